What follows belongs to an exercise in optimizing a design on an open flow for small area; a production flow would make more cautious choices. The RTL was checked by simulation tests, not by an equivalence proof against the original design. The runs stand in the order in which they began. Some may have run side by side, so a run need not build on the results above it, and the first need not be the original design. Some runs may be left out. An edit can pass the tests and still lose a function that they never use. Power and IR drop assume default switching activity.

==> flow/run.sh <==
#!/bin/bash
# synth_recipe.tcl (not shown) runs the flow's synth.tcl, then flattens the netlist and writes it again
# the make line also repeats each setting of config.mk as NAME=value (left out here)
make -C /OpenROAD-flow-scripts/flow DESIGN_CONFIG=/design/flow/config.mk WORK_HOME=/design/flow/orfs CLKGATE_MAP_FILE= SYNTH_SCRIPT=/design/flow/synth_recipe.tcl finish
==> flow/design.v <==
`timescale 1ns/10ps
package rcu_pkg;
    typedef struct packed {
        logic                   valid;
        logic [32-1:0]   pc;
        logic [5-1:0] rs1;
        logic [5-1:0] rs2;
        logic [5-1:0] rd;
        logic                   uses_rs1;
        logic                   uses_rs2;
        logic                   uses_rd;
    } dispatch_t;
    typedef struct packed {
        logic [6-1:0] prs1;
        logic [6-1:0] prs2;
        logic [6-1:0] prd;
        logic [6-1:0] lprd;
    } renamed_t;
    typedef struct packed {
        logic                   valid;
        logic [3-1:0]  line;
        logic [32-1:0]   pc;
        logic [6-1:0] prs1;
        logic [6-1:0] prs2;
        logic [6-1:0] prd;
    } issue_t;
    typedef struct packed {
        logic                   valid;
        logic [3-1:0]  line;
        logic [6-1:0] prd;
    } wb_t;
    typedef struct packed {
        logic                   valid;
        logic [32-1:0]   pc;
        logic [5-1:0] rd;
        logic [6-1:0] prd;
        logic [6-1:0] lprd;
    } commit_t;
endpackage
`timescale 1ns/10ps
module rename_map (
    input  logic      clk,
    input  logic      reset,
    input  logic      trapped,
    input  rcu_pkg::dispatch_t dispatch,
    input  logic      accept,
    input  rcu_pkg::commit_t   commit,
    output rcu_pkg::renamed_t  renamed,
    output logic      free_empty
);
    logic [6-1:0] spec_map [32];
    logic [6-1:0] comm_map [32];
    logic [64-1:0] free_bits;
    logic [64-1:0] comm_busy;
    logic [6-1:0] free_pick;
    logic                   has_rd;
    always_comb begin
        free_pick = '0;
        for (int i = 64 - 1; i > 0; i--) begin
            if (free_bits[i]) begin
                free_pick = i[6-1:0];
            end
        end
    end
    assign free_empty = ~|free_bits;
    assign has_rd = dispatch.uses_rd && (dispatch.rd != '0);
    always_comb begin
        renamed.prs1 = dispatch.uses_rs1 ? spec_map[dispatch.rs1] : '0;
        renamed.prs2 = dispatch.uses_rs2 ? spec_map[dispatch.rs2] : '0;
        renamed.prd  = has_rd ? free_pick : '0;
        renamed.lprd = has_rd ? spec_map[dispatch.rd] : '0;
    end
    always_ff @(posedge clk) begin
        if (reset) begin
            for (int i = 0; i < 32; i++) begin
                spec_map[i] <= '0;
            end
            free_bits <= {{(64 - 1){1'b1}}, 1'b0};
        end else if (trapped) begin
            for (int i = 0; i < 32; i++) begin
                spec_map[i] <= comm_map[i];
            end
            free_bits <= {~comm_busy[64-1:1], 1'b0};
        end else begin
            if (accept && has_rd) begin
                spec_map[dispatch.rd] <= free_pick;
                free_bits[free_pick] <= 1'b0;
            end
            if (commit.valid && (commit.lprd != '0)) begin
                free_bits[commit.lprd] <= 1'b1;
            end
        end
    end
    always_ff @(posedge clk) begin
        if (reset) begin
            for (int i = 0; i < 32; i++) begin
                comm_map[i] <= '0;
            end
            comm_busy <= '0;
        end else if (commit.valid) begin
            if (commit.lprd != '0) begin
                comm_busy[commit.lprd] <= 1'b0;
            end
            if (commit.prd != '0) begin
                comm_map[commit.rd] <= commit.prd;
                comm_busy[commit.prd] <= 1'b1;
            end
        end
    end
endmodule
`timescale 1ns/10ps
module issue_select (
    input  logic                  clk,
    input  logic                  reset,
    input  logic                  trapped,
    input  logic                  accept,
    input  logic [3-1:0] accept_line,
    input  rcu_pkg::dispatch_t             dispatch,
    input  rcu_pkg::renamed_t              renamed,
    input  logic [3-1:0] head_line,
    input  logic [3-1:0] tail_line,
    input  logic                  fu_ready,
    input  rcu_pkg::wb_t                   writeback,
    output rcu_pkg::issue_t                issue
);
    logic [32-1:0]   ent_pc   [8];
    logic [6-1:0] ent_prs1 [8];
    logic [6-1:0] ent_prs2 [8];
    logic [6-1:0] ent_prd  [8];
    logic [8-1:0] pending;
    logic [8-1:0] issued;
    logic [64-1:0] phys_ready;
    logic                  sel_found;
    logic [3-1:0] sel_line;
    logic [3-1:0] scan_line;
    logic                  scan_stop;
    logic                  fire;
    always_comb begin
        sel_found = 1'b0;
        sel_line  = head_line;
        scan_line = head_line;
        scan_stop = 1'b0;
        for (int k = 0; k < 8; k++) begin
            scan_line = head_line + k[3-1:0];
            if ((k != 0) && (scan_line == tail_line)) begin
                scan_stop = 1'b1;
            end
            if (!scan_stop && !sel_found && pending[scan_line] && !issued[scan_line]
                    && phys_ready[ent_prs1[scan_line]] && phys_ready[ent_prs2[scan_line]]) begin
                sel_found = 1'b1;
                sel_line  = scan_line;
            end
        end
    end
    always_comb begin
        issue.valid = sel_found && !trapped;
        issue.line  = sel_line;
        issue.pc    = ent_pc[sel_line];
        issue.prs1  = ent_prs1[sel_line];
        issue.prs2  = ent_prs2[sel_line];
        issue.prd   = ent_prd[sel_line];
    end
    assign fire = issue.valid && fu_ready;
    always_ff @(posedge clk) begin
        if (reset || trapped) begin
            pending <= '0;
            issued  <= '0;
        end else begin
            if (fire) begin
                issued[sel_line] <= 1'b1;
            end
            if (writeback.valid) begin
                pending[writeback.line] <= 1'b0;
            end
            if (accept) begin
                pending[accept_line] <= 1'b1;
                issued[accept_line]  <= 1'b0;
            end
        end
    end
    always_ff @(posedge clk) begin
        if (reset || trapped) begin
            phys_ready <= '1;
        end else begin
            if (writeback.valid) begin
                phys_ready[writeback.prd] <= 1'b1;
            end
            if (accept && (renamed.prd != '0)) begin
                phys_ready[renamed.prd] <= 1'b0;
            end
        end
    end
    always_ff @(posedge clk) begin
        if (accept) begin
            ent_pc[accept_line]   <= dispatch.pc;
            ent_prs1[accept_line] <= renamed.prs1;
            ent_prs2[accept_line] <= renamed.prs2;
            ent_prd[accept_line]  <= renamed.prd;
        end
    end
endmodule
`timescale 1ns/10ps
module rob_commit (
    input  logic                  clk,
    input  logic                  reset,
    input  logic                  trapped,
    input  rcu_pkg::dispatch_t             dispatch,
    input  rcu_pkg::renamed_t              renamed,
    input  logic                  free_empty,
    input  rcu_pkg::wb_t                   writeback,
    output logic                  dispatch_ready,
    output logic                  accept,
    output logic [3-1:0] head_line,
    output logic [3-1:0] tail_line,
    output rcu_pkg::commit_t               commit
);
    logic [3-1:0] head;
    logic [3-1:0] tail;
    logic [8-1:0] used;
    logic [8-1:0] finished;
    logic [32-1:0]   ent_pc   [8];
    logic [5-1:0] ent_rd   [8];
    logic [6-1:0] ent_prd  [8];
    logic [6-1:0] ent_lprd [8];
    logic do_commit;
    assign head_line = head;
    assign tail_line = tail;
    assign dispatch_ready = !used[tail] && !free_empty;
    assign accept = dispatch.valid && dispatch_ready && !trapped;
    assign do_commit = used[head] && finished[head] && !trapped;
    always_comb begin
        commit.valid = do_commit;
        commit.pc    = ent_pc[head];
        commit.rd    = ent_rd[head];
        commit.prd   = ent_prd[head];
        commit.lprd  = ent_lprd[head];
    end
    always_ff @(posedge clk) begin
        if (reset || trapped) begin
            head     <= '0;
            tail     <= '0;
            used     <= '0;
            finished <= '0;
        end else begin
            if (writeback.valid) begin
                finished[writeback.line] <= 1'b1;
            end
            if (do_commit) begin
                used[head]     <= 1'b0;
                finished[head] <= 1'b0;
                head           <= head + 1'b1;
            end
            if (accept) begin
                used[tail]     <= 1'b1;
                finished[tail] <= 1'b0;
                tail           <= tail + 1'b1;
            end
        end
    end
    always_ff @(posedge clk) begin
        if (accept) begin
            ent_pc[tail]   <= dispatch.pc;
            ent_rd[tail]   <= dispatch.uses_rd ? dispatch.rd : '0;
            ent_prd[tail]  <= renamed.prd;
            ent_lprd[tail] <= renamed.lprd;
        end
    end
endmodule
`timescale 1ns/10ps
module rcu_top (
    input  logic                   clk,
    input  logic                   reset,
    input  logic                   trapped,
    input  logic                   fu_ready,
    input  logic                   dispatch_valid,
    input  logic [32-1:0]   dispatch_pc,
    input  logic [5-1:0] dispatch_rs1,
    input  logic [5-1:0] dispatch_rs2,
    input  logic [5-1:0] dispatch_rd,
    input  logic                   dispatch_uses_rs1,
    input  logic                   dispatch_uses_rs2,
    input  logic                   dispatch_uses_rd,
    input  logic                   wb_valid,
    input  logic [3-1:0]  wb_line,
    input  logic [6-1:0] wb_prd,
    output logic                   dispatch_ready,
    output logic                   issue_valid,
    output logic [3-1:0]  issue_line,
    output logic [32-1:0]   issue_pc,
    output logic [6-1:0] issue_prs1,
    output logic [6-1:0] issue_prs2,
    output logic [6-1:0] issue_prd,
    output logic                   commit_valid,
    output logic [32-1:0]   commit_pc,
    output logic [5-1:0] commit_rd,
    output logic [6-1:0] commit_prd,
    output logic [6-1:0] commit_lprd
);
    rcu_pkg::dispatch_t             dispatch;
    rcu_pkg::wb_t                   writeback;
    rcu_pkg::issue_t                issue;
    rcu_pkg::commit_t               commit;
    logic                  accept;
    logic                  free_empty;
    logic [3-1:0] head_line;
    logic [3-1:0] tail_line;
    rcu_pkg::renamed_t              renamed;
    assign dispatch.valid    = dispatch_valid;
    assign dispatch.pc       = dispatch_pc;
    assign dispatch.rs1      = dispatch_rs1;
    assign dispatch.rs2      = dispatch_rs2;
    assign dispatch.rd       = dispatch_rd;
    assign dispatch.uses_rs1 = dispatch_uses_rs1;
    assign dispatch.uses_rs2 = dispatch_uses_rs2;
    assign dispatch.uses_rd  = dispatch_uses_rd;
    assign writeback.valid = wb_valid;
    assign writeback.line  = wb_line;
    assign writeback.prd   = wb_prd;
    assign issue_valid = issue.valid;
    assign issue_line  = issue.line;
    assign issue_pc    = issue.pc;
    assign issue_prs1  = issue.prs1;
    assign issue_prs2  = issue.prs2;
    assign issue_prd   = issue.prd;
    assign commit_valid = commit.valid;
    assign commit_pc    = commit.pc;
    assign commit_rd    = commit.rd;
    assign commit_prd   = commit.prd;
    assign commit_lprd  = commit.lprd;
    rename_map u_rename (
        .clk        (clk),
        .reset      (reset),
        .trapped    (trapped),
        .dispatch   (dispatch),
        .accept     (accept),
        .commit     (commit),
        .renamed    (renamed),
        .free_empty (free_empty)
    );
    issue_select u_issue (
        .clk         (clk),
        .reset       (reset),
        .trapped     (trapped),
        .accept      (accept),
        .accept_line (tail_line),
        .dispatch    (dispatch),
        .renamed     (renamed),
        .head_line   (head_line),
        .tail_line   (tail_line),
        .fu_ready    (fu_ready),
        .writeback   (writeback),
        .issue       (issue)
    );
    rob_commit u_rob (
        .clk            (clk),
        .reset          (reset),
        .trapped        (trapped),
        .dispatch       (dispatch),
        .renamed        (renamed),
        .free_empty     (free_empty),
        .writeback      (writeback),
        .dispatch_ready (dispatch_ready),
        .accept         (accept),
        .head_line      (head_line),
        .tail_line      (tail_line),
        .commit         (commit)
    );
endmodule
==> flow/config.mk <==
export PLATFORM = sky130hd
export DESIGN_NAME = rcu_top
export DESIGN_NICKNAME = rcu_top
export VERILOG_FILES = /design/flow/design.v
export SDC_FILE = /design/flow/constraint.sdc
export NUM_CORES = 4
export LEC_CHECK = 0
export CAP_MARGIN = 20
export CORE_MARGIN = 2
export CORE_UTILIZATION = 40
export SLEW_MARGIN = 20
==> flow/constraint.sdc <==
create_clock -name core_clock -period 10.0 [get_ports {clk}]
set_input_delay 2.0000 -clock core_clock [delete_from_list [all_inputs] [get_ports {clk}]]
set_output_delay 2.0000 -clock core_clock [all_outputs]
set_load 0.01 [all_outputs]
==> summary.txt, run 1 <==
The pin count of the biggest net entering global routing is 172. After detailed routing, the number of vias per cell comes to 6.555. Headroom to the max-slew limit came out at 0.1934. The endpoint identified for the worst register-to-register timing path is u_issue.issued[0]. The net switching power of the design came out at 2.452 mW. Averaged over all synthesized cells, the footprint is 11.38 µm². The class of the worst hold path is reg -> reg.

The final count of hold timing violations came out at 0. The synthesized netlist cell count came out at 6,154. The global-route usage over all layers came out at 0.2800. For this run, the share of the core covered by cells in the final layout is 0.4511. The signal on the critical path passes through buf_4 > xor2_4 > buf_4 > mux2i_4 > mux2i_1 > mux2i_1 > o22ai_1 > nor3_1 > nor4_4 > nor2_2 > o311ai_1 > nand3_1 > a311oi_2 > nor2_2 > bufinv_16 > nand2_1 > buf_12 > o22a_1 > o221ai_1 > clkdlybuf4s50_1.

STA classifies the critical path startpoint as a register. The number of different library cells used by synthesis comes to 111. The last weighted congestion value of the routability-driven placer is 1.007. The mapped netlist covers 70,060 µm². The initial antenna violation count was 10. The clock-pin slew on the worst setup and hold paths is 80 ps.

Of the total power, registers draw 0.497. The final worst-path setup slack came out at 196.0 ps. The largest single stage delay on the critical path is 680 ps. The die height came out at 422.5 µm. Buffers inserted to repair hold after CTS numbered 0. The post-placement setup slack came out at 445.2 ps. The clock tree from TritonCTS is built. For this block, the routed nets add up to 258,800 µm of wire.

The critical path in this run is classified as reg -> out. The first global-routing pass estimated 371,700 µm of wire. The cell area power density came out at 131.1 nW/µm².

The data required time at the worst endpoint is 8000 ps. Cell internal power was estimated by the tool at 7.842 mW. The primary flip-flop cell chosen by synthesis mapping is edfxtp_1. Ranked by instance count, the synthesized netlist is headed by 872 x edfxtp_1, 797 x mux2i_1, 637 x nand2_1, 487 x nor2_1, 417 x mux4_2.

The share of cells above drive strength 1 is 0.1729. Across the run, the number of max-cap violations was 0. Setup repair after global routing left no endpoint under its margin.

The combinational cell fraction of total power is 0.072. The multi-input combinational cells in the finished layout cover a total of 36,890 µm². The worst hold path begins at u_rename.comm_busy[16]. The largest voltage drop on the vdd net is 0.1562 mV.

The number of DRC violations after detailed-routing iteration 0 is 7,472. Subtracting the final worst setup slack from the clock period gives 9804 ps. The mean routed wirelength per cell is 30.29 µm.

The final setup violation count is 0. The startpoint identified for the worst register-to-register timing path is u_rob.head[0]. Ranked by total cell area, the synthesized netlist is headed by edfxtp_1 37%, mux4_2 13%, mux2i_1 11%. The floorplan step set the die width to 422.5 µm. The biggest area contributor in the post-synthesis netlist is edfxtp_1.

For hold timing, the worst endpoint is u_rename.free_bits[16]. Counting flops and latches in the post-synthesis netlist gives 1,104. The reg-to-reg setup timing slack came out at 3230 ps. The maximum buffer depth of the clock tree came out at 3.

In this run the worst path has a maximum fanout of 31. After floorplanning, the core was divided into 153 placement rows. Counting every sink on the clock net gives 1,104.

The global-route congestion overflow total came out at 0. The layout overhead on the synthesized area came out at 12.05%. Of all flip-flops after synthesis, the portion carrying an async set or reset was 0.

The total area of sequential cells came out at 30,850 µm². The area of the die is 178,500 µm². The number of global-route vias before repair came out at 53,517. The timing-limited maximum frequency is 102.0 MHz. In this run the remaining antenna-violating nets after routing total 0.

The root buffer cell chosen for the clock tree is clkbuf_16. The max-slew violation count was 0. Counting instances, the worst hold path has a depth of 1.

The data arrival time of the critical path is 7800 ps. The starting density of the core is 0.4026. The count of TritonRoute iterations in the first routing pass came out at 6. After the last flow step, the layout net total stands at 6,215. The number of buffers created by CTS came out at 114. The flow ran to the end and the layout has no timing, DRC or antenna violations. Yosys printed 3 warnings. STA classifies the critical path endpoint as a primary output. The depth of the most critical reg-to-reg path is 15. Counting flops with a built-in enable in the synthesized netlist gives 872. During I/O placement, the number of pins put on the boundary was 170.

Hold is met by 402.4 ps. The remaining design rule violation count is 0. In the final timing run, aggregate negative setup slack is 0 ps.

The post-detailed-placement half-perimeter wirelength is 172,400 µm. The actual transition at the worst max-transition pin came out at 1207 ps. The final worst-path cycle share is 0.9804. In this run the standard cell core region covers 174,000 µm². In this run the static leakage power is 26.87 nW. The total number of H-tree levels is 3. For this design, the slowest cell found on the critical path is xor2_4.

The portion of total power attributed to the clock network came out at 0.432. The count of filler cells inserted in the layout came out at 15,874. The share of the synthesized area in the top cell type is 0.3738. Across the routed clock network, the largest skew measured is 85.38 ps. Clock latency on the worst-skew pair, taken at its later pin, is 810 ps.

In this run the tool buffered the top-level ports with 169 buffer cells. The share of the Yosys chip area taken by registers is 0.4401. The dominant cell by count in the synthesized netlist is edfxtp_1. The switching part of the total power is 0.2382. The routed via count is 56,002.
[what timing repair did]
item / CTS / global route
endpoints found under the setup margin: 47 / 49
gates resized for setup: 9 / 16
gates cloned: 2 / 1
pin swaps: 4 / 3
setup buffers: 5 / 23
[cells by family (layout without fill, tap and decap cells)]
group | Yosys count | count (layout) | synth area share
AOI/OAI and AO/OA | 1188 | 1188 | 0.1155
xor gates and xnor gates | 36 | 37 | 0.004715
adders and majority gates | 36 | 36 | 0.006429
buffers and inverters | 637 | 693 | 0.04118
DFF | 1104 | 1104 | 0.4401
muxes | 1324 | 1325 | 0.2684
other | 0 | 6 | 0
and+or+nand+nor | 1829 | 1830 | 0.1237
[state kept, by name, indices dropped and copies added (netlist names), named ones only]
signal,flops
u_issue.ent_prs1,48
u_issue.ent_prs2,48
u_issue.issued,8
u_issue.pending,8
u_issue.phys_ready,64
u_rename.comm_busy,63
u_rename.comm_map,192
u_rename.free_bits,64
u_rename.spec_map,192
u_rob.ent_lprd,48
u_rob.ent_pc,256
u_rob.ent_prd,48
u_rob.ent_rd,40
u_rob.finished,8
u_rob.head,3
u_rob.tail,3
u_rob.used,8
[power groups by stage]
stage	logic, mW	registers [mW]	clock network, mW
CTS	0.726	5.11	4.50
detailed placement	0.724	5.21	0
global route	0.772	5.12	4.67
floorplan	0.433	5.18	0
finish	0.736	5.12	4.44
global placement	0.718	5.21	0
[stage by stage]
stage | cells | total power, mW | area (µm²)
3_5_place_dp | 8292 | 5.934 | 74100
6_report | 8544 | 10.29 | 78500
2_1_floorplan | 6154 | 5.612 | 70060
5_1_grt | 8542 | 10.56 | 78500
4_1_cts | 8514 | 10.34 | 78120
3_3_place_gp | 8292 | 5.925 | 74100
[final cells by class]
type	instances	share of cell area
inverter	79	0.004208
clock inverter	83	0.01211
multi-input combinational	4416	0.4699
timing repair buffer	399	0.04622
tap	2325	0.03706
antenna	6	0.0001913
sequential	1104	0.3930
clock buffer	132	0.03733
[layer usage]
metal / share of wire / vias to the layer above / track usage
li1: - / 23771 / -
met1: 0.38 / 28125 / 0.3627
met2: 0.46 / 3347 / 0.4379
met3: 0.10 / 751 / 0.06253
met4: 0.061 / 8 / 0.1489
met5: 0.00019 / - / 0
[worst max-delay path, delay by kind of cell (launching register included)]
family / cells / cell delay (ps)
compound gates: 5 / 1170
xor+xnor: 1 / 680
flops: 1 / 630
simple gates: 6 / 1490
mux: 3 / 1060
buf+inv: 5 / 1950
[cell usage in the layout, fill, tap and decap left out, drive strengths merged, types with 28 or more instances in the layout]
cell / synthesis / layout
and3: 49 / 49
nand3b: 109 / 109
mux4: 417 / 418
dfxtp: 232 / 232
a21oi: 173 / 173
o21ai: 322 / 322
mux2: 84 / 84
nor2b: 57 / 57
nor2: 493 / 494
o211ai: 40 / 40
clkinv: 2 / 57
mux2i: 823 / 823
inv: 77 / 80
nand2b: 71 / 71
or3: 28 / 28
buf: 216 / 237
a221oi: 64 / 64
a32oi: 40 / 40
o22ai: 65 / 65
and2: 61 / 61
nor3: 78 / 78
clkbuf: 342 / 132
a22o: 47 / 47
a211oi: 60 / 60
ha: 36 / 36
a31oi: 50 / 50
nand4: 28 / 28
clkdlybuf4s50: 0 / 162
nand2: 638 / 638
edfxtp: 872 / 872
nand3: 126 / 126
a22oi: 179 / 179
[how the worst max path moves through the flow]
| stage | to | cells past startpoint | startpoint |
|---|---|---|---|
| 3_5_place_dp | issue_prd[2] | 20 | u_rob.head[1] |
| 6_report | issue_prd[5] | 20 | u_rob.head[2] |
| 4_1_cts | issue_pc[17] | 22 | u_rob.head[1] |
| 2_1_floorplan | issue_pc[31] | 26 | u_rob.head[1] |
| 3_3_place_gp | issue_prd[2] | 20 | u_rob.head[1] |
| 5_1_grt | issue_pc[31] | 22 | u_rob.head[1] |
==> inputs of run 2 (changes only) <==
==> flow/design.v (replaced) <==
`timescale 1ns/10ps
package rcu_pkg;
    typedef struct packed {
        logic                   valid;
        logic [32-1:0]   pc;
        logic [5-1:0] rs1;
        logic [5-1:0] rs2;
        logic [5-1:0] rd;
        logic                   uses_rs1;
        logic                   uses_rs2;
        logic                   uses_rd;
    } dispatch_t;
    typedef struct packed {
        logic [6-1:0] prs1;
        logic [6-1:0] prs2;
        logic [6-1:0] prd;
        logic [6-1:0] lprd;
    } renamed_t;
    typedef struct packed {
        logic                   valid;
        logic [3-1:0]  line;
        logic [32-1:0]   pc;
        logic [6-1:0] prs1;
        logic [6-1:0] prs2;
        logic [6-1:0] prd;
    } issue_t;
    typedef struct packed {
        logic                   valid;
        logic [3-1:0]  line;
        logic [6-1:0] prd;
    } wb_t;
    typedef struct packed {
        logic                   valid;
        logic [32-1:0]   pc;
        logic [5-1:0] rd;
        logic [6-1:0] prd;
        logic [6-1:0] lprd;
    } commit_t;
endpackage
`timescale 1ns/10ps
module rcu_top (
    input  logic                   clk,
    input  logic                   reset,
    input  logic                   trapped,
    input  logic                   fu_ready,
    input  logic                   dispatch_valid,
    input  logic [32-1:0]   dispatch_pc,
    input  logic [5-1:0] dispatch_rs1,
    input  logic [5-1:0] dispatch_rs2,
    input  logic [5-1:0] dispatch_rd,
    input  logic                   dispatch_uses_rs1,
    input  logic                   dispatch_uses_rs2,
    input  logic                   dispatch_uses_rd,
    input  logic                   wb_valid,
    input  logic [3-1:0]  wb_line,
    input  logic [6-1:0] wb_prd,
    output logic                   dispatch_ready,
    output logic                   issue_valid,
    output logic [3-1:0]  issue_line,
    output logic [32-1:0]   issue_pc,
    output logic [6-1:0] issue_prs1,
    output logic [6-1:0] issue_prs2,
    output logic [6-1:0] issue_prd,
    output logic                   commit_valid,
    output logic [32-1:0]   commit_pc,
    output logic [5-1:0] commit_rd,
    output logic [6-1:0] commit_prd,
    output logic [6-1:0] commit_lprd
);
    localparam int NA = 32;
    localparam int NP = 64;
    localparam int NL = 8;
    localparam int AW = 5;
    localparam int PW = 6;
    localparam int LW = 3;
    logic [PW-1:0] cmap [1:NA-1];
    logic [NP-1:1] free_bits;
    logic [NP-1:1] comm_busy;
    logic [32-1:0] ent_pc   [NL];
    logic [AW-1:0]        ent_rd   [NL];
    logic [PW-1:0]        ent_prd  [NL];
    logic [PW-1:0]        ent_prs1 [NL];
    logic [PW-1:0]        ent_prs2 [NL];
    logic [NL-1:0] st_a;
    logic [NL-1:0] st_b;
    logic [NL-1:0] wait1;
    logic [NL-1:0] wait2;
    logic [LW-1:0] head;
    logic [LW-1:0] tail;
    logic [NL-1:0] used, pend, done, waiting;
    assign used    = st_a | st_b;
    assign pend    = st_b;
    assign done    = st_a & ~st_b;
    assign waiting = st_b & ~st_a;
    logic          has_rd;
    logic          accept;
    logic [PW-1:0] free_pick;
    logic          free_any;
    assign has_rd = dispatch_uses_rd && (dispatch_rd != '0);
    always_comb begin
        free_pick = '0;
        for (int i = NP - 1; i > 0; i--) begin
            if (free_bits[i]) free_pick = i[PW-1:0];
        end
    end
    assign free_any = |free_bits;
    assign dispatch_ready = !used[tail] && free_any;
    assign accept = dispatch_valid && dispatch_ready && !trapped;
    logic [NL-1:0] below_tail;
    always_comb begin
        for (int l = 0; l < NL; l++) below_tail[l] = (l < tail);
    end
    function automatic logic [NL-1:0] youngest(input logic [NL-1:0] c,
                                                input logic [NL-1:0] lo);
        logic [NL-1:0] cl;
        logic [NL-1:0] r;
        logic          seen_l, seen;
        cl = c & lo;
        r = '0;
        seen_l = 1'b0;
        seen = 1'b0;
        for (int l = NL - 1; l >= 0; l--) begin
            if (|cl) begin
                r[l] = cl[l] && !seen_l;
            end else begin
                r[l] = c[l] && !seen;
            end
            seen_l = seen_l | cl[l];
            seen   = seen | c[l];
        end
        youngest = r;
    endfunction
    logic [NL-1:0] m1, m2, s1, s2;
    logic [PW-1:0] rob1, rob2, prs1, prs2;
    logic          hit1, hit2, w1_new, w2_new;
    logic [NL-1:0] wb_dec;
    always_comb begin
        for (int l = 0; l < NL; l++) begin
            m1[l] = used[l] && (ent_rd[l] == dispatch_rs1) && (dispatch_rs1 != '0);
            m2[l] = used[l] && (ent_rd[l] == dispatch_rs2) && (dispatch_rs2 != '0);
            wb_dec[l] = wb_valid && (wb_line == l[LW-1:0]);
        end
        s1 = youngest(m1, below_tail);
        s2 = youngest(m2, below_tail);
        hit1 = |m1;
        hit2 = |m2;
        rob1 = '0;
        rob2 = '0;
        for (int l = 0; l < NL; l++) begin
            rob1 = rob1 | (s1[l] ? ent_prd[l] : '0);
            rob2 = rob2 | (s2[l] ? ent_prd[l] : '0);
        end
        prs1 = !dispatch_uses_rs1 ? '0 : hit1 ? rob1 :
               (dispatch_rs1 == '0) ? '0 : cmap[dispatch_rs1];
        prs2 = !dispatch_uses_rs2 ? '0 : hit2 ? rob2 :
               (dispatch_rs2 == '0) ? '0 : cmap[dispatch_rs2];
        w1_new = dispatch_uses_rs1 && |(s1 & pend & ~wb_dec);
        w2_new = dispatch_uses_rs2 && |(s2 & pend & ~wb_dec);
    end
    logic [NL-1:0] cand, cand_hi, sel;
    logic [NL-1:0] at_or_above_head;
    logic          fire;
    always_comb begin
        for (int l = 0; l < NL; l++) begin
            at_or_above_head[l] = (l >= head);
            cand[l] = waiting[l] && !wait1[l] && !wait2[l];
        end
        cand_hi = cand & at_or_above_head;
        sel = '0;
        for (int l = NL - 1; l >= 0; l--) begin
            if (|cand_hi) begin
                if (cand_hi[l]) sel = '0 | (NL'(1) << l);
            end else begin
                if (cand[l]) sel = '0 | (NL'(1) << l);
            end
        end
    end
    always_comb begin
        issue_valid = |cand && !trapped;
        issue_line  = '0;
        issue_pc    = '0;
        issue_prs1  = '0;
        issue_prs2  = '0;
        issue_prd   = '0;
        for (int l = 0; l < NL; l++) begin
            issue_line = issue_line | (sel[l] ? l[LW-1:0] : '0);
            issue_pc   = issue_pc   | (sel[l] ? ent_pc[l]   : '0);
            issue_prs1 = issue_prs1 | (sel[l] ? ent_prs1[l] : '0);
            issue_prs2 = issue_prs2 | (sel[l] ? ent_prs2[l] : '0);
            issue_prd  = issue_prd  | (sel[l] ? ent_prd[l]  : '0);
        end
    end
    assign fire = issue_valid && fu_ready;
    logic do_commit;
    assign do_commit = done[head] && !trapped;
    always_comb begin
        commit_valid = do_commit;
        commit_pc    = ent_pc[head];
        commit_rd    = ent_rd[head];
        commit_prd   = ent_prd[head];
        commit_lprd  = (commit_rd == '0) ? '0 : cmap[commit_rd];
    end
    always_ff @(posedge clk) begin
        if (reset || trapped) begin
            head  <= '0;
            tail  <= '0;
            st_a  <= '0;
            st_b  <= '0;
        end else begin
            if (fire) begin
                st_a <= st_a | sel;
            end
            for (int l = 0; l < NL; l++) begin
                if (wb_dec[l]) begin
                    st_a[l] <= 1'b1;
                    st_b[l] <= 1'b0;
                end
            end
            if (do_commit) begin
                st_a[head] <= 1'b0;
                st_b[head] <= 1'b0;
                head       <= head + 1'b1;
            end
            if (accept) begin
                st_a[tail] <= 1'b0;
                st_b[tail] <= 1'b1;
                tail       <= tail + 1'b1;
            end
        end
    end
    always_ff @(posedge clk) begin
        for (int l = 0; l < NL; l++) begin
            if (wb_valid && (ent_prs1[l] == wb_prd)) wait1[l] <= 1'b0;
            if (wb_valid && (ent_prs2[l] == wb_prd)) wait2[l] <= 1'b0;
        end
        if (accept) begin
            wait1[tail] <= w1_new;
            wait2[tail] <= w2_new;
        end
    end
    always_ff @(posedge clk) begin
        if (accept) begin
            ent_pc[tail]   <= dispatch_pc;
            ent_rd[tail]   <= dispatch_uses_rd ? dispatch_rd : '0;
            ent_prd[tail]  <= has_rd ? free_pick : '0;
            ent_prs1[tail] <= prs1;
            ent_prs2[tail] <= prs2;
        end
    end
    always_ff @(posedge clk) begin
        if (reset) begin
            free_bits <= '1;
        end else if (trapped) begin
            free_bits <= ~comm_busy;
        end else begin
            if (accept && has_rd) begin
                free_bits[free_pick] <= 1'b0;
            end
            if (do_commit && (commit_lprd != '0)) begin
                free_bits[commit_lprd] <= 1'b1;
            end
        end
    end
    always_ff @(posedge clk) begin
        if (reset) begin
            for (int i = 1; i < NA; i++) cmap[i] <= '0;
            comm_busy <= '0;
        end else if (do_commit) begin
            if (commit_lprd != '0) comm_busy[commit_lprd] <= 1'b0;
            if (commit_prd != '0) comm_busy[commit_prd] <= 1'b1;
            if (commit_rd != '0) cmap[commit_rd] <= commit_prd;
        end
    end
endmodule
==> run 2 against run 1 <==
Count of clock-buffer cells in the layout is 29 lower. Sequential power is 28% lower. First-iteration DRC count is 37% lower. Via count is 38% lower. Setup slack better by 1100 ps. Critical path depth is 4 higher. Global-route usage is 1.3 points lower. Final area is 37% lower. Clock power is 26% lower. Maximum frequency is 13% higher. Critical endpoint is now comm_busy[54]. Highest routed layer unchanged.
==> summary.txt, run 2 <==
Measured along the y axis, the die boundary spans 334.9 µm. Dividing the detail-routed wire length by the instance count gives 29.24 µm. The class of the worst hold path is reg -> reg. The vias per cell came out at 6.595. The cell area power density came out at 157.4 nW/µm². For the worst flop-to-flop path, the logic depth is 24. The number of nets still failing antenna checks after routing is 0. The count of different cell masters after synthesis is 107. The layout overhead on the synthesized area came out at 13.73%. The timing-limited maximum frequency is 115.0 MHz. The routed via count came out at 34,534.

The final count of hold timing violations is 0. Of the total power, registers draw 0.468. The total leakage power came out at 16.36 nW. The area taken by multi-input logic gates came out at 20,140 µm². The final hold slack came out at 426.6 ps. The last weighted congestion value of the routability-driven placer came out at 0.9652.

The number of buffers created by CTS came out at 85. The clock period minus worst slack came out at 8699 ps. The max-slew violation count is 0. Gates resized during post-CTS repair numbered 0.

The worst clock skew is 31.16 ps. The switching part of the total power came out at 0.2560. The share of cells above drive strength 1 is 0.1480. The internal cell power is 5.834 mW. The share of flip-flops with an asynchronous set or reset is 0. The number of global-route vias before repair was 32,871.

Across the run, the number of max-cap violations was 0. The area inside the core boundary came out at 108,700 µm². The reg-to-reg setup timing slack is 1300 ps. The global-route usage over all layers is 0.2671.

The number of cells traversed by the worst hold path is 1. For the pin with the worst max-slew slack, the measured transition is 1147 ps. The path with the worst hold slack has its endpoint at free_bits[63]. Clock-pin slew was measured on the worst setup and hold paths at 60 ps. The count of buffering cells on the critical path with inverters included came out at 3.

By instance count, the leading cell after synthesis is edfxtp_1. The root buffer cell chosen for the clock tree is clkbuf_16. The share of the synthesized area in the top cell type is 0.4333. The flip-flop count of the largest register, all copies and words added is 256. In the layout the commonest cells are 632 x edfxtp_1, 338 x nor2_1, 270 x nand2_1. For this run, the slowest stage of the critical path takes 940 ps. Row generation in the floorplan step produced 121 rows.

The total area of sequential cells is 22,330 µm². The final worst-path setup slack is 1301 ps. The die span in x came out at 334.9 µm. Among all stages on the critical path, the largest delay is contributed by dfxtp_4. The run finished with no timing, DRC or antenna violations. The total number of H-tree levels came out at 3.

The count of filler cells inserted in the layout came out at 9,806. The largest voltage drop on the vdd net came out at 0.1198 mV. edfxtp_1 takes more of the synthesized area than any other cell. The worst setup path is launched from a register. The initial antenna violation count is 8. In the final layout, the registers with the most flip-flops are ent_pc (256), cmap (192). The kind of critical path is reg -> reg. The synthesized design contains 632 enable-type register cells. The library cell used most frequently in the layout, excluding fill and tap cells, is edfxtp_1. The worst setup path is captured at a register. The maximum buffer depth of the clock tree came out at 3. The data required time at the worst endpoint came out at 10,550 ps. The number of DRC violations after detailed-routing iteration 0 came out at 4,671. The share of total power dissipated in combinational logic is 0.111. After global routing the overflow that remains totals 0. The post-placement setup slack came out at 1548 ps. The kind of cell with the highest combined delay along the critical path is simple AND/OR/NAND/NOR gates.

Traced cell by cell, the critical path runs through mux2_2 > o22a_4 > nand2_4 > inv_4 > nand2_1 > a32oi_1 > o21ai_0 > or4_1 > ha_1 > nand4_2 > nor3_1 > nand2_1 > a31o_2 > inv_1 > ha_1 > nor4b_1 > a41oi_1 > nor3_1 > nand2b_1 > inv_1 > nand4_1 > or3_4 > or3b_1 > a32o_1. By area the synthesized netlist is led by edfxtp_1 43%, mux4_2 11%, dfxtp_1 7.6%. The maximum fanout along the worst path is 66. For this design the total switching power over the nets is 2.008 mW. The count of TritonRoute iterations in the first routing pass is 6. The post-detailed-placement half-perimeter wirelength came out at 100,800 µm. The post-synthesis average cell area came out at 11.92 µm².

For this design, the sink count on the clock tree is 799. More flip-flops sit in one register than any other, and that register is ent_pc. The worst register-to-register path ends at comm_busy[54]. The final setup violation count is 0. TritonCTS built the clock tree.

The final routed wirelength across all metal layers is 153,100 µm. By count the netlist is led by 632 x edfxtp_1, 341 x nor2_1, 270 x nand2_1, 206 x mux4_2, 189 x clkbuf_1. The floorplan step defined a die boundary enclosing 112,200 µm². The remaining design rule violation count came out at 0. The synthesized netlist cell count came out at 3,674. For this run, the leading register cell type out of synthesis is edfxtp_1. The portion of total power attributed to the clock network came out at 0.420. The clock latency reported for the late side of the worst-skew pair is 680 ps. Port buffering added 169 buffers. The number of warnings reported in the yosys synthesis log is 1. Data on the critical path arrives at its endpoint at 9250 ps.

The relative slew slack is 0.2346. Of the synthesized area, sequential elements account for 0.5096. The total of hold buffers inserted after clock tree synthesis is 0. The final worst-path cycle share came out at 0.8699. The pin count of the biggest net entering global routing came out at 67. Setup repair after global routing left no endpoint under its margin. The top-level I/O count is 170. Adding up every negative setup slack in the final design gives 0 ps. Synthesis inferred 799 register bits. Summing every instance area after synthesis gives 43,800 µm².

The starting density of the core came out at 0.4030. At the end of the flow, the number of nets in the layout was 3,856. The startpoint of the tightest hold check path is comm_busy[63]. The number of setup buffers added after CTS is 0.

The wire length of the first global-routing pass came out at 223,900 µm.
[run 2: how the worst max path moves through the flow]
stage,cells past startpoint,slack [ps],to
after floorplan,5,2800,ent_pc[2][0]
after global placement,24,1750,comm_busy[50]
after detailed placement,24,1550,comm_busy[54]
after CTS,24,1500,comm_busy[54]
after global routing,24,810,comm_busy[54]
final,24,1300,comm_busy[54]
[run 2: metal layers]
metal / share of wire / global-route usage
met3: 0.11 / 0.05505
met4: 0.042 / 0.1030
met2: 0.45 / 0.4154
met1: 0.40 / 0.3667
met5: 0.00025 / 0
[run 2: logic make-up after synthesis]
group | count (synthesis) | share of synthesized area
compound gates | 823 | 0.1452
xor+xnor | 193 | 0.03859
fa+ha+maj | 44 | 0.01251
buf+inv | 362 | 0.03496
flops | 799 | 0.5096
mux | 304 | 0.1303
other cells | 1 | 0.00008561
simple gates | 1148 | 0.1287
[run 2: power groups by stage]
stage	Clock (mW)	Combinational, mW	Sequential [mW]
final	3.30	0.873	3.67
after global routing	3.46	0.914	3.67
after CTS	3.32	0.851	3.67
after detailed placement	0	0.846	3.74
after global placement	0	0.838	3.74
after floorplan	0	0.526	3.72
[run 2: stage by stage]
step	instances	util	total power, mW	cell area [µm²]
floorplan	3679	-	4.245	43820
global placement	5073	0.4310	4.578	46850
detailed placement	5074	0.4313	4.587	46880
CTS	5231	0.4579	7.844	49780
global route	5232	0.4582	8.042	49810
finish	5236	0.4583	7.841	49820
[run 2: area by class of cell]
cell class / count / share of cell area
Sequential cell: 799 / 0.4483
Timing Repair Buffer: 244 / 0.04566
Tap cell: 1414 / 0.03551
Antenna cell: 4 / 0.0002009
Clock buffer: 103 / 0.04634
Inverter: 100 / 0.007736
Multi-Input combinational cell: 2518 / 0.4044
Clock inverter: 54 / 0.01188
[run 2: worst register-to-register path, stage by stage, from the launching register on]
cell	delay (ps)
dfxtp_4	940
mux2_2	340
o22a_4	450
nand2_4	380
inv_4	630
nand2_1	140
a32oi_1	240
o21ai_0	100
or4_1	730
ha_1	470
nand4_2	210
nor3_1	510
nand2_1	180
a31o_2	310
inv_1	120
ha_1	340
nor4b_1	350
a41oi_1	160
nor3_1	380
nand2b_1	100
inv_1	110
nand4_1	320
or3_4	460
or3b_1	380
a32o_1	260
==> inputs of run 3 (changes only) <==
--- a/flow/design.v
+++ b/flow/design.v
@@ -74,8 +74,9 @@
     localparam int PW = 6;
     localparam int LW = 3;
     logic [PW-1:0] cmap [1:NA-1];
-    logic [NP-1:1] free_bits;
-    logic [NP-1:1] comm_busy;
+    localparam int NF = (NA - 1) + NL + 1;
+    logic [NF:1] free_bits;
+    logic [NF:1] comm_busy;
     logic [32-1:0] ent_pc   [NL];
     logic [AW-1:0]        ent_rd   [NL];
     logic [PW-1:0]        ent_prd  [NL];
@@ -85,8 +86,8 @@
     logic [NL-1:0] st_b;
     logic [NL-1:0] wait1;
     logic [NL-1:0] wait2;
-    logic [LW-1:0] head;
-    logic [LW-1:0] tail;
+    logic [NL-1:0] head;
+    logic [NL-1:0] tail;
     logic [NL-1:0] used, pend, done, waiting;
     assign used    = st_a | st_b;
     assign pend    = st_b;
@@ -95,20 +96,18 @@
     logic          has_rd;
     logic          accept;
     logic [PW-1:0] free_pick;
-    logic          free_any;
     assign has_rd = dispatch_uses_rd && (dispatch_rd != '0);
     always_comb begin
         free_pick = '0;
-        for (int i = NP - 1; i > 0; i--) begin
+        for (int i = NF; i > 0; i--) begin
             if (free_bits[i]) free_pick = i[PW-1:0];
         end
     end
-    assign free_any = |free_bits;
-    assign dispatch_ready = !used[tail] && free_any;
+    assign dispatch_ready = !(|(used & tail));
     assign accept = dispatch_valid && dispatch_ready && !trapped;
     logic [NL-1:0] below_tail;
     always_comb begin
-        for (int l = 0; l < NL; l++) below_tail[l] = (l < tail);
+        for (int l = 0; l < NL; l++) below_tail[l] = (tail >> (l + 1)) != '0;
     end
     function automatic logic [NL-1:0] youngest(input logic [NL-1:0] c,
                                                 input logic [NL-1:0] lo);
@@ -162,7 +161,7 @@
     logic          fire;
     always_comb begin
         for (int l = 0; l < NL; l++) begin
-            at_or_above_head[l] = (l >= head);
+            at_or_above_head[l] = (head << (NL - 1 - l)) != '0;
             cand[l] = waiting[l] && !wait1[l] && !wait2[l];
         end
         cand_hi = cand & at_or_above_head;
@@ -192,18 +191,23 @@
     end
     assign fire = issue_valid && fu_ready;
     logic do_commit;
-    assign do_commit = done[head] && !trapped;
+    assign do_commit = |(done & head) && !trapped;
     always_comb begin
         commit_valid = do_commit;
-        commit_pc    = ent_pc[head];
-        commit_rd    = ent_rd[head];
-        commit_prd   = ent_prd[head];
+        commit_pc    = '0;
+        commit_rd    = '0;
+        commit_prd   = '0;
+        for (int l = 0; l < NL; l++) begin
+            commit_pc  = commit_pc  | (head[l] ? ent_pc[l]  : '0);
+            commit_rd  = commit_rd  | (head[l] ? ent_rd[l]  : '0);
+            commit_prd = commit_prd | (head[l] ? ent_prd[l] : '0);
+        end
         commit_lprd  = (commit_rd == '0) ? '0 : cmap[commit_rd];
     end
     always_ff @(posedge clk) begin
         if (reset || trapped) begin
-            head  <= '0;
-            tail  <= '0;
+            head  <= NL'(1);
+            tail  <= NL'(1);
             st_a  <= '0;
             st_b  <= '0;
         end else begin
@@ -216,16 +220,18 @@
                     st_b[l] <= 1'b0;
                 end
             end
-            if (do_commit) begin
-                st_a[head] <= 1'b0;
-                st_b[head] <= 1'b0;
-                head       <= head + 1'b1;
-            end
-            if (accept) begin
-                st_a[tail] <= 1'b0;
-                st_b[tail] <= 1'b1;
-                tail       <= tail + 1'b1;
-            end
+            for (int l = 0; l < NL; l++) begin
+                if (do_commit && head[l]) begin
+                    st_a[l] <= 1'b0;
+                    st_b[l] <= 1'b0;
+                end
+                if (accept && tail[l]) begin
+                    st_a[l] <= 1'b0;
+                    st_b[l] <= 1'b1;
+                end
+            end
+            if (do_commit) head <= {head[NL-2:0], head[NL-1]};
+            if (accept)    tail <= {tail[NL-2:0], tail[NL-1]};
         end
     end
     always_ff @(posedge clk) begin
@@ -233,18 +239,22 @@
             if (wb_valid && (ent_prs1[l] == wb_prd)) wait1[l] <= 1'b0;
             if (wb_valid && (ent_prs2[l] == wb_prd)) wait2[l] <= 1'b0;
         end
-        if (accept) begin
-            wait1[tail] <= w1_new;
-            wait2[tail] <= w2_new;
-        end
-    end
-    always_ff @(posedge clk) begin
-        if (accept) begin
-            ent_pc[tail]   <= dispatch_pc;
-            ent_rd[tail]   <= dispatch_uses_rd ? dispatch_rd : '0;
-            ent_prd[tail]  <= has_rd ? free_pick : '0;
-            ent_prs1[tail] <= prs1;
-            ent_prs2[tail] <= prs2;
+        for (int l = 0; l < NL; l++) begin
+            if (accept && tail[l]) begin
+                wait1[l] <= w1_new;
+                wait2[l] <= w2_new;
+            end
+        end
+    end
+    always_ff @(posedge clk) begin
+        for (int l = 0; l < NL; l++) begin
+            if (accept && tail[l]) begin
+                ent_pc[l]   <= dispatch_pc;
+                ent_rd[l]   <= dispatch_uses_rd ? dispatch_rd : '0;
+                ent_prd[l]  <= has_rd ? free_pick : '0;
+                ent_prs1[l] <= prs1;
+                ent_prs2[l] <= prs2;
+            end
         end
     end
     always_ff @(posedge clk) begin
==> flow/flow/run.sh (new file) <==
#!/bin/bash
# The standard layout (standard.sh, unchanged synthesis, floorplan, power
# grid and routing) with two placement/CTS options changed:
#  - port buffers use the smallest buffer (sky130_fd_sc_hd__buf_1);
#  - CTS uses larger leaf clusters of clkbuf_16 and no dummy loads.
# make's full output goes to standard.log; ORFS's per-step logs stay in orfs/logs.
set -euo pipefail
export BUFFER_PORTS_ARGS="-buffer_cell sky130_fd_sc_hd__buf_1"
export CTS_ARGS="-sink_clustering_enable -repair_clock_nets -dont_use_dummy_load -buf_list sky130_fd_sc_hd__clkbuf_16 -sink_clustering_size 25 -sink_clustering_max_diameter 60"
bash standard.sh > standard.log 2>&1
==> flow/standard.sh (new file) <==
#!/bin/bash
# synth_recipe.tcl (not shown) runs the flow's synth.tcl, then flattens the netlist and writes it again
# the make line also repeats each setting of config.mk as NAME=value (left out here)
make -C /OpenROAD-flow-scripts/flow DESIGN_CONFIG=/design/flow/config.mk WORK_HOME=/design/flow/orfs CLKGATE_MAP_FILE= SYNTH_SCRIPT=/design/flow/synth_recipe.tcl "${@:-finish}"
--- a/flow/config.mk
+++ b/flow/config.mk
@@ -7,5 +7,5 @@
 export LEC_CHECK = 0
 export CAP_MARGIN = 20
 export CORE_MARGIN = 2
-export CORE_UTILIZATION = 40
+export CORE_UTILIZATION = 70
 export SLEW_MARGIN = 20
removed: flow/run.sh
==> run 3 against run 2 <==
Global-route usage grew 19 points. Maximum frequency shrank 2.8%. Sequential power shrank 4%. Clock power shrank 44%. Still clean on timing, DRC and antenna. Register-to-register slack lost 250 ps.
==> summary.txt, run 3 <==
ent_pc holds more flip-flops than any other register. The depth of the most critical reg-to-reg path came out at 23. The worst setup path is captured at a register. The layout has 3,741 filler cells. The reg-to-reg setup timing slack is 1050 ps. The number of register bits inferred by synthesis is 760.

The total number of H-tree levels came out at 2. The critical path is of the reg -> reg type. For this run, the leading register cell type out of synthesis is edfxtp_1. The parity-gate share of the synthesized area counting xor and xnor cells came out at 0.04057.

The count of TritonRoute iterations in the first routing pass came out at 10. Relative to the synthesized area, the layout overhead comes to 5.820%. The share of flip-flops with an asynchronous set or reset came out at 0. Clock latency on the worst-skew pair, taken at its later pin, is 630 ps. The vias per cell is 7.844. The number of I/O port buffers came out at 169. The area inside the core boundary is 57,700 µm². After synthesis, the largest family of logic cells by area is compound AO/OA/AOI/OAI gates. The number of global-route vias before repair was 33,485. The worst clock skew came out at 58.17 ps.

Clock-pin slew was measured on the worst setup and hold paths at 80 ps. The die is 245.4 µm tall. The number of rows in the core area came out at 88. The most common cell in the synthesized netlist is edfxtp_1. The count of different cell masters after synthesis came out at 101. The actual transition at the worst max-transition pin came out at 1248 ps. The routed via count came out at 34,453. Leaving out fill and tap cells, the most frequent cell in the layout is edfxtp_1.

The biggest area contributor in the post-synthesis netlist is edfxtp_1. The total of hold buffers inserted after clock tree synthesis is 0. The wire length of the first global-routing pass came out at 206,000 µm. The adder-cell share of the synthesized area came out at 0.009812. The global-route usage over all layers is 0.4589. The initial antenna violation count came to 7. The final worst-path cycle share is 0.8952. The data required time at the worst endpoint came out at 10,500 ps. The register with the most flip-flops in the layout has 256 of them. The largest voltage drop on the vdd net is 0.1863 mV. TritonCTS built the clock tree. The post-synthesis average cell area came out at 11.36 µm².

The initial utilization of the core area, before any placement, comes to 0.7073. The final setup violation count came out at 0. Counting instances, the worst hold path has a depth of 1. Of the total synthesized cell area, the portion taken by AND, OR, NAND and NOR gates is 0.1334. The final count of hold timing violations is 0. Setup repair after global routing left no endpoint under its margin.

In the final design database the tool counted 3,716 nets. Counting the buffers created by CTS gives 48. Counting every sink on the clock net gives 760. The tree is rooted in a clkbuf_16. The number of nets still failing antenna checks after routing is 0. The largest registers in the layout are ent_pc (256), cmap (192). Wires add up to 139,400 µm.

The share of the synthesized area in the top cell type is 0.4769. The die span in x is 245.4 µm. Entering global routing, the biggest net connects 82 pins. The run finished with no timing, DRC or antenna violations. The register area share after synthesis is 0.5318.

The post-detailed-placement half-perimeter wirelength is 91,620 µm. The clock period minus worst slack is 8952 ps. The mean routed wirelength per cell came out at 31.75 µm. For this run the aggregate overflow at the end of global routing stands at 0. In this run the critical register-to-register path is launched from head[7]. The relative slew slack is 0.1679.

For hold timing, the worst endpoint is free_bits[21]. The synthesized netlist cell count came out at 3,592. For this run, the number of Yosys warnings is 6. The library cells used most frequently in the layout, excluding fill and tap cells, are 648 x edfxtp_1, 381 x nor2_1, 332 x a22oi_1. By count the netlist is led by 648 x edfxtp_1, 387 x nor2_1, 332 x a22oi_1, 266 x nand2_1, 206 x a21oi_1. The complex-gate fraction of the synthesized area came out at 0.1613. The summed negative setup slack over all endpoints came out at 0 ps. The synthesized design contains 648 enable-type register cells. The endpoint of the lowest-slack register-to-register path is comm_busy[11].

The area of the die came out at 60,240 µm². The share of cells above drive strength 1 came out at 0.08985. The number of DRC violations after detailed-routing iteration 0 came out at 6,194. The max-slew violation count came out at 0. The number of setup buffers added after CTS came out at 0.

Ranked by total cell area, the synthesized netlist is headed by edfxtp_1 48%, mux4_2 6.6%, a22oi_1 6.1%. The startpoint of the tightest hold check path is comm_busy[21]. The cell area power density is 141.8 nW/µm².

The multiplexer area fraction after synthesis is 0.08984. The summed instance area of the synthesized netlist came out at 40,810 µm². The design draws 6.124 mW. The class of the worst hold path is reg -> reg. The maximum fanout along the worst path came out at 64. For this run, the top clock speed supported by timing is 111.7 MHz. At the worst endpoint, the arrival time is 9450 ps. The critical path startpoint category is a register.

The total of cells resized after clock tree synthesis is 0. The total leakage power is 14.32 nW. At the end of routability-driven placement, the weighted congestion stood at 1.052.

The number of violations of the max-capacitance limit is 0. Pin placement for this block handled 170 I/O pins. The maximum buffer depth of the clock tree came out at 3.

In the routed design, unresolved DRC markers number 0.
==> run 3: changes by cell type in the layout (fill, tap and decap cells not counted), moves of 51 or more <==
cell	change
a22oi_1	+264
clkdlybuf4s50_1	-164
mux4_2	-86
a22o_1	-61
buf_1	+157
a221oi_1	-51
a21oi_1	+136
dfxtp_1	-60
==> run 3: cell families (layout without fill, tap and decap cells) <==
logic type,Yosys count,count (layout)
and+or+nand+nor,1128,1128
AOI/OAI and AO/OA,927,927
DFF,760,760
buffers and inverters,340,360
muxes,215,215
xor gates and xnor gates,189,189
adders and majority gates,32,32
other,1,16
==> run 3: report_power, final <==
group	total (mW)	internal (mW)	switching, mW
combinational	0.761	0.246	0.515
clock	1.84	0.849	0.990
sequential	3.52	3.48	0.0440
==> run 3: through the flow <==
stage	utilization	cells	area, µm²	setup slack [ps]	hold WS (ps)
2_1_floorplan	-	3597	40830	3651	396.7
3_3_place_gp	0.7264	4333	41910	1700	408.9
3_5_place_dp	0.7264	4333	41910	1501	416.0
4_1_cts	0.7472	4381	43110	1459	421.8
5_1_grt	0.7482	4386	43170	938.9	434.9
6_report	0.7484	4392	43180	1048	427.2
==> run 3: how the worst max path moves through the flow <==
stage | start | to | slack [ps] | cells past startpoint
4_1_cts | head[7] | comm_busy[11] | 1460 | 22
6_report | head[7] | comm_busy[11] | 1050 | 23
2_1_floorplan | ent_rd[1][1] | comm_busy[22] | 3650 | 27
3_5_place_dp | head[7] | comm_busy[11] | 1500 | 22
3_3_place_gp | head[7] | comm_busy[10] | 1700 | 22
5_1_grt | head[7] | comm_busy[11] | 940 | 22
==> run 3: area by class of cell <==
class | count | area (µm²) | area share
sequential | 760 | 21710 | 0.5028
multi-input combinational | 2497 | 17860 | 0.4135
clock buffer | 48 | 1201 | 0.02782
timing repair buffer | 230 | 1120 | 0.02593
tap | 765 | 957.2 | 0.02217
inverter | 82 | 310.3 | 0.007186
antenna | 10 | 25.02 | 0.0005795
==> run 3: layer usage <==
metal	track usage	part of all wire	wire length [µm]
met1	0.6099	0.33	46640
met2	0.7085	0.45	62300
met3	0.1046	0.15	21220
met4	0.2494	0.066	9256
met5	0	0.00014	20
==> run 3: critical path, stage by stage, from the launching register on <==
cell       delay [ps]
dfxtp_2          1010
a22oi_4           200
and4_4            400
inv_4             800
buf_4             520
mux2i_1           270
o22ai_1            90
nor4_1            660
nand2_1           280
nand2_1           290
ha_1              390
xnor2_1           250
and3_1            440
nand2b_1          190
inv_1             100
ha_1              310
nor4b_1           380
a21oi_1           130
nor3_1            230
and2_1            190
a21boi_0          380
nand3_1           490
or4_1             590
o2bb2ai_1         140
==> inputs of run 4 (changes only) <==
--- a/flow/design.v
+++ b/flow/design.v
@@ -97,10 +97,15 @@
     logic          accept;
     logic [PW-1:0] free_pick;
     assign has_rd = dispatch_uses_rd && (dispatch_rd != '0);
-    always_comb begin
+    logic [NF:1] pick_oh;
+    always_comb begin
+        logic lower;
+        lower = 1'b0;
         free_pick = '0;
-        for (int i = NF; i > 0; i--) begin
-            if (free_bits[i]) free_pick = i[PW-1:0];
+        for (int i = 1; i <= NF; i++) begin
+            pick_oh[i] = free_bits[i] && !lower;
+            lower = lower | free_bits[i];
+            free_pick = free_pick | (pick_oh[i] ? i[PW-1:0] : '0);
         end
     end
     assign dispatch_ready = !(|(used & tail));
@@ -263,11 +268,9 @@
         end else if (trapped) begin
             free_bits <= ~comm_busy;
         end else begin
-            if (accept && has_rd) begin
-                free_bits[free_pick] <= 1'b0;
-            end
-            if (do_commit && (commit_lprd != '0)) begin
-                free_bits[commit_lprd] <= 1'b1;
+            for (int i = 1; i <= NF; i++) begin
+                if (accept && has_rd && pick_oh[i]) free_bits[i] <= 1'b0;
+                if (do_commit && (commit_lprd == i[PW-1:0])) free_bits[i] <= 1'b1;
             end
         end
     end
@@ -276,8 +279,10 @@
             for (int i = 1; i < NA; i++) cmap[i] <= '0;
             comm_busy <= '0;
         end else if (do_commit) begin
-            if (commit_lprd != '0) comm_busy[commit_lprd] <= 1'b0;
-            if (commit_prd != '0) comm_busy[commit_prd] <= 1'b1;
+            for (int i = 1; i <= NF; i++) begin
+                if (commit_lprd == i[PW-1:0]) comm_busy[i] <= 1'b0;
+                if (commit_prd == i[PW-1:0]) comm_busy[i] <= 1'b1;
+            end
             if (commit_rd != '0) cmap[commit_rd] <= commit_prd;
         end
     end
==> run 4 against run 3 <==
Sequential share of layout area grew 2.5 points. Combinational power shrank 32%. Setup slack gained 1200 ps. Still clean on timing, DRC and antenna. Worst hold slack gained 37 ps.
==> summary.txt, run 4 <==
The total power came out at 5.829 mW. The slowest cell on the critical path is a22oi_1. In the synthesized netlist, the cells that appear most often are 648 x edfxtp_1, 309 x nor2_1, 263 x nand2_1, 236 x a22oi_1, 149 x clkbuf_1.

The first global-routing pass estimated 190,900 µm of wire. Clock tree synthesis selected as its root buffer the cell clkbuf_16. Dividing the final minimum period by the clock period gives 0.7781. The starting density of the core came out at 0.7063. Headroom to the max-slew limit came out at 0.1826.

The number of violations of the max-capacitance limit came out at 0. The share of flip-flops with an asynchronous set or reset came out at 0. The final setup violation count is 0.

The worst setup path is captured at a primary output. The clock period minus worst slack is 7781 ps. The vias per cell came out at 7.922. Of the post-synthesis cell area, the dominant cell type holds 0.5010.

The total leakage power came out at 13.24 nW. The kind of critical path is reg -> out. The number of enable flip-flop cells after synthesis is 648.

The pin count of the biggest net entering global routing is 62. The largest registers in the layout are ent_pc (256), cmap (192). The count of different cell masters after synthesis is 96.

The last weighted congestion value of the routability-driven placer is 1.082. Once layout is complete, the utilization of the core stands at 0.7475. The worst setup path is launched from a register. The total of cells resized after clock tree synthesis came out at 0.

The final count of hold timing violations is 0. Ranked by flip-flop count, first place goes to ent_pc. Sorting the synthesized cells by area gives the leading types as edfxtp_1 50%, mux4_2 7.0%, dfxtp_1 5.8%. The die is 239.5 µm tall. Setup repair after global routing left no endpoint under its margin. The clock latency reported for the late side of the worst-skew pair is 630 ps.

The maximum buffer depth of the clock tree came out at 3. Buffers inserted during clock tree synthesis total 46. The count of TritonRoute iterations in the first routing pass is 13. After clock tree synthesis, the flow added hold-fix buffers numbering 0. The data arrival time of the critical path came out at 5780 ps. The synthesized netlist cell count came out at 3,223. The flip-flop count of the largest register, all copies and words added came out at 256. The top-level I/O count is 170. The met2 layer wire length in the routed design is 58,840 µm. Across the VDD grid, the largest voltage drop is 0.1515 mV. After the last flow step, the layout net total stands at 3,335. The final routed wirelength across all metal layers is 130,800 µm. For this run, the register share of the synthesized area comes to 0.5588. The worst clock skew is 59.88 ps.

Timing would allow up to 128.5 MHz. The maximum fanout along the worst path came out at 61. TritonCTS built the clock tree. After detailed routing, the number of remaining DRC violations is 0. The clock-pin slew on the worst setup and hold paths came out at 70 ps. The die covers 57,380 µm².

The floorplan step defined a core boundary enclosing 54,990 µm². The detailed router finished its first iteration with 6,345 violations. The number of warnings reported in the yosys synthesis log is 6.

The clock net in this run drives a total of 760 sinks. The detail route stage leaves a number of antenna-violating nets equal to 0. The top cell type by total area after synthesis is edfxtp_1. In the layout the commonest cells are 648 x edfxtp_1, 308 x nor2_1, 263 x nand2_1. The share of cells above drive strength 1 is 0.09945. The number of rows in the core area came out at 86. The max-slew violation count came out at 0. Input and output buffers added on the ports amount to 169. The actual transition at the worst max-transition pin is 1210 ps.

The critical path goes through buf_4 > a22oi_1 > and4_4 > inv_8 > mux2i_1 > mux2i_1 > o32ai_1 > or4_1 > a31oi_1 > buf_4 > buf_1. The primary flip-flop cell chosen by synthesis mapping is edfxtp_1. Power spread over the standard cell area amounts to 141.8 nW/µm². The class of the worst hold path is reg -> reg.

The global-route usage over all layers came out at 0.4519. The routed length on met3 came out at 20,220 µm. The die is 239.5 µm wide. The post-detailed-placement half-perimeter wirelength came out at 84,750 µm. Yosys instantiated no cell more often than edfxtp_1.

From synthesis to final layout, the design area changed by 5.828%. On the worst path, the slowest cell contributes a delay of 860 ps. The post-synthesis average cell area is 12.05 µm².

The most common library cell in the layout ignoring fill and taps is edfxtp_1. The flow ran to the end and the layout has no timing, DRC or antenna violations. The initial antenna violation count came out at 1. The routed via count came out at 31,822. In this run the top signal layer used is met4. In the final routing, the length of wire on met1 measures 42,510 µm. The number of setup buffers added after CTS came out at 0.

Counting flops and latches in the post-synthesis netlist gives 760. The cell area that synthesis handed to floorplanning was 38,840 µm². The summed negative setup slack over all endpoints is 0 ps. The data required time at the worst endpoint is 8000 ps.

The mean routed wirelength per cell is 32.57 µm. The total number of H-tree levels is 2. The global-route congestion overflow total came out at 0. The number of global-route vias before repair came out at 30,319.
==> run 4: cell count changes after synthesis, sizes merged, moves of 32 or more <==
cell    previous run  this run
xnor2             96       134
a22oi            338       237
ha                32         0
nor4              54        22
xor2              93        23
a21oi            206        89
nor2             388       320
a222oi            14       110
==> run 4: per-stage QoR <==
stage | area [µm²] | hold slack (ps) | cells | worst slack [ps]
after floorplan | 38850 | 423.8 | 3228 | 4811
after global placement | 39920 | 441.1 | 3970 | 3251
after detailed placement | 39920 | 441.8 | 3970 | 3039
after CTS | 41070 | 462.5 | 4016 | 2521
after global routing | 41100 | 470.2 | 4017 | 1945
final | 41100 | 464.7 | 4017 | 2219
==> run 4: power breakdown <==
part | internal [mW] | switching (mW) | total, mW
logic | 0.175 | 0.341 | 0.516
registers | 3.48 | 0.0456 | 3.53
clock network | 0.815 | 0.971 | 1.79
total | 4.47 | 1.36 | 5.83
==> run 4: logic make-up after synthesis <==
logic type	Yosys count	synth area share
buffers and inverters	314	0.03444
other	1	0.00009656
DFF	760	0.5588
and+or+nand+nor	999	0.1227
muxes	206	0.09179
AOI/OAI and AO/OA	786	0.1568
xor gates and xnor gates	157	0.03541
==> run 4: per-layer routing <==
| metal | track usage | up-vias |
|---|---|---|
| li1 | - | 12869 |
| met1 | 0.5835 | 15000 |
| met2 | 0.6996 | 3227 |
| met3 | 0.1204 | 726 |
| met4 | 0.2538 | 0 |
| met5 | 0 | - |
==> run 4: final timing paths <==
| kind | slack [ps] | cells past startpoint | startpoint | to |
|---|---|---|---|---|
| setup reg to reg | 3830 | 13 | head[3] | comm_busy[7] |
| setup / recovery | 2220 | 11 | head[3] | commit_lprd[0] |
| hold / removal | 460 | 1 | comm_busy[40] | comm_busy[40] |
| hold reg to reg | 460 | 1 | comm_busy[40] | comm_busy[40] |
==> run 4: critical path: cells and delay by family, from the launching register on <==
kind	cells	cell delay, ps
compound gates	3	1500
buf+inv	4	1180
flops	1	630
mux	2	520
simple gates	2	1310
==> run 4: layout make-up <==
type | count | area, µm²
clock buffer | 46 | 1151
sequential | 760 | 21710
tap | 748 | 935.9
multi-input combinational | 2154 | 15880
antenna | 1 | 2.502
fill | 3594 | 13890
inverter | 76 | 296.5
timing repair buffer | 232 | 1125
==> inputs of run 5 (changes only) <==
--- a/flow/design.v
+++ b/flow/design.v
@@ -77,6 +77,8 @@
     localparam int NF = (NA - 1) + NL + 1;
     logic [NF:1] free_bits;
     logic [NF:1] comm_busy;
+    logic [NF:1] fly_busy;
+    assign free_bits = ~(comm_busy | fly_busy);
     logic [32-1:0] ent_pc   [NL];
     logic [AW-1:0]        ent_rd   [NL];
     logic [PW-1:0]        ent_prd  [NL];
@@ -86,8 +88,12 @@
     logic [NL-1:0] st_b;
     logic [NL-1:0] wait1;
     logic [NL-1:0] wait2;
+    logic [LW-1:0] head_q;
+    logic [LW-1:0] tail_q;
     logic [NL-1:0] head;
     logic [NL-1:0] tail;
+    assign head = NL'(1) << head_q;
+    assign tail = NL'(1) << tail_q;
     logic [NL-1:0] used, pend, done, waiting;
     assign used    = st_a | st_b;
     assign pend    = st_b;
@@ -211,8 +217,8 @@
     end
     always_ff @(posedge clk) begin
         if (reset || trapped) begin
-            head  <= NL'(1);
-            tail  <= NL'(1);
+            head_q <= '0;
+            tail_q <= '0;
             st_a  <= '0;
             st_b  <= '0;
         end else begin
@@ -235,8 +241,8 @@
                     st_b[l] <= 1'b1;
                 end
             end
-            if (do_commit) head <= {head[NL-2:0], head[NL-1]};
-            if (accept)    tail <= {tail[NL-2:0], tail[NL-1]};
+            if (do_commit) head_q <= head_q + 1'b1;
+            if (accept)    tail_q <= tail_q + 1'b1;
         end
     end
     always_ff @(posedge clk) begin
@@ -253,7 +259,7 @@
     end
     always_ff @(posedge clk) begin
         for (int l = 0; l < NL; l++) begin
-            if (accept && tail[l]) begin
+            if (!used[l]) begin
                 ent_pc[l]   <= dispatch_pc;
                 ent_rd[l]   <= dispatch_uses_rd ? dispatch_rd : '0;
                 ent_prd[l]  <= has_rd ? free_pick : '0;
@@ -263,27 +269,30 @@
         end
     end
     always_ff @(posedge clk) begin
-        if (reset) begin
-            free_bits <= '1;
-        end else if (trapped) begin
-            free_bits <= ~comm_busy;
+        if (reset || trapped) begin
+            fly_busy <= '0;
         end else begin
             for (int i = 1; i <= NF; i++) begin
-                if (accept && has_rd && pick_oh[i]) free_bits[i] <= 1'b0;
-                if (do_commit && (commit_lprd == i[PW-1:0])) free_bits[i] <= 1'b1;
+                if (accept && has_rd && pick_oh[i]) fly_busy[i] <= 1'b1;
+                if (do_commit && (commit_prd == i[PW-1:0])) fly_busy[i] <= 1'b0;
             end
         end
     end
     always_ff @(posedge clk) begin
         if (reset) begin
-            for (int i = 1; i < NA; i++) cmap[i] <= '0;
             comm_busy <= '0;
         end else if (do_commit) begin
             for (int i = 1; i <= NF; i++) begin
                 if (commit_lprd == i[PW-1:0]) comm_busy[i] <= 1'b0;
                 if (commit_prd == i[PW-1:0]) comm_busy[i] <= 1'b1;
             end
-            if (commit_rd != '0) cmap[commit_rd] <= commit_prd;
+        end
+    end
+    logic [PW-1:0] cmap_d;
+    assign cmap_d = commit_prd & {PW{!reset}};
+    always_ff @(posedge clk) begin
+        for (int i = 1; i < NA; i++) begin
+            if (reset || (do_commit && (commit_rd == i[AW-1:0]))) cmap[i] <= cmap_d;
         end
     end
 endmodule
==> flow/flow/run.sh (replaced) <==
#!/bin/bash
# The standard layout (standard.sh: ORFS synthesis, floorplan, power grid,
# placement, CTS and routing) with these changes:
#  - synthesis: synth_recipe.tcl unchanged except that ABC maps the logic with an
#    area-only script (flow/area.abc); registers are mapped as in the standard synthesis;
#  - port buffers use the smallest buffer (sky130_fd_sc_hd__buf_1);
#  - CTS uses leaf clusters of up to 16 sinks driven by clkbuf_8 and no dummy loads.
# make's full output goes to standard.log; ORFS's per-step logs stay in orfs/logs.
set -euo pipefail
here=$(pwd)
export MY_ABC_SCRIPT="$here/flow/area.abc"
{ cat flow/abc_area.tcl; cat synth_recipe.tcl; } > my_synth.tcl
export BUFFER_PORTS_ARGS="-buffer_cell sky130_fd_sc_hd__buf_1"
export CTS_ARGS="-sink_clustering_enable -repair_clock_nets -dont_use_dummy_load -buf_list sky130_fd_sc_hd__clkbuf_8 -sink_clustering_size 16 -sink_clustering_max_diameter 50"
bash standard.sh SYNTH_SCRIPT="$here/my_synth.tcl" finish > standard.log 2>&1
==> flow/flow/abc_area.tcl (new file) <==
# Prepended to synth_recipe.tcl by run.sh: ABC maps the logic between the flip-flops with
# area.abc (area-only mapping, no buffering or upsizing) instead of ORFS's speed script.
# Flip-flops are mapped before ABC runs and ABC does not touch them, so the registers,
# their names and their cell types are those of the standard synthesis.
proc abc {args} {
  set i [lsearch -exact $args -script]
  if {$i >= 0 && [string match *abc_speed.script [lindex $args [expr {$i + 1}]]]} {
    lset args [expr {$i + 1}] $::env(MY_ABC_SCRIPT)
  }
  yosys abc {*}$args
}
==> flow/flow/area.abc (new file) <==
&get -n
&st
&dch -f
&nf -a
&put
mfs2
&get -n
&st
&dch -f
&nf -a
&put
--- a/flow/config.mk
+++ b/flow/config.mk
@@ -7,5 +7,5 @@
 export LEC_CHECK = 0
 export CAP_MARGIN = 20
 export CORE_MARGIN = 2
-export CORE_UTILIZATION = 70
+export CORE_UTILIZATION = 60
 export SLEW_MARGIN = 20
==> run 5 against run 4 <==
Still clean. Global-route usage is 2.5 points higher. Power is 1.4% higher. Synthesized cell count is 9.7% lower. Final cell count fell by 0.52%. Highest routed layer is now met5.
==> summary.txt, run 5 <==
Hold repair after CTS inserted 0 buffers. TritonCTS built the clock tree. The starting density of the core came out at 0.6077. The flip-flop count of the largest register, all copies and words added came out at 256. In this run the critical register-to-register path is captured at comm_busy[25]. In this run the tightest slew margin relative to its limit is 0.1883.

The worst clock skew is 107.5 ps. The max-slew violation count was 0. Post-CTS repair changed the size of 0 cells.

Leaving out fill and tap cells, the most frequent cell in the layout is edfxtp_1. The routed via count is 32,397. In the layout the commonest cells are 642 x edfxtp_1, 290 x nand2_1, 254 x nand3_1. The data required time at the worst endpoint came out at 8000 ps. The final count of hold timing violations is 0. Entering global routing, the biggest net connects 55 pins.

The min-delay analysis places its worst path in the category reg -> reg. Buffers inserted during clock tree synthesis total 67. The total clock sinks is 744. The tree is rooted in a clkbuf_8. The share of the synthesized area in the top cell type is 0.5498. After synthesis, the mean cell area works out to 12.05 µm². The number of nets still failing antenna checks after routing came out at 0. For the worst setup path, the data arrival time is 6250 ps. The count of filler cells inserted in the layout is 4,103.

The number of violations of the max-capacitance limit is 0. The synthesized netlist contains 58 unique library cells. The largest voltage drop on the vdd net came out at 0.1668 mV. Measured against the total synthesized area, the mux share comes to 0.0002855. Pin placement for this block handled 170 I/O pins. The worst setup path is launched from a register.

The final worst-path cycle share is 0.8247. The number of setup buffers added after CTS came out at 0. The primary flip-flop cell chosen by synthesis mapping is edfxtp_1. The startpoint identified for the worst register-to-register timing path is head_q[1].

Of the total synthesized cell area, the portion taken by XOR and XNOR cells is 0.03997. The met1 usage in global routing came out at 0.5949. Power comes to 5.911 mW. Of the total synthesized cell area, the portion taken by full adders, half adders and majority gates is 0.004282. Relative to the synthesized area, the layout overhead comes to 9.624%.

The type of element capturing the critical path is a primary output. After synthesis, the cell types taking the most area are edfxtp_1 55%, a222oi_1 6.1%, dfxtp_1 5.8%. Row generation in the floorplan step produced 88 rows. edfxtp_1 takes more of the synthesized area than any other cell. From left edge to right edge, the die measures 245.7 µm. The timing-limited maximum frequency came out at 121.3 MHz. Setup repair after global routing left no endpoint under its margin. The register with the most flip-flops in the final layout is ent_pc. The post-detailed-placement half-perimeter wirelength came out at 98,820 µm. The H-tree was split into 3 levels.

The net count reported at finish came out at 3,302. In this design, the stage delay of the slowest critical-path cell is 760 ps. The summed negative setup slack over all endpoints came out at 0 ps. The clock period minus worst slack is 8247 ps.

After detailed routing, the number of vias per cell comes to 8.107. The reg-to-reg setup timing slack came out at 3700 ps. The global-route usage over all layers is 0.4773. In the final layout, the registers with the most flip-flops are ent_pc (256), cmap (186).

The maximum buffer depth of the clock tree is 3. The number of enable flip-flop cells after synthesis came out at 642. The number of global-route vias before repair came out at 30,715. In the global route stage, met3 resource usage came out at 0.1311.

The summed instance area of the synthesized netlist is 35,060 µm². The setup path with the least slack is of type reg -> out. The die height is 245.7 µm. The last weighted congestion value of the routability-driven placer is 1.137. The initial antenna violation count is 10. The worst min-delay path endpoint is comm_busy[39]. Dividing the detail-routed wire length by the instance count gives 36.64 µm. The share of synthesized cell area in and, or, nand and nor gates is 0.1592. The register area share after synthesis came out at 0.6081.

Among all stages on the critical path, the largest delay is contributed by and2_2. The die covers 60,390 µm². The wire length of the first global-routing pass is 209,000 µm. The complex-gate fraction of the synthesized area came out at 0.1838. The met2 global-route usage came out at 0.7507. Wires add up to 146,400 µm. Of all nets on the critical path, the largest fanout is 54. The number of cells traversed by the worst hold path is 2. The number of I/O port buffers is 169.

The global-route congestion overflow total came out at 0. The share of flip-flops with an asynchronous set or reset came out at 0. The global routing stage identified its most utilized layer as met2. In the routed design, unresolved DRC markers number 0. The count of TritonRoute iterations in the first routing pass is 17.

Walking the worst path, the cells encountered are ha_1 > nor2b_4 > buf_4 > o21ai_0 > o2111a_1 > nand4_1 > a21boi_4 > buf_4 > nor2_1 > nand2_1 > nor2_1 > and2_2 > buf_4 > a222oi_1 > nand2_1 > buf_1. The critical path's most frequent cell is buf_4. The total leakage power came out at 12.93 nW. The final setup violation count is 0. The count of buffering cells on the critical path with inverters included came out at 4. The number of register bits inferred by synthesis is 744.

The flow ran to the end and the layout has no timing, DRC or antenna violations. The clock latency reported for the late side of the worst-skew pair is 740 ps. For the worst flop-to-flop path, the logic depth is 17.

The dominant delay contributor by cell family on the critical path is simple AND/OR/NAND/NOR gates. The core region is 57,700 µm². The actual transition at the worst max-transition pin is 1207 ps. The Yosys step of the flow raised 13 warnings. The synthesized netlist cell count came out at 2,909.

The commonest cells after synthesis are 642 x edfxtp_1, 290 x nand2_1, 254 x nand3_1, 212 x a222oi_1, 173 x nor2_1. In this run the most critical hold path is launched from comm_busy[39]. Of the cells placed in the final design, the portion with a size suffix greater than 1 is 0.05988.

The first routing iteration left 6,696 violations. After synthesis, the largest family of logic cells by area is compound AO/OA/AOI/OAI gates. Dividing total power by cell area gives a power density of 153.8 nW/µm². The clock-pin slew on the worst setup and hold paths came out at 100 ps. The dominant cell by count in the synthesized netlist is edfxtp_1.
==> run 5: changes by cell type after synthesis, moves of 37 or more <==
cell,previous run,this run
nor2_1,309,173
inv_1,67,0
buf_2,40,0
clkinv_1,1,41
mux4_2,120,0
o31ai_1,3,40
mux2i_1,85,1
nand3_1,113,254
a22oi_1,236,140
a222oi_1,110,212
a21oi_1,89,160
clkbuf_1,149,0
==> run 5: logic make-up after synthesis <==
| group | count (synthesis) |
|---|---|
| AOI/OAI and AO/OA | 838 |
| DFF | 744 |
| xor gates and xnor gates | 160 |
| adders and majority gates | 12 |
| buffers and inverters | 41 |
| muxes | 1 |
| and+or+nand+nor | 1113 |
==> run 5: layout make-up <==
type,count,area (µm²),area share
timing repair buffer,247,1221,0.03177
clock buffer,67,922.1,0.02399
tap,765,957.2,0.02490
antenna,8,20.02,0.0005208
multi-input combinational,2124,13840,0.3601
sequential,744,21320,0.5547
inverter,41,153.9,0.004004
==> run 5: report_power, final <==
part / leakage [nW] / internal [mW] / switching [mW]
Sequential: 7.75 / 3.56 / 0.173
Combinational: 4.70 / 0.167 / 0.444
Clock: 0.482 / 0.599 / 0.969
==> run 5: through the flow <==
step | hold slack (ps) | area [µm²] | utilization | worst slack [ps] | instances
CTS | 473.5 | 38400 | 0.6655 | 2143 | 3987
global placement | 454.9 | 37480 | 0.6495 | 2820 | 3920
finish | 474.7 | 38440 | 0.6662 | 1753 | 3996
floorplan | 437.9 | 35070 | - | 358.1 | 2909
global route | 498.4 | 38430 | 0.6660 | 1690 | 3992
detailed placement | 460.2 | 37480 | 0.6495 | 2618 | 3920
==> run 5: worst max-delay path by stage <==
stage | start | end | depth (start not counted)
finish | head_q[1] | issue_pc[12] | 16
global route | head_q[0] | issue_pc[12] | 17
floorplan | head_q[0] | issue_pc[10] | 12
CTS | head_q[0] | issue_pc[3] | 17
detailed placement | dispatch_rs1[1] | ent_prs1[6][2] | 13
global placement | dispatch_rs1[1] | ent_prs1[5][2] | 13
==> run 5: per-layer routing <==
layer  routed length (µm)  vias to the layer above
li1                     -                    12752
met1                47120                    15219
met2                65380                     3565
met3                22100                      853
met4                11760                        8
met5                   51                        -
==> run 5: tightest hold or removal path: stages (launching register included) <==
cell     delay, ps
dfxtp_1        320
o31ai_1         60
a21oi_1         60
==> inputs of run 6 (changes only) <==
==> flow/flow/run.sh (replaced) <==
#!/bin/bash
# The standard layout (standard.sh, unchanged synthesis, floorplan, power
# grid, placement and routing) with two options changed:
#  - port buffers use the smallest buffer (sky130_fd_sc_hd__buf_1);
#  - CTS uses leaf clusters of up to 16 sinks driven by clkbuf_8 and no dummy loads.
# make's full output goes to standard.log; ORFS's per-step logs stay in orfs/logs.
set -euo pipefail
export BUFFER_PORTS_ARGS="-buffer_cell sky130_fd_sc_hd__buf_1"
export CTS_ARGS="-sink_clustering_enable -repair_clock_nets -dont_use_dummy_load -buf_list sky130_fd_sc_hd__clkbuf_8 -sink_clustering_size 16 -sink_clustering_max_diameter 50"
bash standard.sh > standard.log 2>&1
removed: flow/flow/abc_area.tcl
removed: flow/flow/area.abc
==> run 6 against run 5 <==
Flip-flop and latch count is the same. Sequential power hardly changed. First-iteration DRC count increased by 27%. Routed wire length up 13%.
==> summary.txt, run 6 <==
The biggest area contributor in the post-synthesis netlist is edfxtp_1. The number of clock buffers added by TritonCTS is 75. The clock tree from TritonCTS is built. The total of cells resized after clock tree synthesis came out at 0. The area inside the core boundary is 61,940 µm².

The finished cells cover 40,880 µm². Leaving out fill and tap cells, the most frequent cell in the layout is edfxtp_1. The root buffer cell is clkbuf_8. The wire length of the first global-routing pass came out at 233,600 µm. The post-synthesis average cell area came out at 11.28 µm². The timing-limited maximum frequency is 119.8 MHz. The HPWL after detailed placement is 107,900 µm. The final worst-path setup slack is 1652 ps.

No sink is reached through more buffers than the 3 on the longest clock path. The total leakage power came out at 14.21 nW. The final count of hold timing violations is 0. The final routed wirelength across all metal layers is 165,000 µm.

The net switching power of the design came out at 1.755 mW. After synthesis, the cell types taking the most area are edfxtp_1 51%, dfxtp_1 5.4%, a222oi_1 3.7%. The total clock sinks is 744. The die span in x is 254.6 µm. The worst setup path is launched from a register. The data arrival time of the critical path is 6350 ps. The number of register bits inferred by synthesis came out at 744. The starting density of the core came out at 0.6086. The class of the worst hold path is reg -> reg. The clock period minus worst slack came out at 8348 ps. Buffers placed on the I/O ports in this run total 169. The number of warnings reported in the yosys synthesis log came out at 13. The count of different cell masters after synthesis is 96. The final worst-path cycle share came out at 0.8348.

The share of flip-flops with an asynchronous set or reset came out at 0. Synthesis produced a netlist whose cell count is 3,341. The routed via count came out at 35,754. The worst setup path is captured at a primary output. The worst clock skew came out at 111.4 ps. The data required time at the worst endpoint is 8000 ps. The worst setup path is of the reg -> out kind. The portion of total power attributed to the clock network is 0.273.

The register with the most flip-flops in the layout has 256 of them. The number of violations of the max-capacitance limit came out at 0. The share of the synthesized area in the top cell type came out at 0.5115. The cell area power density came out at 151.8 nW/µm². The count of TritonRoute iterations in the first routing pass is 14.

The top-level I/O count came out at 170. Of the cells placed in the final design, the portion with a size suffix greater than 1 is 0.09763. edfxtp_1 is the most common cell in the netlist.

The register area share after synthesis came out at 0.5656. The number of global-route vias before repair is 33,155. The vias per cell came out at 8.217. In the final design database the tool counted 3,582 nets. The layout overhead on the synthesized area came out at 8.451%. The total of hold buffers inserted after clock tree synthesis came out at 0.

The actual transition at the worst max-transition pin came out at 1421 ps. The total number of H-tree levels came out at 3. At the end of routability-driven placement, the weighted congestion stood at 1.210. The library cells used most frequently in the layout, excluding fill and tap cells, are 642 x edfxtp_1, 322 x nor2_1, 259 x nand2_1.

Of the total power, registers draw 0.602. Before CTS, the worst setup slack after placement is 2811 ps. Entering global routing, the biggest net connects 91 pins.

In this run the vertical extent of the chip is 254.6 µm. Setup repair after global routing left no endpoint under its margin. Along the worst path, the maximum fanout reaches 43. The area of the die is 64,840 µm². Sorting the synthesized cells by how often they occur yields 642 x edfxtp_1, 352 x nor2_1, 259 x nand2_1, 149 x clkbuf_1, 147 x nor3_1.

The number of rows in the core area came out at 91. Post-CTS timing repair inserted 0 buffers for setup. The final cell count without fillers is 4,351. In the final layout, the registers with the most flip-flops are ent_pc (256), cmap (186).

The number of nets still failing antenna checks after routing came out at 0. After detailed routing, the average wire length per cell comes to 37.92 µm. The clock-pin slew on the worst setup and hold paths is 80 ps.

After routing, the total negative slack on setup checks comes to 0 ps. The internal cell power came out at 4.450 mW. The clock latency reported for the late side of the worst-skew pair came out at 750 ps. The primary flip-flop cell chosen by synthesis mapping is edfxtp_1.

The final setup violation count is 0. The combinational cell fraction of total power came out at 0.125. The flow ran to the end and the layout has no timing, DRC or antenna violations. The max-slew violation count came out at 0. The total power is 6.205 mW. The initial antenna violation count is 14.

The number of enable flip-flop cells after synthesis came out at 642. The summed instance area of the synthesized netlist came out at 37,690 µm². The relative slew slack came out at 0.04933. The remaining design rule violation count is 0. The global-route usage over all layers is 0.5041.

The number of DRC violations after detailed-routing iteration 0 came out at 8,524. Of the total power, the share spent switching nets is 0.2828. The register ranked first by flip-flop count is ent_pc. The number of placed instances with taps included came out at 4,257. The area of placed instances came out at 39,660 µm².

The largest voltage drop on the vdd net came out at 0.1832 mV. The global-route congestion overflow total is 0.
==> run 6: area by class of cell <==
cell class | count | area, µm²
tap | 837 | 1047
multi-input combinational | 2346 | 15660
clock buffer | 75 | 1032
inverter | 43 | 161.4
timing repair buffer | 295 | 1627
sequential | 744 | 21320
fill | 4521 | 21060
antenna | 11 | 27.53
==> run 6: worst paths after layout <==
kind | startpoint | to | slack, ps | cells after the start
max | head_q[2] | commit_lprd[0] | 1650 | 15
min | st_a[7] | st_a[7] | 500 | 2
max reg2reg | head_q[2] | comm_busy[4] | 3530 | 16
min reg2reg | st_a[7] | st_a[7] | 500 | 2
==> run 6: per-stage QoR <==
step | hold WS (ps) | utilization
CTS | 488.5 | 0.6570
detailed placement | 476.5 | 0.6404
global route | 502.1 | 0.6596
finish | 499.9 | 0.6600
global placement | 473.3 | 0.6397
floorplan | 453.1 | -
==> run 6: logic make-up (layout without fill, tap and decap cells) <==
kind of cell	after synthesis	in the layout	synth area share
muxes	62	62	0.01663
other	0	11	0
buffers and inverters	251	413	0.02722
adders and majority gates	12	12	0.003983
xor gates and xnor gates	162	162	0.03764
AOI/OAI and AO/OA	962	962	0.2035
DFF	744	744	0.5656
and+or+nand+nor	1148	1148	0.1454
==> run 6: per-layer routing <==
| metal | vias up | GRT usage | share of wire |
|---|---|---|---|
| met5 | - | 0.007519 | 0.00053 |
| met4 | 10 | 0.3049 | 0.089 |
| met3 | 1106 | 0.2231 | 0.18 |
| met2 | 4257 | 0.7246 | 0.41 |
| met1 | 16612 | 0.6265 | 0.32 |
| li1 | 13769 | - | - |
==> run 6: critical path, stage by stage (launching register included) <==
cell and delay (ps):
dfxtp_1 600, buf_4 370, inv_2 80, ha_2 410, a22oi_1 410, o211ai_2 250, nor2_4 160, buf_4 530
inv_2 490, nand3_1 320, o32ai_1 100, or4_1 530, nor4_1 630, a21o_1 400, inv_2 170, buf_1 170
==> run 6: power groups by stage <==
| stage | clock network [mW] | logic [mW] | registers, mW |
|---|---|---|---|
| 2_1_floorplan | 0 | 0.421 | 3.72 |
| 3_3_place_gp | 0 | 0.695 | 3.78 |
| 3_5_place_dp | 0 | 0.705 | 3.79 |
| 4_1_cts | 1.68 | 0.709 | 3.72 |
| 5_1_grt | 1.76 | 0.781 | 3.74 |
| 6_report | 1.70 | 0.773 | 3.74 |

-- what the ideal ports hide --
The flow's constraints put no driver on any port. The routed layouts listed below were extracted and timed again, unchanged, in two steps.
Step 1 sets driving cells, clkbuf_16 on the clock port and buf_2 on the other inputs (assumed; they add their load-dependent delay and slew).
Step 2, shift: input delay + t, output delay - t, t = (earliest + latest rising clock arrival at the registers) / 2. This alone moves slack from input paths to output paths.
Three values: no drivers, after step 1, after step 2; two values: the first two.
| run | t (ns) | slack for setup (ns) | worst hold slack (ns) | worst setup path at the end | cell pins on the clock port's net |
|---|---|---|---|---|---|
| run 1 | 0.850 | 0.196 / 0.110 / 0.960 | 0.402 / 0.402 / 0.402 | register to output | 1 |
| run 2 | 0.738 | 1.301 / 1.301 / 1.301 | 0.427 / 0.427 / 0.427 | register to register | 1 |
| run 3 | 0.669 | 1.048 / 1.048 / 1.048 | 0.427 / 0.427 / 0.427 | register to register | 1 |
| run 4 | 0.662 | 2.219 / 2.153 / 2.815 | 0.465 / 0.465 / 0.465 | register to output | 1 |
| run 5 | 0.752 | 1.753 / 1.688 / 2.298 | 0.475 / 0.475 / 0.475 | input to register | 1 |
| run 6 | 0.764 | 1.652 / 1.588 / 2.352 | 0.500 / 0.500 / 0.500 | register to output | 1 |
After both steps every run listed still meets setup and hold.
